Source: an optimization exercise on an open RTL-to-GDS flow (aim: small area, a short achievable clock period and few clock cycles). Production flows keep margins and buffers that such runs may drop.
Where RTL was checked, it was by simulation tests only, not by an equivalence proof against the original.
Runs are listed by start time; runs that overlapped did not see each other's results, and the first one shown may already differ from the original design.
The series may have gaps, and a smaller design here may also do less where the tests do not look.
The RTL of runs 3 and 4 was laid out without a check of its function.
The clock port is modelled as an ideal driver; clocking choices that lean on that would not hold on a real chip.
Power is estimated from default activity; no workload was simulated.

`design/flow/run.sh`:
```
#!/bin/bash
# synth_recipe.tcl (not shown) runs the flow's synth.tcl, then flattens the netlist and writes it again
# the make line also repeats each setting of config.mk as NAME=value (left out here)
make -C /OpenROAD-flow-scripts/flow DESIGN_CONFIG=/design/flow/config.mk WORK_HOME=/design/flow/orfs CLKGATE_MAP_FILE= SYNTH_SCRIPT=/design/flow/synth_recipe.tcl finish
```
`design/flow/config.mk`:
```
export PLATFORM = sky130hd
export DESIGN_NAME = kbest_ped_sorter
export DESIGN_NICKNAME = kbest_ped_sorter
export VERILOG_FILES = /design/flow/design.v
export SDC_FILE = /design/flow/constraint.sdc
export NUM_CORES = 4
export LEC_CHECK = 0
export CAP_MARGIN = 20
export CORE_MARGIN = 2
export CORE_UTILIZATION = 40
export SLEW_MARGIN = 20
```
`design/flow/constraint.sdc`:
```
create_clock -name core_clock -period 7.0 [get_ports {clk}]
set_input_delay 1.4000 -clock core_clock [delete_from_list [all_inputs] [get_ports {clk}]]
set_output_delay 1.4000 -clock core_clock [all_outputs]
set_load 0.01 [all_outputs]
```
`design/flow/design.v`:
```
module kbest_ped_sorter #(
  parameter int PED_W = 24,
  parameter int SYM_W = 12,
  parameter int NSYM  = 4,
  parameter int K     = 16,
  parameter int CNT_W = 8
) (
  input  logic                    clk,
  input  logic                    rstn,
  input  logic                    in_valid,
  output logic                    in_ready,
  input  logic                    in_last,
  input  logic [PED_W-1:0]        in_ped,
  input  logic [NSYM*SYM_W-1:0]   in_sym,
  output logic                    out_valid,
  input  logic                    out_ready,
  output logic                    out_last,
  output logic [PED_W-1:0]        out_ped,
  output logic [NSYM*SYM_W-1:0]   out_sym,
  output logic [$clog2(K)-1:0]    out_rank,
  output logic [CNT_W-1:0]        set_count
);
  localparam int RANK_W = $clog2(K);
  localparam int TUP_W  = NSYM * SYM_W;
  typedef enum logic {
    COLLECT = 1'b0,
    DRAIN   = 1'b1
  } state_t;
  state_t                 state;
  logic [RANK_W-1:0]      rank;
  logic [K-1:0]           slot_vld;
  logic [PED_W-1:0]       slot_ped [K];
  logic [TUP_W-1:0]       slot_sym [K];
  logic                   in_fire;
  logic                   out_fire;
  logic [K-1:0]           le;
  logic [K-1:0]           prev_le;
  logic [K-1:0]           take_in;
  logic [K-1:0]           take_up;
  logic [PED_W-1:0]       up_ped [K];
  logic [TUP_W-1:0]       up_sym [K];
  for (genvar i = 0; i < K; i++) begin : g_cmp
    assign le[i] = slot_vld[i] && (slot_ped[i] <= in_ped);
    if (i == 0) begin : g_head
      assign prev_le[i] = 1'b1;
      assign up_ped[i]  = in_ped;
      assign up_sym[i]  = in_sym;
    end else begin : g_body
      assign prev_le[i] = le[i-1];
      assign up_ped[i]  = slot_ped[i-1];
      assign up_sym[i]  = slot_sym[i-1];
    end
  end
  assign take_in = ~le & prev_le;
  assign take_up = ~le & ~prev_le;
  assign in_ready  = (state == COLLECT);
  assign out_valid = (state == DRAIN);
  assign in_fire   = in_valid && in_ready;
  assign out_fire  = out_valid && out_ready;
  logic [K-1:0] vld_next;
  assign vld_next = slot_vld >> 1;
  assign out_last = out_valid && !vld_next[rank];
  assign out_ped  = out_valid ? slot_ped[rank] : '0;
  assign out_sym  = out_valid ? slot_sym[rank] : '0;
  assign out_rank = rank;
  always_ff @(posedge clk) begin
    if (in_fire) begin
      for (int i = 0; i < K; i++) begin
        if (take_in[i]) begin
          slot_ped[i] <= in_ped;
          slot_sym[i] <= in_sym;
        end else if (take_up[i]) begin
          slot_ped[i] <= up_ped[i];
          slot_sym[i] <= up_sym[i];
        end
      end
    end
  end
  always_ff @(posedge clk or negedge rstn) begin
    if (!rstn) begin
      state     <= COLLECT;
      slot_vld  <= '0;
      rank      <= '0;
      set_count <= '0;
    end else begin
      case (state)
        COLLECT: begin
          if (in_fire) begin
            slot_vld <= {slot_vld[K-2:0], 1'b1};
            if (set_count != {CNT_W{1'b1}}) begin
              set_count <= set_count + CNT_W'(1);
            end
            if (in_last) begin
              state <= DRAIN;
              rank  <= '0;
            end
          end
        end
        DRAIN: begin
          if (out_fire) begin
            if (out_last) begin
              state     <= COLLECT;
              slot_vld  <= '0;
              rank      <= '0;
              set_count <= '0;
            end else begin
              rank <= rank + RANK_W'(1);
            end
          end
        end
        default: begin
          state <= COLLECT;
        end
      endcase
    end
  end
endmodule
```
==> reports/metrics.cfg, run 1 <==
[status]
outcome = no timing/DRC/antenna violations

[final_layout]
drive_gt1_share_pct = 29.7
final_core_util_pct = 46.7
area_growth_pct = 15.8
fill_cells = 14600
fin_cells = 7358
nNetsFinal = 5541

[timing]
slew-limit-headroom_pct = 10.3
min_period_ns = 6.95
setup-tns-final_ns = 0
rsz0062_at_grt = false
setup_violations = 0
fin_crit_sh_pct = 99.3
tightest_slew_ns = 1.33
drv_slew = 0
fin_ws_ns = 0.0464
hold_viol = 0
fmax_ghz = 0.144
clock_skew_ns = 0.0477

[drt]
avgRoutedWirePerCell_microns = 39.0
viasPerCell = 6.88
drt-total-wl_mm = 287
drc = 0
via_count = 50600
first_pass_iters = 9
ant_nets = 0
dr.first_iter.drc_count = 8417

[clocking]
cts_resized = 0
clk_path_buf_depth = 3
tritoncts = built
cts-htree-levels = 4
hold_buffers = 0
clock_latency_ns = 0.82
clkTransAtPathRegs_ns = 0.06
root_buffer = clkbuf_16
clock-sinks = 1181
cts_buffers = 136
post_cts_buffers = 0

[yosys]
synth_edf_count = 1152
yosysMostFrequentCell = edfxtp_1
synthTopCellsByCount = 1,152 x edfxtp_1, 1,027 x mux2_2, 389 x ha_1, 243 x a21oi_1, 222 x clkbuf_1
synthDistinctLibCells = 70
synth_top_area_share_pct = 52.7
ys_ff_latch = 1181
avgSynthCellArea_sq_um = 13.4
yosysWarnings = 5
synth_nets = 5352
synth.yosys.seq_area_share_pct = 53.8
syn_area_sq_mm = 0.0657
ys.flop_type = edfxtp_1
synthArstFlopShare_pct = 2.46
synth_top_area_cell = edfxtp_1
syn_inst = 4886
synth_area_leaders = edfxtp_1 53%, mux2_2 18%, ha_1 7.4%

[power_and_ir_drop]
worst_ir_drop_vdd_v = 0.000369
finalPower_mw = 31.6
p_leak_nw = 26.2
power_density_mw_per_mm2 = 416

[worst_hold_path]
hold_path.class = reg2reg

[global_routing]
met3_usage_pct = 8.74
use_met2_pct = 50.0
grt_max_degree = 73
first_global_vias = 48200
grt_usage_pct = 33.3
grt_use_met1_pct = 43.9
busiest_layer = met2
antenna_found_initial = 19
grt-ovfl-total = 0
grt_pass1_wl_mm = 393

[floorplan]
die_width_microns = 409
dieArea_sq_mm = 0.167
core_sq_mm = 0.163
fp.dieH_microns = 409
io_pins = 164
rows = 148
start_util_pct = 40.3

[critical_path]
critPathMaxFanout = 12
crit_required_ns = 5.60
worstSetupStartpointType = register
end_kind = output port
crit_type = reg2out
crit_arrival_ns = 5.55

[run]
max_cap_viol_count = 0

[place]
dp_hpwl_mm = 180
dp_cells = 7111
routabilityCongestion = 1.01
post-place-ws_ns = 0.686
port_buffers = 163

==> layout make-up <==
type	instances	area [sq um]	area share (%)
tap	2175	2720	3.58
multi-input combinational	3298	29100	38.3
clock inverter	72	886	1.16
timing repair buffer	407	4210	5.54
sequential	1181	35300	46.5
inverter	51	193	0.253
clock buffer	169	3580	4.71
antenna	5	12.5	0.0165
==> per-stage QoR <==
| stage | cell area (sq um) | hold slack, ns |
|---|---|---|
| 2_1_floorplan | 65700 | 0.501 |
| 3_3_place_gp | 71600 | 0.538 |
| 3_5_place_dp | 71600 | 0.546 |
| 4_1_cts | 76000 | 0.534 |
| 5_1_grt | 76000 | 0.569 |
| 6_report | 76000 | 0.547 |
==> cell usage in the layout (no fill, tap or decap), drive strengths merged, types with 153 or more instances in the layout <==
| cell type | instances |
|---|---|
| ha | 389 |
| nand2 | 205 |
| clkdlybuf4s50 | 163 |
| edfxtp | 1152 |
| a21oi | 244 |
| mux2 | 1111 |
| o21ai | 180 |
| buf | 244 |
| a22oi | 153 |
| clkbuf | 169 |
==> critical path, cell delays in order, from the launching register on <==
cell and delay [ns]:
dfrtp_1 0.90, ha_4 0.40, inv_1 0.50, nor2_2 0.78
buf_4 0.39, a21oi_1 0.10, a21oi_1 0.16, a211oi_1 0.06
a31oi_1 0.75, clkdlybuf4s50_1 0.69
==> cells by family after synthesis <==
family | synth area share [%]
AND/OR/NAND/NOR | 5.42
AO/OA/AOI/OAI | 10.7
adder cells (fa/ha/maj) | 7.41
flip-flops | 53.8
XOR/XNOR | 0.0667
buffers and inverters | 2.61
multiplexers | 20.0
==> final timing paths <==
check	slack (ns)	cells past startpoint	startpoint	endpoint
worst max-delay path	0.05	9	rank[1]	out_ped[23]
worst min-delay path	0.55	1	slot_sym[8][11]	slot_sym[9][11]
worst max register to register	2.48	9	slot_ped[5][18]	slot_sym[6][34]
worst min register to register	0.55	1	slot_sym[8][11]	slot_sym[9][11]
max in group asynchronous	5.58	2	rstn	rank[2]
min in group asynchronous	1.02	2	rstn	set_count[4]
==> where the power goes <==
part	total, mW	internal, mW	switching (mW)
sequential	13.0	11.1	1.83
combinational	11.3	4.55	6.79
clock	7.30	4.06	3.24
==> per-layer routing <==
layer | vias up | routed length, microns
met5 | - | 144
met4 | 24 | 18100
met3 | 902 | 34900
met2 | 3832 | 125000
met1 | 25800 | 109000
li1 | 20000 | -
==> sequential cells by signal (all words and copies together) (netlist names) <==
register   flops
slot_vld      16
slot_ped     384
set_count      8
state          1
slot_sym     768
rank           4
Testbench counts, summed over its fixed seeds: cycles 10,752.
==> run 2, diff against run 1 <==
==> design/flow/design.v (replaced) <==
module kbest_ped_sorter #(
  parameter int PED_W = 24,
  parameter int SYM_W = 12,
  parameter int NSYM  = 4,
  parameter int K     = 16,
  parameter int CNT_W = 8
) (
  input  logic                    clk,
  input  logic                    rstn,
  input  logic                    in_valid,
  output logic                    in_ready,
  input  logic                    in_last,
  input  logic [PED_W-1:0]        in_ped,
  input  logic [NSYM*SYM_W-1:0]   in_sym,
  output logic                    out_valid,
  input  logic                    out_ready,
  output logic                    out_last,
  output logic [PED_W-1:0]        out_ped,
  output logic [NSYM*SYM_W-1:0]   out_sym,
  output logic [$clog2(K)-1:0]    out_rank,
  output logic [CNT_W-1:0]        set_count
);
  localparam int RANK_W = $clog2(K);
  localparam int TUP_W  = NSYM * SYM_W;
  logic                 s_v, s_last;
  logic [PED_W-1:0]     s_ped;
  logic [TUP_W-1:0]     s_sym;
  logic                 in_rdy_q;
  logic [K-1:0]         v, d;
  logic [RANK_W-1:0]    rk [K];
  logic [PED_W-1:0]     sp [K];
  logic [TUP_W-1:0]     ss [K];
  logic [CNT_W-1:0]     c_cnt, d_cnt;
  logic [RANK_W-1:0]    d_nm1, ld_rank;
  logic                 d_act, pend;
  logic                 o_v, o_last;
  logic [PED_W-1:0]     o_ped;
  logic [TUP_W-1:0]     o_sym;
  logic [RANK_W-1:0]    o_rank;
  logic [CNT_W-1:0]     o_cnt;
  assign in_ready  = in_rdy_q;
  assign out_valid = o_v;
  assign out_last  = o_last;
  assign out_ped   = o_ped;
  assign out_sym   = o_sym;
  assign out_rank  = o_rank;
  assign set_count = o_cnt;
  logic [K-1:0] cv, lt, le, maxoh, freeoh, tgt;
  logic         c_full, free_any, keep, adv, wr, close_now, trans;
  logic [RANK_W:0] pos;
  assign cv       = v & ~d;
  assign c_full   = |c_cnt[CNT_W-1:RANK_W];
  assign free_any = ~&v;
  assign freeoh   = ~v & (v + K'(1));
  always_comb begin
    pos = '0;
    for (int i = 0; i < K; i++) begin
      lt[i]    = cv[i] && (s_ped < sp[i]);
      le[i]    = cv[i] && !(s_ped < sp[i]);
      maxoh[i] = cv[i] && (rk[i] == RANK_W'(K-1));
      pos      = pos + (RANK_W+1)'(le[i]);
    end
  end
  assign keep      = |(lt & maxoh);
  assign adv       = s_v && !pend && (c_full || free_any);
  assign wr        = adv && (!c_full || keep);
  assign tgt       = c_full ? maxoh : freeoh;
  assign close_now = adv && s_last && !d_act;
  assign trans     = pend && !d_act;
  logic [CNT_W-1:0] c_inc;
  assign c_inc = (c_cnt == {CNT_W{1'b1}}) ? c_cnt : c_cnt + CNT_W'(1);
  logic [K-1:0]       sel;
  logic               load;
  logic [PED_W-1:0]   m_ped;
  logic [TUP_W-1:0]   m_sym;
  assign load = d_act && (!o_v || out_ready);
  always_comb begin
    m_ped = '0;
    m_sym = '0;
    for (int i = 0; i < K; i++) begin
      sel[i] = v[i] && d[i] && (rk[i] == ld_rank);
      m_ped  = m_ped | (sp[i] & {PED_W{sel[i]}});
      m_sym  = m_sym | (ss[i] & {TUP_W{sel[i]}});
    end
  end
  logic [K-1:0]     v_n;
  logic [CNT_W-1:0] c_cnt_n;
  logic             pend_n, s_v_n;
  always_comb begin
    v_n = v;
    if (load) v_n = v_n & ~sel;
    if (wr)   v_n = v_n | tgt;
  end
  always_comb begin
    c_cnt_n = c_cnt;
    pend_n  = pend;
    if (trans) begin
      c_cnt_n = '0;
      pend_n  = 1'b0;
    end else if (adv) begin
      if (close_now) c_cnt_n = '0;
      else           c_cnt_n = c_inc;
      if (s_last && d_act) pend_n = 1'b1;
    end
  end
  assign s_v_n = (s_v && !adv) || (in_valid && in_rdy_q);
  logic [CNT_W-1:0] new_cnt;
  assign new_cnt = trans ? c_cnt : c_inc;
  always_ff @(posedge clk or negedge rstn) begin
    if (!rstn) begin
      s_v      <= 1'b0;
      in_rdy_q <= 1'b1;
      v        <= '0;
      c_cnt    <= '0;
      pend     <= 1'b0;
      d_act    <= 1'b0;
      o_v      <= 1'b0;
    end else begin
      s_v      <= s_v_n;
      in_rdy_q <= !s_v_n || (!pend_n && ((|c_cnt_n[CNT_W-1:RANK_W]) || !(&v_n)));
      v        <= v_n;
      c_cnt    <= c_cnt_n;
      pend     <= pend_n;
      if (close_now || trans) d_act <= 1'b1;
      else if (load && ld_rank == d_nm1) d_act <= 1'b0;
      if (load) o_v <= 1'b1;
      else if (out_ready) o_v <= 1'b0;
    end
  end
  always_ff @(posedge clk) begin
    if (in_valid && in_rdy_q) begin
      s_ped  <= in_ped;
      s_sym  <= in_sym;
      s_last <= in_last;
    end
    for (int i = 0; i < K; i++) begin
      if (wr && tgt[i]) begin
        sp[i] <= s_ped;
        ss[i] <= s_sym;
        rk[i] <= pos[RANK_W-1:0];
      end else if (adv && lt[i]) begin
        rk[i] <= rk[i] + RANK_W'(1);
      end
      if (close_now || trans) d[i] <= 1'b1;
      else if (wr && tgt[i])  d[i] <= 1'b0;
    end
    if (close_now || trans) begin
      d_cnt   <= new_cnt;
      d_nm1   <= (|new_cnt[CNT_W-1:RANK_W]) ? RANK_W'(K-1) : RANK_W'(new_cnt - CNT_W'(1));
      ld_rank <= '0;
    end else if (load) begin
      ld_rank <= ld_rank + RANK_W'(1);
    end
    if (load) begin
      o_ped  <= m_ped;
      o_sym  <= m_sym;
      o_rank <= ld_rank;
      o_last <= (ld_rank == d_nm1);
      o_cnt  <= d_cnt;
    end
  end
endmodule
==> run 2 against run 1 <==
Still clean. Register-to-register slack got worse by 2.3 ns. Cell count decreased by 9.3%. Routed wire length decreased by 32%. Critical endpoint is now rk[0][1].
==> reports/metrics.cfg, run 2 <==
[critical_path]
critPathMaxFanout = 14
crit_arrival_ns = 7.34
worstSetupStartpointType = register
rrSetupSlack_ns = 0.13
crit_required_ns = 7.48
end_kind = register
crit_type = reg2reg

[timing]
fin_crit_sh_pct = 98.1
setup_violations = 0
hold_viol = 0
min_period_ns = 6.87
fin_ws_ns = 0.134
fmax_ghz = 0.146
slew-limit-headroom_pct = 19.2
tightest_slew_ns = 1.21
clock_skew_ns = 0.0511
rsz0062_at_grt = false
drv_slew = 0

[drt]
viasPerCell = 5.93
via_count = 39600
drt-total-wl_mm = 196
first_pass_iters = 7
ant_nets = 0
drc = 0
avgRoutedWirePerCell_microns = 29.4
dr.first_iter.drc_count = 5164

[yosys]
synth_nets = 4676
synthTopCellsByCount = 1,386 x edfxtp_1, 439 x inv_1, 392 x ha_1, 219 x a22oi_1, 162 x nand2_1
ys_ff_latch = 1435
yosysWarnings = 4
synth_edf_count = 1386
ys.flop_type = edfxtp_1
synthArstFlopShare_pct = 2.02
synth_area_leaders = edfxtp_1 67%, ha_1 7.9%, inv_1 2.6%
synth_top_area_cell = edfxtp_1
syn_area_sq_mm = 0.0625
synth_top_area_share_pct = 66.6
avgSynthCellArea_sq_um = 14.9
synth.yosys.seq_area_share_pct = 68.4
synthDistinctLibCells = 83
syn_inst = 4197
yosysMostFrequentCell = edfxtp_1

[place]
post-place-ws_ns = -0.00158
dp_hpwl_mm = 116
post_dp_cell_area_sq_mm = 0.0674
port_buffers = 163
routabilityCongestion = 0.949
dp_cells = 6391

[floorplan]
core_sq_mm = 0.156
io_pins = 164
start_util_pct = 40.1
fp.dieH_microns = 399
rows = 145
dieArea_sq_mm = 0.159
die_width_microns = 399

[final_layout]
largest_reg_flops = 768
drive_gt1_share_pct = 8.69
fin_cells = 6674
area_growth_pct = 16.2
largest-register = ss
final_cell_mix = 1,386 x edfxtp_1, 436 x inv_1, 392 x ha_1
finalInstanceArea_sq_mm = 0.0725
final_common_cell = edfxtp_1
reg_top3 = ss x768, sp x384, rk x64
nNetsFinal = 4967

[clocking]
clock-sinks = 1435
tritoncts = built
clk_path_buf_depth = 3
root_buffer = clkbuf_16
cts_buffers = 152
hold_buffers = 0
clock_latency_ns = 0.80
clkTransAtPathRegs_ns = 0.06
cts-htree-levels = 4

[run]
max_cap_viol_count = 0

[global_routing]
grt-ovfl-total = 0
first_global_vias = 38600
grt_pass1_wl_mm = 280
grt_usage_pct = 24.4
grt_max_degree = 79
antenna_found_initial = 6

[power_and_ir_drop]
worst_ir_drop_vdd_v = 0.000233
power_density_mw_per_mm2 = 317
p_leak_nw = 25.8

[status]
outcome = no timing/DRC/antenna violations

[worst_hold_path]
hold_path.class = reg2reg

-- run 2: worst paths after layout --
kind                               start  endpoint  depth (start not counted)
worst max-delay path            s_ped[5]  rk[0][1]                         17
worst min-delay path            d_cnt[3]  o_cnt[3]                          0
worst max register to register  s_ped[5]  rk[0][1]                         17
worst min register to register  d_cnt[3]  o_cnt[3]                          0
max in group asynchronous           rstn      v[3]                          2
min in group asynchronous           rstn       o_v                          2
-- run 2: metrics by stage --
step                utilization (%)  hold WS, ns  power [mW]  setup TNS, ns
global route                   46.6        0.427        23.9              0
floorplan                         -        0.400        12.9              0
global placement               43.3        0.402        14.9              0
finish                         46.6        0.418        23.0              0
detailed placement             43.3        0.406        15.0       -0.00158
CTS                            46.6        0.419        23.1              0
-- run 2: power breakdown --
part	leakage, nW	internal (mW)	switching, mW
clock	2.45	4.66	3.52
combinational	10.3	1.45	2.60
sequential	13.1	10.3	0.499
total	25.8	16.4	6.62
-- run 2: logic make-up (layout without fill, tap and decap cells) --
family          after synthesis  after routing  synth area share [%]
buf+inv                     584           1002                  3.59
xor+xnor                     99             99                  1.39
fa+ha+maj                   402            402                  8.17
simple gates                689            689                  6.08
other cells                   0              1                     0
compound gates              930            930                  11.4
mux                          58             58                 0.930
flops                      1435           1435                  68.4
-- run 2: per-layer routing --
metal | global-route usage (%) | part of all wire, % | vias to the layer above
met5 | 0 | 0.017 | -
met4 | 6.56 | 2.5 | 4
met3 | 4.59 | 8.8 | 289
met2 | 38.5 | 46 | 1951
met1 | 34.8 | 43 | 20100
li1 | - | - | 17200
-- run 2: cell type report --
| class | instances | area [sq um] |
|---|---|---|
| Antenna cell | 1 | 2.50 |
| Clock buffer | 182 | 3960 |
| Clock inverter | 99 | 1150 |
| Fill cell | 13600 | 83100 |
| Inverter | 441 | 1670 |
| Multi-Input combinational cell | 2178 | 17600 |
| Sequential cell | 1435 | 42700 |
| Tap cell | 2058 | 2570 |
| Timing Repair Buffer | 280 | 2840 |
-- run 2: what timing repair did --
item / in CTS / in global routing
setup endpoints to repair: 10 / 12
resized for setup: 1 / 1
setup buffers: 0 / 1
-- run 2: critical path: stages (launching register included) --
cell and delay (ns):
edfxtp_1 0.64, ha_1 0.41, and4_1 0.17, o21ai_0 0.08, o221ai_1 0.63, a31oi_1 0.45, o31a_1 0.39, nand2b_1 0.20
fa_1 0.60, fa_1 0.47, fa_1 0.55, inv_1 0.06, fa_1 0.54, ha_1 0.17, inv_1 0.05, fa_1 0.72
buf_4 0.30, o21ai_0 0.12
Testbench counts for the RTL of run 2, summed over its fixed seeds: cycles 8,008.
==> run 3, diff against run 2 <==
==> design/flow/design.v (replaced) <==
module kbest_ped_sorter #(
  parameter int PED_W = 24,
  parameter int SYM_W = 12,
  parameter int NSYM  = 4,
  parameter int K     = 16,
  parameter int CNT_W = 8
) (
  input  logic                    clk,
  input  logic                    rstn,
  input  logic                    in_valid,
  output logic                    in_ready,
  input  logic                    in_last,
  input  logic [PED_W-1:0]        in_ped,
  input  logic [NSYM*SYM_W-1:0]   in_sym,
  output logic                    out_valid,
  input  logic                    out_ready,
  output logic                    out_last,
  output logic [PED_W-1:0]        out_ped,
  output logic [NSYM*SYM_W-1:0]   out_sym,
  output logic [$clog2(K)-1:0]    out_rank,
  output logic [CNT_W-1:0]        set_count
);
  localparam int RANK_W = $clog2(K);
  localparam int TUP_W  = NSYM * SYM_W;
  logic                 s_v, s_last;
  logic [PED_W-1:0]     s_ped;
  logic [TUP_W-1:0]     s_sym;
  logic [K-1:0]         s_lt;        
  logic                 in_rdy_q;
  logic [K-1:0]         v, d;
  logic [RANK_W-1:0]    rk [K];
  logic [PED_W-1:0]     sp [K];
  logic [TUP_W-1:0]     ss [K];
  logic [CNT_W-1:0]     c_cnt, d_cnt;
  logic [RANK_W-1:0]    d_nm1, ld_rank;
  logic                 d_act, pend;
  logic                 o_v, o_last;
  logic [PED_W-1:0]     o_ped;
  logic [TUP_W-1:0]     o_sym;
  logic [RANK_W-1:0]    o_rank;
  assign in_ready  = in_rdy_q;
  assign out_valid = o_v;
  assign out_last  = o_last;
  assign out_ped   = o_ped;
  assign out_sym   = o_sym;
  assign out_rank  = o_rank;
  assign set_count = d_cnt;
  function automatic logic lt_tree(input logic [PED_W-1:0] a, input logic [PED_W-1:0] b);
    logic [23:0] l0, e0;
    logic [11:0] l1, e1;
    logic [5:0]  l2, e2;
    logic [2:0]  l3, e3;
    logic        l4, e4;
    l0 = ~a & b;
    e0 = ~a | b;
    for (int i = 0; i < 12; i++) begin
      l1[i] = l0[2*i+1] | (e0[2*i+1] & l0[2*i]);
      e1[i] = l0[2*i+1] | (e0[2*i+1] & e0[2*i]);
    end
    for (int i = 0; i < 6; i++) begin
      l2[i] = l1[2*i+1] | (e1[2*i+1] & l1[2*i]);
      e2[i] = l1[2*i+1] | (e1[2*i+1] & e1[2*i]);
    end
    for (int i = 0; i < 3; i++) begin
      l3[i] = l2[2*i+1] | (e2[2*i+1] & l2[2*i]);
      e3[i] = l2[2*i+1] | (e2[2*i+1] & e2[2*i]);
    end
    l4 = l3[1] | (e3[1] & l3[0]);
    e4 = l3[1] | (e3[1] & e3[0]);
    lt_tree = l3[2] | (e3[2] & l4);
  endfunction
  logic [K-1:0] cv, lt, le, maxoh, freeoh, tgt;
  logic         c_full, free_any, keep, adv, wr, trans;
  logic         fast, s_is_min, evict_free;
  logic [RANK_W:0] pos;
  logic [RANK_W-1:0] pos_q;
  logic [K-1:0]      pw;
  logic [RANK_W-1:0] ek [K];
  assign cv       = v & ~d;
  assign c_full   = |c_cnt[CNT_W-1:RANK_W];
  assign free_any = ~&v;
  assign freeoh   = ~v & (v + K'(1));
  always_comb begin
    for (int i = 0; i < K; i++) begin
      ek[i]    = pw[i] ? pos_q : rk[i];
      lt[i]    = cv[i] && s_lt[i];
      le[i]    = cv[i] && !s_lt[i];
      maxoh[i] = cv[i] && (ek[i] == RANK_W'(K-1));
    end
  end
  logic [1:0] pc2 [8];
  logic [2:0] pc3 [4];
  logic [3:0] pc4 [2];
  always_comb begin
    for (int j = 0; j < 8; j++) pc2[j] = {1'b0, le[2*j]} + {1'b0, le[2*j+1]};
    for (int j = 0; j < 4; j++) pc3[j] = {1'b0, pc2[2*j]} + {1'b0, pc2[2*j+1]};
    for (int j = 0; j < 2; j++) pc4[j] = {1'b0, pc3[2*j]} + {1'b0, pc3[2*j+1]};
    pos = {1'b0, pc4[0]} + {1'b0, pc4[1]};
  end
  assign keep      = |(lt & maxoh);
  assign adv       = s_v && !pend && (c_full || free_any);
  assign s_is_min  = ~|le;
  assign fast       = adv && s_last && !d_act && !o_v;
  assign wr         = adv && (!c_full || keep) && !(fast && s_is_min);
  assign evict_free = fast && s_is_min && c_full && keep;
  assign tgt        = c_full ? maxoh : freeoh;
  assign trans      = pend && !d_act && !o_v;
  logic [CNT_W-1:0] c_inc;
  assign c_inc = (c_cnt == {CNT_W{1'b1}}) ? c_cnt : c_cnt + CNT_W'(1);
  logic [K-1:0]       sel;
  logic               load, sel_s;
  logic [PED_W-1:0]   m_ped;
  logic [TUP_W-1:0]   m_sym;
  assign load = d_act && (!o_v || out_ready);
  assign sel_s = !d_act && s_is_min;
  always_comb begin
    m_ped = s_ped & {PED_W{sel_s}};
    m_sym = s_sym & {TUP_W{sel_s}};
    for (int i = 0; i < K; i++) begin
      sel[i] = v[i] && (d_act ? d[i] : !d[i]) && (ek[i] == ld_rank);
      m_ped  = m_ped | (sp[i] & {PED_W{sel[i] && !sel_s}});
      m_sym  = m_sym | (ss[i] & {TUP_W{sel[i] && !sel_s}});
    end
  end
  logic [K-1:0]     v_n;
  logic [CNT_W-1:0] c_cnt_n;
  logic             pend_n, s_v_n;
  always_comb begin
    v_n = v;
    if (load || (fast && !s_is_min)) v_n = v_n & ~sel;
    if (evict_free) v_n = v_n & ~maxoh;
    if (wr)   v_n = v_n | tgt;
  end
  always_comb begin
    c_cnt_n = c_cnt;
    pend_n  = pend;
    if (trans) begin
      c_cnt_n = '0;
      pend_n  = 1'b0;
    end else if (adv) begin
      if (fast) c_cnt_n = '0;
      else      c_cnt_n = c_inc;
      if (s_last && !fast) pend_n = 1'b1;
    end
  end
  assign s_v_n = (s_v && !adv) || (in_valid && in_rdy_q);
  logic [CNT_W-1:0] new_cnt;
  assign new_cnt = trans ? c_cnt : c_inc;
  logic [RANK_W-1:0] new_nm1;
  assign new_nm1 = (|new_cnt[CNT_W-1:RANK_W]) ? RANK_W'(K-1) : RANK_W'(new_cnt - CNT_W'(1));
  always_ff @(posedge clk or negedge rstn) begin
    if (!rstn) begin
      s_v      <= 1'b0;
      in_rdy_q <= 1'b1;
      v        <= '0;
      c_cnt    <= '0;
      pend     <= 1'b0;
      d_act    <= 1'b0;
      ld_rank  <= '0;
      o_v      <= 1'b0;
    end else begin
      s_v      <= s_v_n;
      in_rdy_q <= !s_v_n || (!pend_n && ((|c_cnt_n[CNT_W-1:RANK_W]) || !(&v_n)));
      v        <= v_n;
      c_cnt    <= c_cnt_n;
      pend     <= pend_n;
      if (fast) d_act <= (new_nm1 != '0);
      else if (trans) d_act <= 1'b1;
      else if (load && ld_rank == d_nm1) d_act <= 1'b0;
      if (trans) begin
        ld_rank <= '0;
      end else if (fast) begin
        ld_rank <= (new_nm1 != '0) ? RANK_W'(1) : '0;
      end else if (load) begin
        ld_rank <= (ld_rank == d_nm1) ? '0 : ld_rank + RANK_W'(1);
      end
      if (load || fast) o_v <= 1'b1;
      else if (out_ready) o_v <= 1'b0;
    end
  end
  always_ff @(posedge clk) begin
    if (in_valid && in_rdy_q) begin
      s_ped  <= in_ped;
      s_sym  <= in_sym;
      s_last <= in_last;
      for (int i = 0; i < K; i++) begin
        s_lt[i] <= (wr && tgt[i]) ? lt_tree(in_ped, s_ped) : lt_tree(in_ped, sp[i]);
      end
    end
    for (int i = 0; i < K; i++) begin
      if (wr && tgt[i]) begin
        sp[i] <= s_ped;
        ss[i] <= s_sym;
      end
      if (pw[i] || (adv && lt[i])) begin
        rk[i] <= ek[i] + RANK_W'(adv && lt[i]);
      end
      pw[i] <= wr && tgt[i];
      if (trans || fast) d[i] <= 1'b1;
      else if (wr && tgt[i])  d[i] <= 1'b0;
    end
    pos_q <= pos[RANK_W-1:0];
    if (trans || fast) begin
      d_cnt   <= new_cnt;
      d_nm1   <= new_nm1;
    end
    if (fast) begin
      o_ped  <= m_ped;
      o_sym  <= m_sym;
      o_rank <= '0;
      o_last <= (new_nm1 == '0);
    end else if (load) begin
      o_ped  <= m_ped;
      o_sym  <= m_sym;
      o_rank <= ld_rank;
      o_last <= (ld_rank == d_nm1);
    end
  end
endmodule
--- a/design/flow/config.mk
+++ b/design/flow/config.mk
@@ -8,4 +8,5 @@
 export CAP_MARGIN = 20
 export CORE_MARGIN = 2
 export CORE_UTILIZATION = 40
+export SETUP_SLACK_MARGIN = 3
 export SLEW_MARGIN = 20
==> run 3 against run 2 <==
First-iteration DRC count rose by 22%. Still clean. Cell area is 1.7% higher. Sequential cell count increased by 28. Sequential share of layout area shrank 0.10 points. Worst hold slack gained 0.035 ns. Combinational power increased by 86%. Clock power rose by 1%. Total power increased by 22%. Count of clock-buffer cells in the layout up 5. Maximum frequency increased by 73%.
==> reports/metrics.cfg, run 3 <==
[status]
outcome = no timing/DRC/antenna violations

[clocking]
clock-sinks = 1463
clkTransAtPathRegs_ns = 0.07
cts-htree-levels = 4
clk_path_buf_depth = 3
root_buffer = clkbuf_16
clock_latency_ns = 0.81
cts_buffers = 153
tritoncts = built
hold_buffers = 0

[yosys]
synth_area_leaders = edfxtp_1 66%, a22oi_1 4.0%, a221oi_1 2.1%
synth.yosys.seq_area_share_pct = 68.4
yosysMostFrequentCell = edfxtp_1
synthArstFlopShare_pct = 2.26
synthTopCellsByCount = 1,390 x edfxtp_1, 341 x a22oi_1, 279 x nand2_1, 206 x clkbuf_1, 173 x a21oi_1
ys.flop_type = edfxtp_1
yosysWarnings = 8
synth_nets = 4674
synth_top_area_share_pct = 65.8
syn_inst = 4546
ys_ff_latch = 1463
avgSynthCellArea_sq_um = 14.0
synthDistinctLibCells = 93
syn_area_sq_mm = 0.0634
synth_top_area_cell = edfxtp_1
synth_edf_count = 1390

[critical_path]
rr_startpoint = v[0]
crit_arrival_ns = 4.45
path_depth = 13
cp-startpoint = v[0]
crit_end = o_ped[12]
cp_num_buf_inv = 2
worstSetupStartpointType = register
end_kind = register
r2r_end = o_ped[12]
cp_slowest_cell = or4b_1
crit_required_ns = 7.48
rrSetupSlack_ns = 3.03
path_cells = nor2b_1 > nand2b_1 > ha_1 > nand4_1 > or4b_1 > nor3_4 > buf_6 > nor2_4 > buf_12 > a22o_1 > a221oi_1 > and3_1 > nand3_1
critPathMaxFanout = 72
reg2reg_depth = 13
cpPeakStageDelay_ns = 0.58
crit_family = simple AND/OR/NAND/NOR gates
crit_type = reg2reg

[final_layout]
largest_reg_flops = 768
nNetsFinal = 4886
area_growth_pct = 16.3
reg_top3 = ss x768, sp x384, rk x64
drive_gt1_share_pct = 11.7
fill_cells = 13800
final_core_util_pct = 46.7
final_common_cell = edfxtp_1
largest-register = ss
final_cell_mix = 1,390 x edfxtp_1, 341 x a22oi_1, 277 x nand2_1
multi_input_area_sq_mm = 0.0188
regArea_sq_mm = 0.0434
fin_cells = 6961

[place]
post-place-ws_ns = 1.58
dp_cells = 6636
routabilityCongestion = 0.930
port_buffers = 163
dp_hpwl_mm = 127

[drt]
dr.first_iter.drc_count = 6286
drc = 0
drt-total-wl_mm = 218
viasPerCell = 6.33
via_count = 44000
avgRoutedWirePerCell_microns = 31.3
ant_nets = 0
first_pass_iters = 10

[timing]
fmax_ghz = 0.252
fin_crit_sh_pct = 56.7
min_period_ns = 3.97
drv_slew = 0
hold_viol = 0
setup_violations = 0
tightest_slew_ns = 1.24
slew-limit-headroom_pct = 16.8
fin_ws_ns = 3.03
rsz0062_at_grt = true
clock_skew_ns = 0.0378
setup-tns-final_ns = 0

[global_routing]
grt_pass1_wl_mm = 307
grt_max_degree = 75
first_global_vias = 42500
antenna_found_initial = 16
grt-ovfl-total = 0
grt_usage_pct = 26.1

[floorplan]
rows = 146
io_pins = 164
fp.dieH_microns = 402
start_util_pct = 40.2
core_sq_mm = 0.158
dieArea_sq_mm = 0.162
die_width_microns = 402

[power_and_ir_drop]
power_density_mw_per_mm2 = 381
p_leak_nw = 24.1
worst_ir_drop_vdd_v = 0.000276

[run]
max_cap_viol_count = 0

[worst_hold_path]
hold_path.class = reg2reg

[run 3: worst reg2reg max path: cells and delay by family, from the launching register on]
kind | cells | cell delay [ns]
buffers and inverters | 2 | 0.54
AOI/OAI and AO/OA | 2 | 0.65
adders and majority gates | 1 | 0.19
and+or+nand+nor | 8 | 1.77
DFF | 1 | 0.48
[run 3: timing repair]
item,CTS,global route
setup endpoints to repair,1051,403
gates resized for setup,80,72
pin swaps,6,8
setup buffers,22,7
cloned,5,5
[run 3: area by class of cell]
| class | instances | area share [%] |
|---|---|---|
| Multi-Input combinational cell | 2664 | 25.5 |
| Timing Repair Buffer | 323 | 4.38 |
| Sequential cell | 1463 | 58.8 |
| Clock buffer | 187 | 5.45 |
| Inverter | 146 | 0.865 |
| Clock inverter | 96 | 1.41 |
| Antenna cell | 3 | 0.0102 |
| Tap cell | 2072 | 3.51 |
| Timing Repair inverter | 7 | 0.0611 |
[run 3: power by group]
part	switching [mW]	leakage (nW)	internal, mW
combinational	4.92	8.32	2.63
sequential	0.953	13.4	11.3
clock	3.57	2.46	4.69
[run 3: per-stage QoR]
step | hold slack [ns] | power [mW] | area (sq um)
2_1_floorplan | 0.456 | 16.1 | 63500
3_3_place_gp | 0.445 | 19.7 | 67900
3_5_place_dp | 0.451 | 19.7 | 68000
4_1_cts | 0.459 | 28.1 | 73500
5_1_grt | 0.482 | 29.1 | 73800
6_report | 0.453 | 28.1 | 73800
[run 3: cell families after synthesis]
group / synth area share, %
flops: 68.4
compound gates: 15.2
simple gates: 8.07
buf+inv: 2.59
fa+ha+maj: 2.85
xor+xnor: 1.67
mux: 1.20
[run 3: worst min-delay path by stage]
stage / startpoint / to / slack (ns) / depth (start not counted)
after CTS: o_rank[2] / o_rank[2] / 0.46 / 2
after global placement: o_rank[2] / o_rank[2] / 0.45 / 2
after global routing: o_rank[1] / o_rank[1] / 0.48 / 2
final: o_rank[2] / o_rank[2] / 0.45 / 2
after floorplan: d[12] / d[12] / 0.46 / 2
after detailed placement: o_rank[2] / o_rank[2] / 0.45 / 2
[run 3: per-layer routing]
metal / GRT usage, % / wire length (microns) / up-vias
met5: 0 / 107 / -
met4: 11.2 / 9760 / 18
met3: 4.70 / 20500 / 515
met2: 41.4 / 101000 / 2649
met1: 35.2 / 86500 / 22200
li1: - / - / 18700
==> run 4, diff against run 3 <==
==> design/flow/design.v (replaced) <==
module kbest_ped_sorter #(
  parameter int PED_W = 24,
  parameter int SYM_W = 12,
  parameter int NSYM  = 4,
  parameter int K     = 16,
  parameter int CNT_W = 8
) (
  input  logic                    clk,
  input  logic                    rstn,
  input  logic                    in_valid,
  output logic                    in_ready,
  input  logic                    in_last,
  input  logic [PED_W-1:0]        in_ped,
  input  logic [NSYM*SYM_W-1:0]   in_sym,
  output logic                    out_valid,
  input  logic                    out_ready,
  output logic                    out_last,
  output logic [PED_W-1:0]        out_ped,
  output logic [NSYM*SYM_W-1:0]   out_sym,
  output logic [$clog2(K)-1:0]    out_rank,
  output logic [CNT_W-1:0]        set_count
);
  localparam int RANK_W = $clog2(K);
  localparam int TUP_W  = NSYM * SYM_W;
  logic                 s_v, s_last;
  logic [PED_W-1:0]     s_ped;
  logic [TUP_W-1:0]     s_sym;
  logic [K-1:0]         s_lt;        
  logic                 in_rdy_q;
  logic [K-1:0]         v, d, pw, sel_q, maxoh_q;
  logic [RANK_W-1:0]    rk [K];
  logic [PED_W-1:0]     sp [K];
  logic [TUP_W-1:0]     ss [K];
  logic [RANK_W-1:0]    pos_q;
  logic [CNT_W-1:0]     c_cnt, d_cnt;
  logic [RANK_W-1:0]    d_nm1, ld_rank;
  logic                 d_act, pend;
  logic                 c_full, free_any;    
  logic                 o_v, o_last;
  logic [PED_W-1:0]     o_ped;
  logic [TUP_W-1:0]     o_sym;
  logic [RANK_W-1:0]    o_rank;
  assign in_ready  = in_rdy_q;
  assign out_valid = o_v;
  assign out_last  = o_last;
  assign out_ped   = o_ped;
  assign out_sym   = o_sym;
  assign out_rank  = o_rank;
  assign set_count = d_cnt;
  function automatic logic lt_tree(input logic [PED_W-1:0] a, input logic [PED_W-1:0] b);
    logic [23:0] l0, e0;
    logic [11:0] l1, e1;
    logic [5:0]  l2, e2;
    logic [2:0]  l3, e3;
    logic        l4;
    l0 = ~a & b;
    e0 = ~a | b;
    for (int i = 0; i < 12; i++) begin
      l1[i] = l0[2*i+1] | (e0[2*i+1] & l0[2*i]);
      e1[i] = l0[2*i+1] | (e0[2*i+1] & e0[2*i]);
    end
    for (int i = 0; i < 6; i++) begin
      l2[i] = l1[2*i+1] | (e1[2*i+1] & l1[2*i]);
      e2[i] = l1[2*i+1] | (e1[2*i+1] & e1[2*i]);
    end
    for (int i = 0; i < 3; i++) begin
      l3[i] = l2[2*i+1] | (e2[2*i+1] & l2[2*i]);
      e3[i] = l2[2*i+1] | (e2[2*i+1] & e2[2*i]);
    end
    l4 = l3[1] | (e3[1] & l3[0]);
    lt_tree = l3[2] | (e3[2] & l4);
  endfunction
  logic [K-1:0]      cv, lt, le, maxoh, freeoh, we, sel;
  logic              adv, fast, s_is_min, trans;
  logic [RANK_W-1:0] ek [K];
  logic [RANK_W:0]   pos;
  assign cv       = v & ~d;
  assign freeoh   = ~v & (v + K'(1));
  assign adv      = s_v && !pend && (c_full || free_any);
  assign s_is_min = ~|le;
  assign fast     = adv && s_last && !d_act && !o_v;
  assign trans    = pend && !d_act && !o_v;
  always_comb begin
    for (int i = 0; i < K; i++) begin
      ek[i]    = pw[i] ? pos_q : rk[i];
      lt[i]    = cv[i] && s_lt[i];
      le[i]    = cv[i] && !s_lt[i];
      maxoh[i] = maxoh_q[i] || (pw[i] && cv[i] && pos_q == RANK_W'(K-1));
      sel[i]   = sel_q[i] || (pw[i] && v[i] && (d_act ? d[i] : !d[i]) && pos_q == ld_rank);
      we[i]    = adv && (c_full ? (maxoh[i] && lt[i]) : freeoh[i]);
    end
  end
  logic [2:0]  oh2 [8];
  logic [4:0]  oh4 [4];
  logic [8:0]  oh8 [2];
  logic [16:0] oh16;
  always_comb begin
    for (int j = 0; j < 8; j++) begin
      oh2[j][0] = !le[2*j] && !le[2*j+1];
      oh2[j][1] = le[2*j] != le[2*j+1];
      oh2[j][2] = le[2*j] && le[2*j+1];
    end
    for (int j = 0; j < 4; j++) begin
      oh4[j] = '0;
      for (int a = 0; a < 3; a++)
        for (int b = 0; b < 3; b++)
          oh4[j][a+b] = oh4[j][a+b] | (oh2[2*j][a] & oh2[2*j+1][b]);
    end
    for (int j = 0; j < 2; j++) begin
      oh8[j] = '0;
      for (int a = 0; a < 5; a++)
        for (int b = 0; b < 5; b++)
          oh8[j][a+b] = oh8[j][a+b] | (oh4[2*j][a] & oh4[2*j+1][b]);
    end
    oh16 = '0;
    for (int a = 0; a < 9; a++)
      for (int b = 0; b < 9; b++)
        oh16[a+b] = oh16[a+b] | (oh8[0][a] & oh8[1][b]);
    pos = '0;
    for (int k = 0; k < 16; k++)
      if (oh16[k]) pos = pos | (RANK_W+1)'(k);
  end
  logic [CNT_W-1:0] c_inc, new_cnt;
  logic [RANK_W-1:0] new_nm1;
  assign c_inc   = (c_cnt == {CNT_W{1'b1}}) ? c_cnt : c_cnt + CNT_W'(1);
  assign new_cnt = trans ? c_cnt : c_inc;
  assign new_nm1 = (|new_cnt[CNT_W-1:RANK_W]) ? RANK_W'(K-1) : RANK_W'(new_cnt - CNT_W'(1));
  logic               load, take;
  logic [PED_W-1:0]   m_ped;
  logic [TUP_W-1:0]   m_sym;
  assign load = d_act && (!o_v || out_ready);
  assign take = load || (fast && !s_is_min);
  always_comb begin
    m_ped = '0;
    m_sym = '0;
    for (int i = 0; i < K; i++) begin
      m_ped = m_ped | (sp[i] & {PED_W{sel[i]}});
      m_sym = m_sym | (ss[i] & {TUP_W{sel[i]}});
    end
  end
  logic [K-1:0]      v_n, d_n;
  logic [RANK_W-1:0] rk_n [K];
  logic [CNT_W-1:0]  c_cnt_n;
  logic [RANK_W-1:0] ld_rank_n;
  logic              pend_n, s_v_n, d_act_n;
  always_comb begin
    for (int i = 0; i < K; i++) begin
      v_n[i] = v[i];
      if (take && sel[i]) v_n[i] = 1'b0;
      if (fast && s_is_min && c_full && maxoh[i] && lt[i]) v_n[i] = 1'b0;
      if (adv && !c_full && freeoh[i] && !(fast && s_is_min)) v_n[i] = 1'b1;
      if (trans || fast) d_n[i] = 1'b1;
      else if (we[i])    d_n[i] = 1'b0;
      else               d_n[i] = d[i];
      if (pw[i] || (adv && lt[i])) rk_n[i] = ek[i] + RANK_W'(adv && lt[i]);
      else                         rk_n[i] = rk[i];
    end
  end
  always_comb begin
    c_cnt_n = c_cnt;
    pend_n  = pend;
    if (trans) begin
      c_cnt_n = '0;
      pend_n  = 1'b0;
    end else if (adv) begin
      if (fast) c_cnt_n = '0;
      else      c_cnt_n = c_inc;
      if (s_last && !fast) pend_n = 1'b1;
    end
  end
  logic              d_act_ld, d_act_nl;
  logic [RANK_W-1:0] ld_rank_ld, ld_rank_nl;
  always_comb begin
    d_act_ld   = (ld_rank != d_nm1);
    ld_rank_ld = (ld_rank == d_nm1) ? '0 : ld_rank + RANK_W'(1);
    d_act_nl   = d_act;
    ld_rank_nl = ld_rank;
    if (fast) begin
      d_act_nl   = (new_nm1 != '0);
      ld_rank_nl = (new_nm1 != '0) ? RANK_W'(1) : '0;
    end else if (trans) begin
      d_act_nl   = 1'b1;
      ld_rank_nl = '0;
    end
  end
  assign d_act_n   = load ? d_act_ld : d_act_nl;
  assign ld_rank_n = load ? ld_rank_ld : ld_rank_nl;
  logic free2, set_any, evict_any, free_any_n, c_full_n;
  always_comb begin
    free2 = 1'b0;
    for (int i = 0; i < K; i++)
      for (int j = i + 1; j < K; j++)
        free2 = free2 | (!v[i] && !v[j]);
  end
  assign set_any    = adv && !c_full && !(fast && s_is_min);
  assign evict_any  = fast && s_is_min && c_full && |(maxoh & lt);
  assign free_any_n = free2 || (free_any && !set_any) || take || evict_any;
  assign c_full_n   = (c_full || (adv && c_cnt == CNT_W'(K-1))) && !fast && !trans;
  assign s_v_n = (s_v && !adv) || (in_valid && in_rdy_q);
  always_ff @(posedge clk or negedge rstn) begin
    if (!rstn) begin
      s_v      <= 1'b0;
      in_rdy_q <= 1'b1;
      v        <= '0;
      c_cnt    <= '0;
      c_full   <= 1'b0;
      free_any <= 1'b1;
      pend     <= 1'b0;
      d_act    <= 1'b0;
      ld_rank  <= '0;
      o_v      <= 1'b0;
    end else begin
      s_v      <= s_v_n;
      in_rdy_q <= !s_v_n || (!pend_n && (c_full_n || free_any_n));
      c_full   <= c_full_n;
      free_any <= free_any_n;
      v        <= v_n;
      c_cnt    <= c_cnt_n;
      pend     <= pend_n;
      d_act    <= d_act_n;
      ld_rank  <= ld_rank_n;
      if (load || fast) o_v <= 1'b1;
      else if (out_ready) o_v <= 1'b0;
    end
  end
  always_ff @(posedge clk) begin
    if (in_valid && in_rdy_q) begin
      s_ped  <= in_ped;
      s_sym  <= in_sym;
      s_last <= in_last;
      for (int i = 0; i < K; i++) begin
        s_lt[i] <= we[i] ? lt_tree(in_ped, s_ped) : lt_tree(in_ped, sp[i]);
      end
    end
    for (int i = 0; i < K; i++) begin
      if (we[i]) begin
        sp[i] <= s_ped;
        ss[i] <= s_sym;
      end
      rk[i]      <= rk_n[i];
      d[i]       <= d_n[i];
      pw[i]      <= we[i];
      sel_q[i]   <= v_n[i] && !we[i] && (d_act_n ? d_n[i] : !d_n[i]) && (rk_n[i] == ld_rank_n);
      maxoh_q[i] <= v_n[i] && !we[i] && !d_n[i] && (rk_n[i] == RANK_W'(K-1));
    end
    pos_q <= pos[RANK_W-1:0];
    if (trans || fast) begin
      d_cnt <= new_cnt;
      d_nm1 <= new_nm1;
    end
    if (fast || load) begin
      o_ped  <= (fast && s_is_min) ? s_ped : m_ped;
      o_sym  <= (fast && s_is_min) ? s_sym : m_sym;
      o_rank <= fast ? '0 : ld_rank;
      o_last <= fast ? (new_nm1 == '0) : (ld_rank == d_nm1);
    end
  end
endmodule
==> design/flow/flow/run.sh (new file) <==
#!/bin/bash
# The standard ORFS layout, run step by step so that the setup-repair
# margin can differ between the floorplan step (ideal clocks, no wires) and
# the later steps (propagated clocks, placed and routed wires).
set -euo pipefail
FP_MARGIN=2.5
LATE_MARGIN=4
sed 's/"\${@:-finish}"/SETUP_SLACK_MARGIN="$SSM" "${@:-finish}"/' standard.sh > standard_margin.sh
grep -q 'SETUP_SLACK_MARGIN="$SSM"' standard_margin.sh
SSM=$FP_MARGIN   bash standard_margin.sh synth     > synth.log 2>&1
SSM=$FP_MARGIN   bash standard_margin.sh floorplan > floorplan.log 2>&1
SSM=$LATE_MARGIN bash standard_margin.sh place     > place.log 2>&1
SSM=$LATE_MARGIN bash standard_margin.sh cts       > cts.log 2>&1
SSM=$LATE_MARGIN bash standard_margin.sh route     > route.log 2>&1
SSM=$LATE_MARGIN bash standard_margin.sh finish    > finish.log 2>&1
test -s out/final.def
==> design/flow/standard.sh (new file) <==
#!/bin/bash
# synth_recipe.tcl (not shown) runs the flow's synth.tcl, then flattens the netlist and writes it again
# the make line also repeats each setting of config.mk as NAME=value (left out here)
make -C /OpenROAD-flow-scripts/flow DESIGN_CONFIG=/design/flow/config.mk WORK_HOME=/design/flow/orfs CLKGATE_MAP_FILE= SYNTH_SCRIPT=/design/flow/synth_recipe.tcl "${@:-finish}"
--- a/design/flow/config.mk
+++ b/design/flow/config.mk
@@ -7,6 +7,8 @@
 export LEC_CHECK = 0
 export CAP_MARGIN = 20
 export CORE_MARGIN = 2
-export CORE_UTILIZATION = 40
-export SETUP_SLACK_MARGIN = 3
+export CORE_UTILIZATION = 60
+export CTS_CLUSTER_DIAMETER = 80
+export CTS_CLUSTER_SIZE = 30
+export PLACE_DENSITY = 0.7
 export SLEW_MARGIN = 20
removed: design/flow/run.sh
==> run 4 against run 3 <==
Sequential cell count is 34 higher. Die area fell by 31%. Synthesized cell count rose by 9.2%. Combinational power increased by 34%. Largest cell class unchanged. Critical path depth is 2 lower. First-iteration DRC count increased by 51%. Total power fell by 4.2%. Sequential power is essentially flat. Register-to-register slack better by 0.63 ns. Critical path type is now in2reg. Clock power down 41%.
==> reports/metrics.cfg, run 4 <==
[final_layout]
largest-register = ss
nNetsFinal = 5489
drive_gt1_share_pct = 20.3
final_core_util_pct = 71.3
fin_cells = 6806
fill_cells = 7175
finalInstanceArea_sq_mm = 0.0774
largest_reg_flops = 768
area_growth_pct = 18.3
reg_top3 = ss x768, sp x384, rk x64
final_cell_mix = 1,330 x edfxtp_1, 307 x nor2_1, 307 x a22oi_1
final_common_cell = edfxtp_1

[yosys]
synthArstFlopShare_pct = 2.34
yosysMostFrequentCell = edfxtp_1
yosysWarnings = 9
avgSynthCellArea_sq_um = 13.2
synth_area_leaders = edfxtp_1 61%, dfxtp_1 4.0%, a22oi_1 3.8%
ys.flop_type = edfxtp_1
syn_inst = 4965
synth_nets = 5093
synthDistinctLibCells = 91
syn_area_sq_mm = 0.0654
synthTopCellsByCount = 1,330 x edfxtp_1, 349 x nor2_1, 330 x a22oi_1, 224 x a21oi_1, 214 x nand2_1
synth_top_area_share_pct = 61.1
synth_top_area_cell = edfxtp_1
ys_ff_latch = 1497
synth_edf_count = 1330
synth.yosys.seq_area_share_pct = 66.4

[global_routing]
grt_pass1_wl_mm = 343
grt_max_degree = 64
first_global_vias = 46100
antenna_found_initial = 12
grt-ovfl-total = 0
grt_usage_pct = 43.5

[timing]
clock_skew_ns = 0.0489
slew-limit-headroom_pct = 18.0
rsz0062_at_grt = true
hold_viol = 0
tightest_slew_ns = 1.21
fin_ws_ns = 3.57
setup_violations = 0
drv_slew = 0
whs_ns = 0.542
setup-tns-final_ns = 0
fmax_ghz = 0.292
fin_crit_sh_pct = 49.0
min_period_ns = 3.43

[critical_path]
reg2reg_depth = 12
rr_startpoint = s_lt[3]
worstSetupStartpointType = input pin
crit_required_ns = 7.47
rrSetupSlack_ns = 3.66
cp_slowest_cell = a222oi_1
crit_arrival_ns = 3.90
path_cells = buf_8 > clkinvlp_4 > buf_6 > o21ai_2 > a2bb2oi_2 > a222oi_1 > o22ai_1 > maj3_2 > maj3_1 > a211oi_2 > a21oi_1
crit_family = compound AO/OA/AOI/OAI gates
critPathMaxFanout = 15
end_kind = register
r2r_end = pos_q[3]
crit_type = in2reg
cp_num_buf_inv = 3
cpPeakStageDelay_ns = 0.69

[place]
dp_hpwl_mm = 124
post-place-ws_ns = 1.65
dp_cells = 6341
routabilityCongestion = 1.02
post_dp_cell_area_sq_mm = 0.0686
port_buffers = 163

[clocking]
hold_buffers = 0
clock_latency_ns = 0.72
cts-htree-levels = 3
clk_path_buf_depth = 3
tritoncts = built
clock-sinks = 1497
clkTransAtPathRegs_ns = 0.12
root_buffer = clkbuf_16
cts_buffers = 67

[run]
max_cap_viol_count = 0

[drt]
avgRoutedWirePerCell_microns = 37.1
via_count = 50400
dr.first_iter.drc_count = 9463
first_pass_iters = 10
ant_nets = 0
drc = 0
drt-total-wl_mm = 252
viasPerCell = 7.41

[power_and_ir_drop]
worst_ir_drop_vdd_v = 0.000256
power.switching_mw = 10.1
finalPower_mw = 26.9
sw_frac_of_total_pct = 37.7
p_comb_share_pct = 37.5
p_leak_nw = 26.9
p_int_mw = 16.8
power.share.clock_pct = 18.1
p_seq_share_pct = 44.4
power_density_mw_per_mm2 = 348

[floorplan]
rows = 121
dieArea_sq_mm = 0.112
core_sq_mm = 0.109
io_pins = 164
start_util_pct = 60.3
die_width_microns = 334
fp.dieH_microns = 334

[worst_hold_path]
min_path_cells = 2
hold_end = rk[11][0]
min_from = rk[11][0]
hold_path.class = reg2reg

[status]
outcome = no timing/DRC/antenna violations

## run 4: cell families after synthesis
| family | share of synthesized area (%) |
|---|---|
| mux | 1.71 |
| fa+ha+maj | 2.86 |
| buf+inv | 2.93 |
| xor+xnor | 2.34 |
| flops | 66.4 |
| compound gates | 15.2 |
| simple gates | 8.46 |
## run 4: power by group through the flow
stage	logic [mW]	registers, mW	clock network (mW)
3_3_place_gp	6.60	12.0	0
4_1_cts	8.76	11.9	4.86
6_report	10.1	12.0	4.88
5_1_grt	10.3	12.0	5.14
3_5_place_dp	6.67	12.0	0
2_1_floorplan	3.88	11.9	0
## run 4: worst max path at each step
stage	start	end	slack, ns	cells past startpoint
global placement	in_ped[18]	s_lt[11]	1.68	10
CTS	in_ped[18]	s_lt[5]	3.65	10
floorplan	pos_q[1]	sel_q[5]	2.71	11
finish	in_ped[19]	s_lt[5]	3.57	11
global route	in_ped[0]	s_lt[8]	3.57	11
detailed placement	in_ped[18]	s_lt[5]	1.65	10
## run 4: what timing repair did
action / CTS / global route
setup buffers: 209 / 101
pin swaps: 109 / 136
gates resized for setup: 546 / 358
endpoints found under the setup margin: 1389 / 618
gates cloned: 47 / 8
## run 4: layout make-up
class	instances	area, sq um	area share, %
multi-input combinational	3035	23000	29.7
antenna	2	5.00	0.00647
timing repair inverter	14	90.1	0.116
timing repair buffer	579	5990	7.74
clock buffer	70	1730	2.24
tap	1414	1770	2.29
sequential	1497	43500	56.3
inverter	167	932	1.21
clock inverter	28	363	0.469
## run 4: worst register-to-register path, stage by stage (launching register included)
cell and delay, ns:
edfxtp_1 0.63, or3b_4 0.51, buf_6 0.13, ha_4 0.15, a222oi_1 0.31, buf_4 0.24
nor2_4 0.05, nor3_4 0.23, buf_4 0.15, o22a_1 0.13, o221ai_2 0.10, nor4_2 0.37
nand4_1 0.16
## run 4: per-layer routing
layer / share of wire (%) / up-vias / GRT usage (%)
li1: - / 20300 / -
met1: 34 / 24700 / 56.9
met2: 42 / 4448 / 62.7
met3: 15 / 1006 / 12.9
met5: 0.033 / - / 0.347
met4: 8.5 / 14 / 30.3
==> run 5, diff against run 4 <==
--- a/design/flow/design.v
+++ b/design/flow/design.v
@@ -86,7 +86,8 @@
       lt[i]    = cv[i] && s_lt[i];
       le[i]    = cv[i] && !s_lt[i];
       maxoh[i] = maxoh_q[i] || (pw[i] && cv[i] && pos_q == RANK_W'(K-1));
-      sel[i]   = sel_q[i] || (pw[i] && v[i] && (d_act ? d[i] : !d[i]) && pos_q == ld_rank);
+      sel[i]   = sel_q[i] || (pw[i] && v[i] && (d_act ? (d[i] && pos_q == RANK_W'(1))
+                                                      : (!d[i] && pos_q == '0)));
       we[i]    = adv && (c_full ? (maxoh[i] && lt[i]) : freeoh[i]);
     end
   end
--- a/design/flow/flow/run.sh
+++ b/design/flow/flow/run.sh
@@ -1,10 +1,12 @@
 #!/bin/bash
 # The standard ORFS layout, run step by step so that the setup-repair
 # margin can differ between the floorplan step (ideal clocks, no wires) and
-# the later steps (propagated clocks, placed and routed wires).
+# the later steps (propagated clocks, placed and routed wires). Ports are
+# buffered with buf_4 instead of the default (a slow delay cell).
 set -euo pipefail
 FP_MARGIN=2.5
-LATE_MARGIN=4
+LATE_MARGIN=${LATE_MARGIN:-4}
+export BUFFER_PORTS_ARGS="-buffer_cell sky130_fd_sc_hd__buf_4"
 sed 's/"\${@:-finish}"/SETUP_SLACK_MARGIN="$SSM" "${@:-finish}"/' standard.sh > standard_margin.sh
 grep -q 'SETUP_SLACK_MARGIN="$SSM"' standard_margin.sh
 SSM=$FP_MARGIN   bash standard_margin.sh synth     > synth.log 2>&1
--- a/design/flow/config.mk
+++ b/design/flow/config.mk
@@ -8,7 +8,7 @@
 export CAP_MARGIN = 20
 export CORE_MARGIN = 2
 export CORE_UTILIZATION = 60
-export CTS_CLUSTER_DIAMETER = 80
-export CTS_CLUSTER_SIZE = 30
+export CTS_CLUSTER_DIAMETER = 60
+export CTS_CLUSTER_SIZE = 24
 export PLACE_DENSITY = 0.7
 export SLEW_MARGIN = 20
==> run 5 against run 4 <==
Total power up 18%. First-iteration DRC count up 18%. Utilization up 3.2 points. Sequential power about the same. Register-to-register slack worse by 0.05 ns. Non-clock buffer count up 1. Critical endpoint is now pos_q[1]. Largest cell class unchanged.
==> reports/metrics.cfg, run 5 <==
[yosys]
synth-adder-area-share_pct = 2.96
yosysWarnings = 9
synth_nets = 5086
synth_comb_area_leader = compound AO/OA/AOI/OAI gates
syn_inst = 4958
synth_compound_area_share_pct = 16.1
synth_edf_count = 1330
syn_area_sq_mm = 0.0651
synth_area_leaders = edfxtp_1 61%, dfxtp_1 4.1%, a22oi_1 4.0%
ys_ff_latch = 1497
yosysMostFrequentCell = edfxtp_1
synth_xor_xnor_area_share_pct = 2.01
avgSynthCellArea_sq_um = 13.1
synth_top_area_cell = edfxtp_1
yosys.area_share.simple_pct = 7.61
synthDistinctLibCells = 91
synth.yosys.seq_area_share_pct = 66.8
synthArstFlopShare_pct = 2.34
synthTopCellsByCount = 1,330 x edfxtp_1, 351 x a22oi_1, 314 x nor2_1, 310 x nand2_1, 226 x a21oi_1
synth_top_area_share_pct = 61.4
ys.flop_type = edfxtp_1
muxShareOfSynthArea_pct = 1.54

[drt]
dr.first_iter.drc_count = 11100
first_pass_iters = 13
avgRoutedWirePerCell_microns = 37.1
via_count = 51900
drt-total-wl_mm = 257
viasPerCell = 7.50
ant_nets = 0
drc = 0

[timing]
tightest_slew_ns = 1.22
fin_crit_sh_pct = 48.5
rsz0062_at_grt = true
slew-limit-headroom_pct = 18.5
setup-tns-final_ns = 0
drv_slew = 0
setup_violations = 0
fmax_ghz = 0.295
fin_ws_ns = 3.61
whs_ns = 0.535
min_period_ns = 3.39
clock_skew_ns = 0.0530
hold_viol = 0

[final_layout]
fill_cells = 6638
fin_cells = 6921
final_cell_mix = 1,330 x edfxtp_1, 408 x buf_4, 332 x a22oi_1
finalInstanceArea_sq_mm = 0.0799
largest-register = ss
area_growth_pct = 22.8
reg_top3 = ss x768, sp x384, rk x64
drive_gt1_share_pct = 26.2
final_core_util_pct = 74.4
largest_reg_flops = 768
final_common_cell = edfxtp_1
nNetsFinal = 5535
multi_input_area_sq_mm = 0.0233
regArea_sq_mm = 0.0435

[critical_path]
crit_required_ns = 7.57
crit_type = reg2reg
crit_arrival_ns = 3.96
cp_num_buf_inv = 5
worstSetupStartpointType = register
path_cells = or3b_4 > inv_2 > ha_4 > a222oi_1 > buf_4 > buf_4 > nor2_1 > nor3_4 > buf_6 > buf_4 > o22ai_1 > nor3_1 > and2_1 > nand3_2
worst_path_most_repeated_cell = buf_4
rrSetupSlack_ns = 3.61
cpPeakStageDelay_ns = 0.55
cp_slowest_cell = edfxtp_1
crit_family = simple AND/OR/NAND/NOR gates
critPathMaxFanout = 3
end_kind = register

[power_and_ir_drop]
finalPower_mw = 31.8
power_density_mw_per_mm2 = 398
p_leak_nw = 27.9
worst_ir_drop_vdd_v = 0.000281

[floorplan]
fp.dieH_microns = 333
die_width_microns = 333
rows = 120
start_util_pct = 60.6
io_pins = 164
dieArea_sq_mm = 0.111
core_sq_mm = 0.107

[clocking]
root_buffer = clkbuf_16
tritoncts = built
clk_path_buf_depth = 3
clkTransAtPathRegs_ns = 0.09
clock-sinks = 1497
hold_buffers = 0
cts-htree-levels = 3
cts_buffers = 108
clock_latency_ns = 0.78

[status]
outcome = no timing/DRC/antenna violations

[place]
post-place-ws_ns = 2.33
post_dp_cell_area_sq_mm = 0.0677
dp_hpwl_mm = 122
port_buffers = 163
routabilityCongestion = 0.991
dp_cells = 6306

[global_routing]
antenna_found_initial = 17
grt-ovfl-total = 0
grt_usage_pct = 43.1
first_global_vias = 46800
grt_pass1_wl_mm = 340
grt_max_degree = 55

[worst_hold_path]
hold_path.class = reg2reg

[run]
max_cap_viol_count = 0

run 5: changes by cell type after synthesis, sizes merged, moves of 53 or more:
cell,delta
a31oi,+63
nor3,-86
nand3,-60
a221oi,-81
a22o,-88
nand2,+96
a211oi,+53
a222oi,+70
run 5: worst paths after layout:
kind | start | endpoint | cells after the start
setup / recovery | s_lt[3] | pos_q[1] | 14
hold / removal | rk[6][1] | rk[6][1] | 2
setup reg to reg | s_lt[3] | pos_q[1] | 14
hold reg to reg | rk[6][1] | rk[6][1] | 2
max in group asynchronous | rstn | c_cnt[0] | 1
min in group asynchronous | rstn | v[6] | 1
run 5: what timing repair did:
| item | CTS | global route |
|---|---|---|
| setup buffers | 192 | 125 |
| setup endpoints to repair | 1385 | 570 |
| pin swaps | 150 | 216 |
| cloned | 61 | 16 |
| resized for setup | 665 | 329 |
run 5: layout make-up:
type | count | share of cell area (%)
clock inverter | 91 | 1.48
multi-input combinational | 2998 | 29.1
sequential | 1497 | 54.5
tap | 1403 | 2.20
timing repair inverter | 23 | 0.205
antenna | 16 | 0.0501
inverter | 199 | 1.47
timing repair buffer | 580 | 7.49
clock buffer | 114 | 3.52
run 5: metal layers:
metal	global-route usage [%]	routed length, microns	vias up
li1	-	-	20500
met1	55.3	85500	25100
met2	61.4	107000	4962
met3	17.3	43600	1317
met4	26.5	20700	17
met5	0.695	448	-
run 5: cell families (layout without fill, tap and decap cells):
| logic type | count (synthesis) | count (layout) |
|---|---|---|
| adder cells (fa/ha/maj) | 179 | 180 |
| AO/OA/AOI/OAI | 1480 | 1513 |
| AND/OR/NAND/NOR | 1059 | 1063 |
| XOR/XNOR | 149 | 149 |
| buffers and inverters | 501 | 1007 |
| flip-flops | 1497 | 1497 |
| multiplexers | 93 | 93 |
| other | 0 | 16 |
run 5: worst register-to-register path, cell delays in order (launching register included):
cell and delay, ns:
edfxtp_1 0.55, or3b_4 0.50, inv_2 0.08, ha_4 0.20, a222oi_1 0.30, buf_4 0.22, buf_4 0.12, nor2_1 0.05
nor3_4 0.20, buf_6 0.14, buf_4 0.10, o22ai_1 0.06, nor3_1 0.24, and2_1 0.23, nand3_2 0.18
run 5: report_power, final:
part	leakage (nW)	total [mW]	internal, mW	switching, mW
clock	1.93	7.02	3.46	3.56
sequential	13.6	12.3	11.3	1.01
combinational	12.4	12.5	4.68	7.82
total	27.9	31.8	19.4	12.4
Testbench counts for the RTL of run 5, summed over its fixed seeds: cycles 7,816.
==> run 6, diff against run 5 <==
--- a/design/flow/flow/run.sh
+++ b/design/flow/flow/run.sh
@@ -5,7 +5,7 @@
 # buffered with buf_4 instead of the default (a slow delay cell).
 set -euo pipefail
 FP_MARGIN=2.5
-LATE_MARGIN=${LATE_MARGIN:-4}
+LATE_MARGIN=4.5
 export BUFFER_PORTS_ARGS="-buffer_cell sky130_fd_sc_hd__buf_4"
 sed 's/"\${@:-finish}"/SETUP_SLACK_MARGIN="$SSM" "${@:-finish}"/' standard.sh > standard_margin.sh
 grep -q 'SETUP_SLACK_MARGIN="$SSM"' standard_margin.sh
==> run 6 against run 5 <==
The flow now stops in 5_1_grt. Synthesized cell count unchanged. Synthesized area unchanged.
==> reports/metrics.cfg, run 6 <==
[status]
outcome = stopped before the end
haltStage = 5_1_grt
error_line = [ERROR GRT-0232] Routing congestion too high. Check the congestion heatmap in the GUI.

[yosys]
ys.flop_type = edfxtp_1
synthDistinctLibCells = 91
ys_ff_latch = 1497
synth_area_leaders = edfxtp_1 61%, dfxtp_1 4.1%, a22oi_1 4.0%
synth.yosys.seq_area_share_pct = 66.8
yosysMostFrequentCell = edfxtp_1
synth_edf_count = 1330
yosysWarnings = 9
synth_top_area_share_pct = 61.4
avgSynthCellArea_sq_um = 13.1
synthTopCellsByCount = 1,330 x edfxtp_1, 351 x a22oi_1, 314 x nor2_1, 310 x nand2_1, 226 x a21oi_1
synth_nets = 5086
syn_inst = 4958
syn_area_sq_mm = 0.0651
synth_top_area_cell = edfxtp_1
synthArstFlopShare_pct = 2.34

[floorplan]
die_width_microns = 333
rows = 120
fp.dieH_microns = 333
start_util_pct = 60.6
io_pins = 164

[clocking]
clock-sinks = 1497
hold_buffers = 0
clk_path_buf_depth = 3
root_buffer = clkbuf_16
cts_buffers = 108
cts-htree-levels = 3

[timing]
worst-ep-kind = register input
worst_endpoint = pos_q[1]$_SDFF_PP1_/D

[place]
dp_cells = 6306
routabilityCongestion = 0.991
port_buffers = 163
dp_hpwl_mm = 122

[global_routing]
grt_usage_pct = 73.0
grt-ovfl-total = 19
grt_max_degree = 41

## run 6: cell counts after synthesis
Identical to the previous run, type by type.
## run 6: what timing repair did
item                       in CTS
cloned                        166
resized for setup            1524
pin swaps                     445
setup endpoints to repair    1553
setup buffers                 532
## run 6: worst max path at each step
stage               cells past startpoint         end  slack (ns)
floorplan                              12  maxoh_q[9]        2.86
global placement                       10    s_lt[11]        2.46
detailed placement                     11    s_lt[10]        2.33
CTS                                    10    s_lt[10]        3.85
## run 6: power groups by stage
stage,logic (mW),clock network (mW),registers [mW]
2_1_floorplan,4.97,0,12.0
3_3_place_gp,8.16,0,12.2
3_5_place_dp,8.21,0,12.2
4_1_cts,14.4,6.99,12.2
## run 6: routing by layer
layer,overflow,track usage [%]
met1,3,74.3
met2,6,86.0
met3,0,62.8
met4,10,65.9
met5,0,40.4
## run 6: logic make-up after synthesis
logic type                 share of synthesized area, %
muxes                                              1.54
and+or+nand+nor                                    7.61
DFF                                                66.8
buffers and inverters                              3.03
adders and majority gates                          2.96
AOI/OAI and AO/OA                                  16.1
xor gates and xnor gates                           2.01
## run 6: per-stage QoR
step	total power [mW]	instance area (sq um)	worst slack (ns)	hold slack [ns]	util, %
after floorplan	17.0	65100	2.86	0.480	-
after global placement	20.4	67700	2.46	0.506	63.1
after CTS	33.6	86300	3.85	0.535	80.4
after detailed placement	20.5	67700	2.33	0.519	63.1
==> run 7, diff against run 6 <==
--- a/design/flow/flow/run.sh
+++ b/design/flow/flow/run.sh
@@ -5,7 +5,7 @@
 # buffered with buf_4 instead of the default (a slow delay cell).
 set -euo pipefail
 FP_MARGIN=2.5
-LATE_MARGIN=4.5
+LATE_MARGIN=4
 export BUFFER_PORTS_ARGS="-buffer_cell sky130_fd_sc_hd__buf_4"
 sed 's/"\${@:-finish}"/SETUP_SLACK_MARGIN="$SSM" "${@:-finish}"/' standard.sh > standard_margin.sh
 grep -q 'SETUP_SLACK_MARGIN="$SSM"' standard_margin.sh
--- a/design/flow/config.mk
+++ b/design/flow/config.mk
@@ -7,8 +7,9 @@
 export LEC_CHECK = 0
 export CAP_MARGIN = 20
 export CORE_MARGIN = 2
-export CORE_UTILIZATION = 60
+export CORE_UTILIZATION = 50
 export CTS_CLUSTER_DIAMETER = 60
 export CTS_CLUSTER_SIZE = 24
-export PLACE_DENSITY = 0.7
+export PLACE_DENSITY = 0.65
 export SLEW_MARGIN = 20
+export TNS_END_PERCENT = 5
==> run 7 against run 6 <==
Now clean on timing, DRC and antenna. Synthesized cell count stayed put. Synthesized area stayed put.
==> reports/metrics.cfg, run 7 <==
[timing]
setup-tns-final_ns = 0
setup_violations = 0
drv_slew = 0
hold_viol = 0
clock_skew_ns = 0.0740
slew-limit-headroom_pct = 19.8
min_period_ns = 3.28
tightest_slew_ns = 1.20
fin_crit_sh_pct = 46.9
fmax_ghz = 0.305
rsz0062_at_grt = true

[run]
max_cap_viol_count = 0

[power_and_ir_drop]
power_density_mw_per_mm2 = 387
finalPower_mw = 30.2
worst_ir_drop_vdd_v = 0.000250
p_leak_nw = 27.0

[clocking]
hold_buffers = 0
root_buffer = clkbuf_16
tritoncts = built
cts_buffers = 115
clk_path_buf_depth = 3
clock-sinks = 1497
cts-htree-levels = 3
clkTransAtPathRegs_ns = 0.08
clock_latency_ns = 0.80

[global_routing]
grt_max_degree = 78
grt-ovfl-total = 0
first_global_vias = 45900
grt_usage_pct = 36.6
grt_pass1_wl_mm = 344
antenna_found_initial = 19

[final_layout]
area_growth_pct = 19.9
largest_reg_flops = 768
fin_cells = 7176
final_cell_mix = 1,330 x edfxtp_1, 370 x buf_4, 336 x a22oi_1
multi_input_area_sq_mm = 0.0220
largest-register = ss
nNetsFinal = 5447
fill_cells = 9822
reg_top3 = ss x768, sp x384, rk x64
drive_gt1_share_pct = 22.3
regArea_sq_mm = 0.0435
final_common_cell = edfxtp_1

[drt]
ant_nets = 0
dr.first_iter.drc_count = 9132
viasPerCell = 6.96
drt-total-wl_mm = 253
drc = 0
via_count = 50000
avgRoutedWirePerCell_microns = 35.3
first_pass_iters = 12

[critical_path]
crit_required_ns = 7.44
cp_slowest_cell = inv_8
end_kind = register
path_depth = 8
crit_family = buffers and inverters
crit_arrival_ns = 3.73
reg2reg_depth = 8
cpPeakStageDelay_ns = 0.46
rrSetupSlack_ns = 3.72
path_cells = clkbuf_8 > and4_4 > a21oi_1 > nor2_1 > a21oi_1 > nand2b_1 > inv_8 > buf_4
worst_path_most_repeated_cell = a21oi_1
crit_type = reg2reg
cp_num_buf_inv = 3
worstSetupStartpointType = register
critPathMaxFanout = 39

[floorplan]
core_sq_mm = 0.129
fp.dieH_microns = 365
die_width_microns = 365
dieArea_sq_mm = 0.133
start_util_pct = 50.3
rows = 132
io_pins = 164

[yosys]
synth_nets = 5086
synthTopCellsByCount = 1,330 x edfxtp_1, 351 x a22oi_1, 314 x nor2_1, 310 x nand2_1, 226 x a21oi_1
yosysMostFrequentCell = edfxtp_1
synth_area_leaders = edfxtp_1 61%, dfxtp_1 4.1%, a22oi_1 4.0%
ys_ff_latch = 1497
syn_area_sq_mm = 0.0651
syn_inst = 4958
synthDistinctLibCells = 91
synth.yosys.seq_area_share_pct = 66.8
avgSynthCellArea_sq_um = 13.1
synth_top_area_share_pct = 61.4
yosysWarnings = 9
ys.flop_type = edfxtp_1
synthArstFlopShare_pct = 2.34
synth_edf_count = 1330
synth_top_area_cell = edfxtp_1

[worst_hold_path]
min_path_cells = 1
hold_path.class = reg2reg

[place]
dp_cells = 6635
port_buffers = 163
dp_hpwl_mm = 124
routabilityCongestion = 0.977

[status]
outcome = no timing/DRC/antenna violations

## run 7: worst paths after layout
check	startpoint	endpoint
max	pos_q[2]	ss[4][12]
min	rk[11][1]	rk[11][1]
max reg2reg	pos_q[2]	ss[4][12]
min reg2reg	rk[11][1]	rk[11][1]
max in group asynchronous	rstn	v[6]
min in group asynchronous	rstn	v[3]
## run 7: area by class of cell
| class | instances | area share, % |
|---|---|---|
| Antenna cell | 15 | 0.0481 |
| Clock buffer | 123 | 3.77 |
| Clock inverter | 94 | 1.53 |
| Inverter | 199 | 1.39 |
| Multi-Input combinational cell | 2989 | 28.2 |
| Sequential cell | 1497 | 55.8 |
| Tap cell | 1742 | 2.79 |
| Timing Repair Buffer | 498 | 6.36 |
| Timing Repair inverter | 19 | 0.172 |
## run 7: worst register-to-register path, stage by stage, from the launching register on
cell and delay [ns]:
dfxtp_1 0.36, clkbuf_8 0.38, and4_4 0.47, a21oi_1 0.10
nor2_1 0.27, a21oi_1 0.11, nand2b_1 0.29, inv_8 0.46
buf_4 0.51
## run 7: cells by family after synthesis
group	Yosys count	synth area share [%]
buffers and inverters	501	3.03
AO/OA/AOI/OAI	1480	16.1
multiplexers	93	1.54
flip-flops	1497	66.8
XOR/XNOR	149	2.01
adder cells (fa/ha/maj)	179	2.96
AND/OR/NAND/NOR	1059	7.61
## run 7: metal layers
layer	wire length [microns]	track usage [%]	share of wire, %
met4	17700	21.1	7.0
met2	107000	53.5	42
met1	91100	48.4	36
met3	36500	11.3	14
met5	230	0.581	0.091
## run 7: power breakdown
| group | internal [mW] | switching, mW |
|---|---|---|
| Combinational | 3.84 | 6.83 |
| Clock | 3.52 | 3.67 |
| Sequential | 11.3 | 1.03 |
## run 7: through the flow
step | worst slack [ns] | hold slack (ns) | utilization, % | cell area, sq um
finish | 3.72 | 0.541 | 60.3 | 78000
global route | 3.70 | 0.558 | 60.3 | 78000
CTS | 3.85 | 0.534 | 58.9 | 76100
detailed placement | 2.16 | 0.515 | 52.7 | 68100
global placement | 2.14 | 0.509 | 52.7 | 68100
floorplan | 2.86 | 0.480 | - | 65100
## run 7: timing repair
item	in CTS	in global routing
setup endpoints to repair	1402	685
setup buffers	162	86
pin swaps	115	122
hold endpoints to repair	0	0
gates resized for setup	505	214
cloned	50	10
==> run 8, diff against run 7 <==
--- a/design/flow/config.mk
+++ b/design/flow/config.mk
@@ -8,8 +8,8 @@
 export CAP_MARGIN = 20
 export CORE_MARGIN = 2
 export CORE_UTILIZATION = 50
-export CTS_CLUSTER_DIAMETER = 60
-export CTS_CLUSTER_SIZE = 24
+export CTS_CLUSTER_DIAMETER = 70
+export CTS_CLUSTER_SIZE = 28
 export PLACE_DENSITY = 0.65
 export SLEW_MARGIN = 20
 export TNS_END_PERCENT = 5
==> run 8 against run 7 <==
Sequential share of layout area up 0.69 points. Utilization down 0.74 points. Cell area decreased by 1.2%. Die area unchanged. Synthesized area did not move. Combinational power is essentially flat. Global-route usage shrank 0.54 points. Register-to-register slack about the same. Clock skew shrank 0.024 ns. Worst hold slack gained 0.0041 ns.
==> reports/metrics.cfg, run 8 <==
[timing]
setup-tns-final_ns = 0
drv_slew = 0
slew-limit-headroom_pct = 13.5
hold_viol = 0
whs_ns = 0.545
fin_crit_sh_pct = 47.0
rsz0062_at_grt = true
tightest_slew_ns = 1.30
clock_skew_ns = 0.0504
setup_violations = 0
fmax_ghz = 0.304
min_period_ns = 3.29

[final_layout]
final_common_cell = edfxtp_1
drive_gt1_share_pct = 21.3
final_core_util_pct = 59.6
final_cell_mix = 1,330 x edfxtp_1, 357 x buf_4, 336 x a22oi_1
regArea_sq_mm = 0.0435
largest_reg_flops = 768
nNetsFinal = 5406
fill_cells = 9925
area_growth_pct = 18.4
reg_top3 = ss x768, sp x384, rk x64
largest-register = ss
multi_input_area_sq_mm = 0.0220

[yosys]
avgSynthCellArea_sq_um = 13.1
synth_comb_area_leader = compound AO/OA/AOI/OAI gates
synth_area_leaders = edfxtp_1 61%, dfxtp_1 4.1%, a22oi_1 4.0%
yosysMostFrequentCell = edfxtp_1
syn_area_sq_mm = 0.0651
synth-adder-area-share_pct = 2.96
synthArstFlopShare_pct = 2.34
syn_inst = 4958
yosys.area_share.simple_pct = 7.61
synth_nets = 5086
synthDistinctLibCells = 91
yosysWarnings = 9
synth_xor_xnor_area_share_pct = 2.01
ys_ff_latch = 1497
ys.flop_type = edfxtp_1
synth_top_area_cell = edfxtp_1
synth.yosys.seq_area_share_pct = 66.8
synthTopCellsByCount = 1,330 x edfxtp_1, 351 x a22oi_1, 314 x nor2_1, 310 x nand2_1, 226 x a21oi_1
synth_top_area_share_pct = 61.4
synth_compound_area_share_pct = 16.1
muxShareOfSynthArea_pct = 1.54
synth_edf_count = 1330

[global_routing]
antenna_found_initial = 16
grt_max_degree = 78
grt_usage_pct = 36.1
grt_pass1_wl_mm = 339
first_global_vias = 45300
grt-ovfl-total = 0

[clocking]
clock_latency_ns = 0.79
clkTransAtPathRegs_ns = 0.08
tritoncts = built
cts-htree-levels = 3
hold_buffers = 0
clk_path_buf_depth = 3
cts_buffers = 93
root_buffer = clkbuf_16
clock-sinks = 1497

[run]
max_cap_viol_count = 0

[critical_path]
end_kind = register
r2r_end = o_ped[3]
critPathMaxFanout = 11
cp-startpoint = in_ped[5]
worstSetupStartpointType = input pin
reg2reg_depth = 7
crit_type = in2reg
crit_required_ns = 7.60
rrSetupSlack_ns = 3.71
rr_startpoint = pos_q[1]
crit_arrival_ns = 3.89

[status]
outcome = no timing/DRC/antenna violations

[drt]
met1_length_mm = 90.8
viasPerCell = 6.95
via_count = 49400
dr.first_iter.drc_count = 8685
first_pass_iters = 10
ant_nets = 0
wl_met3_mm = 34.1
drt-total-wl_mm = 249
avgRoutedWirePerCell_microns = 35.1
drc = 0
routed.top_layer = met5
dr_wl_met2_mm = 107

[floorplan]
die_width_microns = 365
io_pins = 164
dieArea_sq_mm = 0.133
start_util_pct = 50.3
rows = 132
core_sq_mm = 0.129
fp.dieH_microns = 365

[worst_hold_path]
hold_end = rk[11][1]
min_path_cells = 1
hold_path.class = reg2reg
min_from = rk[11][1]

[place]
dp_hpwl_mm = 124
port_buffers = 163
routabilityCongestion = 0.977

[power_and_ir_drop]
power_density_mw_per_mm2 = 378
finalPower_mw = 29.1
p_leak_nw = 26.5
worst_ir_drop_vdd_v = 0.000246

run 8: cell counts after synthesis:
No cell type changed its count.
run 8: metrics by stage:
step	cell area, sq um	setup slack [ns]	instances
after global routing	77000	3.66	7101
after CTS	74800	3.79	6995
after detailed placement	68100	2.16	6635
after global placement	68100	2.14	6635
after floorplan	65100	2.86	4958
final	77100	3.71	7108
run 8: metal layers:
metal / global-route usage (%) / vias up
li1: - / 20200
met1: 47.9 / 24500
met2: 53.3 / 3832
met3: 10.3 / 809
met4: 20.6 / 8
met5: 0 / -
run 8: worst max path at each step:
stage                 end  slack (ns)  depth (start not counted)
6_report          s_lt[9]        3.71                         10
5_1_grt          pos_q[0]        3.66                         12
4_1_cts           s_lt[8]        3.79                         10
3_5_place_dp     s_lt[12]        2.16                         10
3_3_place_gp     s_lt[12]        2.14                         10
2_1_floorplan  maxoh_q[9]        2.86                         12
run 8: what timing repair did:
| item | 4_1_cts | 5_1_grt |
|---|---|---|
| pin swaps | 92 | 120 |
| gates cloned | 46 | 9 |
| setup buffers | 140 | 95 |
| resized for setup | 436 | 291 |
| setup endpoints to repair | 1402 | 797 |
run 8: layout make-up:
class,instances,share of cell area (%)
inverters,199,1.41
flip-flops and latches,1497,56.5
clock inverters,75,1.35
multi-input cells,2987,28.6
well taps,1742,2.83
clock buffers,99,3.05
repair buffers,480,6.14
repair inverters,20,0.180
diodes,9,0.0292
run 8: logic make-up after synthesis:
logic type,count (synthesis)
flops,1497
fa+ha+maj,179
mux,93
simple gates,1059
compound gates,1480
xor+xnor,149
buf+inv,501
run 8: critical path, stage by stage:
cell	delay [ns]
buf_4	0.19
clkinvlp_4	0.15
nor2_1	0.06
maj3_1	0.37
a221oi_1	0.61
a31oi_4	0.18
maj3_1	0.41
o211ai_1	0.29
a21oi_2	0.10
o21ai_1	0.13
run 8: power breakdown:
part | internal [mW] | switching (mW)
registers | 11.3 | 1.03
logic | 3.80 | 6.72
clock network | 2.78 | 3.53
total | 17.9 | 11.3
==> run 9, diff against run 8 <==
--- a/design/flow/flow/run.sh
+++ b/design/flow/flow/run.sh
@@ -5,7 +5,7 @@
 # buffered with buf_4 instead of the default (a slow delay cell).
 set -euo pipefail
 FP_MARGIN=2.5
-LATE_MARGIN=4
+LATE_MARGIN=4.2
 export BUFFER_PORTS_ARGS="-buffer_cell sky130_fd_sc_hd__buf_4"
 sed 's/"\${@:-finish}"/SETUP_SLACK_MARGIN="$SSM" "${@:-finish}"/' standard.sh > standard_margin.sh
 grep -q 'SETUP_SLACK_MARGIN="$SSM"' standard_margin.sh
--- a/design/flow/config.mk
+++ b/design/flow/config.mk
@@ -12,4 +12,4 @@
 export CTS_CLUSTER_SIZE = 28
 export PLACE_DENSITY = 0.65
 export SLEW_MARGIN = 20
-export TNS_END_PERCENT = 5
+export TNS_END_PERCENT = 2
==> run 9 against run 8 <==
Clock power about the same. Critical path depth grew 1. Utilization is 0.43 points lower. Combinational power rose by 5%. Non-clock buffer count decreased by 34. Global-route usage decreased by 0.45 points. Sequential cell count stayed put. Highest routed layer unchanged. Register-to-register slack improved by 0.09 ns. Die area unchanged. Synthesized area did not move. Sequential share of layout area up 0.43 points.
==> reports/metrics.cfg, run 9 <==
[critical_path]
rr_startpoint = s_lt[15]
critPathMaxFanout = 6
crit_arrival_ns = 3.69
cp-startpoint = in_ped[1]
end_kind = register
worstSetupStartpointType = input pin
crit_required_ns = 7.47
crit_type = in2reg

[clocking]
root_buffer = clkbuf_16
clkTransAtPathRegs_ns = 0.09
cts-htree-levels = 3
clock-sinks = 1497
tritoncts = built
clock_latency_ns = 0.79
cts_buffers = 94
clk_path_buf_depth = 3

[drt]
ant_nets = 0
viasPerCell = 6.94
drc = 0
via_count = 49100
first_pass_iters = 10
drt-total-wl_mm = 245
dr.first_iter.drc_count = 8227
avgRoutedWirePerCell_microns = 34.6

[yosys]
synth_top_area_share_pct = 61.4
synth_area_leaders = edfxtp_1 61%, dfxtp_1 4.1%, a22oi_1 4.0%
synth_edf_count = 1330
synthTopCellsByCount = 1,330 x edfxtp_1, 351 x a22oi_1, 314 x nor2_1, 310 x nand2_1, 226 x a21oi_1
synthDistinctLibCells = 91
ys.flop_type = edfxtp_1
synth_top_area_cell = edfxtp_1
synth.yosys.seq_area_share_pct = 66.8
yosysWarnings = 9
ys_ff_latch = 1497
avgSynthCellArea_sq_um = 13.1
yosysMostFrequentCell = edfxtp_1
synth_nets = 5086
syn_area_sq_mm = 0.0651
synthArstFlopShare_pct = 2.34
syn_inst = 4958

[timing]
clock_skew_ns = 0.0670
min_period_ns = 3.21
hold_viol = 0
rsz0062_at_grt = true
fmax_ghz = 0.311
drv_slew = 0
setup_violations = 0
whs_ns = 0.541
fin_crit_sh_pct = 45.9
setup-tns-final_ns = 0
fin_ws_ns = 3.79
slew-limit-headroom_pct = 27.1
tightest_slew_ns = 1.09

[global_routing]
grt_use_met1_pct = 47.0
antenna_found_initial = 20
grt-ovfl-total = 0
use_met2_pct = 53.5
grt_max_degree = 76
grt_pass1_wl_mm = 335
met3_usage_pct = 11.2
grt_usage_pct = 35.7
busiest_layer = met2
first_global_vias = 45000

[final_layout]
finalInstanceArea_sq_mm = 0.0765
final_common_cell = edfxtp_1
regArea_sq_mm = 0.0435
nNetsFinal = 5370
reg_top3 = ss x768, sp x384, rk x64
largest-register = ss
largest_reg_flops = 768
final_cell_mix = 1,330 x edfxtp_1, 346 x buf_4, 339 x a22oi_1
multi_input_area_sq_mm = 0.0220
fill_cells = 10100
drive_gt1_share_pct = 20.4
area_growth_pct = 17.5

[floorplan]
core_sq_mm = 0.129
fp.dieH_microns = 365
dieArea_sq_mm = 0.133
die_width_microns = 365
io_pins = 164
rows = 132
start_util_pct = 50.3

[place]
post_dp_cell_area_sq_mm = 0.0682
post-place-ws_ns = 2.43
dp_hpwl_mm = 124
port_buffers = 163
routabilityCongestion = 0.955

[run]
max_cap_viol_count = 0

[status]
outcome = no timing/DRC/antenna violations

[worst_hold_path]
min_from = rk[0][1]
hold_path.class = reg2reg

[power_and_ir_drop]
worst_ir_drop_vdd_v = 0.000218
p_leak_nw = 26.3
power_density_mw_per_mm2 = 385

[run 9: cell counts after synthesis]
Identical to the previous run, type by type.
[run 9: kinds of logic (layout without fill, tap and decap cells)]
| group | after synthesis | in the layout | synth area share (%) |
|---|---|---|---|
| flops | 1497 | 1497 | 66.8 |
| compound gates | 1480 | 1501 | 16.1 |
| simple gates | 1059 | 1063 | 7.61 |
| buf+inv | 501 | 835 | 3.03 |
| fa+ha+maj | 179 | 180 | 2.96 |
| xor+xnor | 149 | 149 | 2.01 |
| mux | 93 | 93 | 1.54 |
| other cells | 0 | 10 | 0 |
[run 9: worst paths after layout]
check | to | slack (ns) | depth (start not counted)
worst min-delay path | rk[0][1] | 0.54 | 2
max in group asynchronous | c_cnt[0] | 5.91 | 1
worst max register to register | pos_q[0] | 3.80 | 12
worst min register to register | rk[0][1] | 0.54 | 2
worst max-delay path | s_lt[11] | 3.79 | 11
min in group asynchronous | v[0] | 0.64 | 1
[run 9: layout make-up]
| cell class | instances | share of cell area (%) |
|---|---|---|
| Clock inverter | 75 | 1.33 |
| Timing Repair inverter | 18 | 0.155 |
| Sequential cell | 1497 | 56.9 |
| Tap cell | 1742 | 2.85 |
| Antenna cell | 10 | 0.0327 |
| Timing Repair Buffer | 446 | 5.54 |
| Multi-Input combinational cell | 2986 | 28.7 |
| Inverter | 199 | 1.34 |
| Clock buffer | 97 | 3.12 |
[run 9: metal layers]
| metal | routed length, microns | share of wire [%] | up-vias |
|---|---|---|---|
| met3 | 34000 | 14 | 759 |
| met5 | 172 | 0.070 | - |
| met4 | 14600 | 6.0 | 19 |
| li1 | - | - | 20100 |
| met2 | 106000 | 44 | 3675 |
| met1 | 89300 | 37 | 24500 |
[run 9: timing repair]
action,in CTS,in global routing
endpoints found under the setup margin,1415,1011
setup buffers,156,35
hold endpoints to repair,0,0
hold buffers,0,0
resized for setup,505,149
pin swaps,104,91
cloned,46,4
[run 9: stage by stage]
stage / std cells / total power, mW / utilization, %
after detailed placement: 6647 / 20.6 / 52.7
after CTS: 7021 / 28.8 / 58.4
after floorplan: 4958 / 17.0 / -
after global placement: 6647 / 20.5 / 52.7
final: 7070 / 29.5 / 59.1
after global routing: 7063 / 30.2 / 59.1
[run 9: power by group]
part	internal, mW	total, mW	switching [mW]	leakage (nW)
clock	2.80	6.30	3.50	1.64
sequential	11.3	12.2	0.949	13.6
combinational	3.88	11.0	7.08	11.0
total	18.0	29.5	11.5	26.3
[run 9: worst max-delay path: stages]
cell        delay (ns)
buf_12            0.10
clkinvlp_4        0.14
a21oi_1           0.16
o31ai_1           0.12
maj3_1            0.38
a221oi_1          0.27
o2bb2ai_1         0.16
maj3_1            0.47
a21oi_4           0.26
or3_1             0.15
a22oi_1           0.07
==> run 10, diff against run 9 <==
--- a/design/flow/flow/run.sh
+++ b/design/flow/flow/run.sh
@@ -5,7 +5,7 @@
 # buffered with buf_4 instead of the default (a slow delay cell).
 set -euo pipefail
 FP_MARGIN=2.5
-LATE_MARGIN=4.2
+LATE_MARGIN=4.4
 export BUFFER_PORTS_ARGS="-buffer_cell sky130_fd_sc_hd__buf_4"
 sed 's/"\${@:-finish}"/SETUP_SLACK_MARGIN="$SSM" "${@:-finish}"/' standard.sh > standard_margin.sh
 grep -q 'SETUP_SLACK_MARGIN="$SSM"' standard_margin.sh
==> run 10 against run 9 <==
Via count rose by 0.41%. Combinational power barely moved. Still clean on timing, DRC and antenna. Global-route usage rose by 0.080 points.
==> reports/metrics.cfg, run 10 <==
[final_layout]
nNetsFinal = 5396
drive_gt1_share_pct = 21.2
reg_top3 = ss x768, sp x384, rk x64
area_growth_pct = 18.4
regArea_sq_mm = 0.0435
fin_cells = 7095
final_common_cell = edfxtp_1
multi_input_area_sq_mm = 0.0220
final_cell_mix = 1,330 x edfxtp_1, 345 x buf_4, 340 x a22oi_1
fill_cells = 10000
largest-register = ss
largest_reg_flops = 768
final_core_util_pct = 59.6

[yosys]
synth-adder-area-share_pct = 2.96
synthTopCellsByCount = 1,330 x edfxtp_1, 351 x a22oi_1, 314 x nor2_1, 310 x nand2_1, 226 x a21oi_1
synth_top_area_cell = edfxtp_1
yosys.area_share.simple_pct = 7.61
ys_ff_latch = 1497
synth_top_area_share_pct = 61.4
ys.flop_type = edfxtp_1
synth_comb_area_leader = compound AO/OA/AOI/OAI gates
syn_inst = 4958
synthDistinctLibCells = 91
synth_area_leaders = edfxtp_1 61%, dfxtp_1 4.1%, a22oi_1 4.0%
syn_area_sq_mm = 0.0651
muxShareOfSynthArea_pct = 1.54
synth_xor_xnor_area_share_pct = 2.01
synth_compound_area_share_pct = 16.1
yosysWarnings = 9
synth_nets = 5086
synth.yosys.seq_area_share_pct = 66.8
avgSynthCellArea_sq_um = 13.1
synthArstFlopShare_pct = 2.34
synth_edf_count = 1330
yosysMostFrequentCell = edfxtp_1

[clocking]
hold_buffers = 0
cts_buffers = 94
clock-sinks = 1497
clock_latency_ns = 0.79
tritoncts = built
cts-htree-levels = 3
clk_path_buf_depth = 3
clkTransAtPathRegs_ns = 0.09
root_buffer = clkbuf_16

[critical_path]
cpPeakStageDelay_ns = 0.48
worst_path_most_repeated_cell = maj3_1
crit_type = in2reg
rrSetupSlack_ns = 3.81
crit_arrival_ns = 3.70
cp-startpoint = in_ped[1]
reg2reg_depth = 10
end_kind = register
cp_slowest_cell = maj3_1
crit_end = s_lt[11]
worstSetupStartpointType = input pin
r2r_end = o_sym[24]
critPathMaxFanout = 6
crit_required_ns = 7.47
path_cells = buf_12 > clkinvlp_4 > a21oi_1 > o31ai_1 > maj3_1 > a221oi_1 > o2bb2ai_1 > maj3_1 > a21oi_4 > or3_1 > a22oi_1
rr_startpoint = pos_q[0]

[power_and_ir_drop]
p_comb_share_pct = 37.6
p_int_mw = 18.1
worst_ir_drop_vdd_v = 0.000217
sw_frac_of_total_pct = 39.1
p_leak_nw = 26.5
power.switching_mw = 11.6
p_seq_share_pct = 41.2
power.share.clock_pct = 21.2
power_density_mw_per_mm2 = 385

[timing]
setup-tns-final_ns = 0
rsz0062_at_grt = true
slew-limit-headroom_pct = 28.2
tightest_slew_ns = 1.08
setup_violations = 0
fmax_ghz = 0.310
drv_slew = 0
clock_skew_ns = 0.0642
fin_crit_sh_pct = 46.1
min_period_ns = 3.23
hold_viol = 0

[global_routing]
antenna_found_initial = 25
grt_max_degree = 76
grt_pass1_wl_mm = 336
grt-ovfl-total = 0
grt_usage_pct = 35.7
first_global_vias = 45100

[floorplan]
io_pins = 164
dieArea_sq_mm = 0.133
fp.dieH_microns = 365
start_util_pct = 50.3
core_sq_mm = 0.129
rows = 132
die_width_microns = 365

[place]
port_buffers = 163
routabilityCongestion = 0.955
dp_cells = 6647
dp_hpwl_mm = 124

[drt]
ant_nets = 0
first_pass_iters = 14
dr.first_iter.drc_count = 8431
viasPerCell = 6.94
drt-total-wl_mm = 246
drc = 0
avgRoutedWirePerCell_microns = 34.7
via_count = 49300

[run]
max_cap_viol_count = 0

[status]
outcome = no timing/DRC/antenna violations

[worst_hold_path]
hold_path.class = reg2reg

-- run 10: cell counts after synthesis --
No cell type changed its count.
-- run 10: final cells by class --
type	instances	area share (%)
Clock buffer	97	3.09
Antenna cell	9	0.0292
Tap cell	1742	2.83
Multi-Input combinational cell	2985	28.6
Timing Repair Buffer	473	6.15
Clock inverter	75	1.32
Sequential cell	1497	56.5
Timing Repair inverter	18	0.154
Inverter	199	1.35
-- run 10: how the worst min path moves through the flow --
stage	startpoint	slack (ns)	endpoint	cells after the start
after floorplan	rk[12][0]	0.48	rk[12][0]	2
after global placement	rk[0][1]	0.51	rk[0][1]	2
after detailed placement	rk[12][1]	0.52	rk[12][1]	2
after CTS	rk[1][1]	0.54	rk[1][1]	2
after global routing	rk[13][1]	0.56	rk[13][1]	1
final	rk[1][1]	0.54	rk[1][1]	2
-- run 10: power by group through the flow --
stage	clock network (mW)	registers, mW	logic (mW)
finish	6.30	12.2	11.2
global route	6.63	12.3	11.5
CTS	6.32	12.2	10.4
detailed placement	0	12.3	8.32
global placement	0	12.2	8.30
floorplan	0	12.0	4.97
-- run 10: per-stage QoR --
step	worst slack (ns)	cell area (sq um)	hold WS, ns	total power, mW
4_1_cts	3.89	75600	0.537	28.9
3_3_place_gp	2.50	68200	0.511	20.5
3_5_place_dp	2.43	68200	0.517	20.6
5_1_grt	3.74	77000	0.564	30.4
2_1_floorplan	1.80	65100	0.480	17.0
6_report	3.77	77100	0.538	29.7
-- run 10: repair_timing --
action	CTS	global route
setup endpoints to repair	1521	1351
setup buffers	157	55
pin swaps	104	105
cloned	47	8
gates resized for setup	512	194
-- run 10: per-layer routing --
| metal | part of all wire (%) | routed length, microns | GRT usage [%] | vias up |
|---|---|---|---|---|
| li1 | - | - | - | 20200 |
| met1 | 36 | 89400 | 47.1 | 24500 |
| met2 | 43 | 107000 | 53.4 | 3738 |
| met3 | 14 | 34500 | 11.4 | 771 |
| met4 | 6.3 | 15400 | 17.7 | 26 |
| met5 | 0.078 | 192 | 0 | - |
-- run 10: cell families (layout without fill, tap and decap cells) --
logic type / count (synthesis) / after routing
other: 0 / 9
xor gates and xnor gates: 149 / 149
DFF: 1497 / 1497
AOI/OAI and AO/OA: 1480 / 1501
buffers and inverters: 501 / 862
muxes: 93 / 93
adders and majority gates: 179 / 180
and+or+nand+nor: 1059 / 1062
-- run 10: critical path: cells and delay by family --
kind	cells	cell delay, ns
buf+inv	2	0.24
compound gates	6	1.06
fa+ha+maj	2	0.86
simple gates	1	0.15
==> run 11, diff against run 10 <==
--- a/design/flow/flow/run.sh
+++ b/design/flow/flow/run.sh
@@ -5,7 +5,7 @@
 # buffered with buf_4 instead of the default (a slow delay cell).
 set -euo pipefail
 FP_MARGIN=2.5
-LATE_MARGIN=4.4
+LATE_MARGIN=4.2
 export BUFFER_PORTS_ARGS="-buffer_cell sky130_fd_sc_hd__buf_4"
 sed 's/"\${@:-finish}"/SETUP_SLACK_MARGIN="$SSM" "${@:-finish}"/' standard.sh > standard_margin.sh
 grep -q 'SETUP_SLACK_MARGIN="$SSM"' standard_margin.sh
--- a/design/flow/config.mk
+++ b/design/flow/config.mk
@@ -8,8 +8,8 @@
 export CAP_MARGIN = 20
 export CORE_MARGIN = 2
 export CORE_UTILIZATION = 50
-export CTS_CLUSTER_DIAMETER = 70
-export CTS_CLUSTER_SIZE = 28
+export CTS_CLUSTER_DIAMETER = 75
+export CTS_CLUSTER_SIZE = 30
 export PLACE_DENSITY = 0.65
 export SLEW_MARGIN = 20
-export TNS_END_PERCENT = 2
+export TNS_END_PERCENT = 1
==> run 11 against run 10 <==
Worst hold slack better by 0.0046 ns. Total power down 2.5%. Setup slack worse by 0.040 ns. Clock power down 8.1%. Critical path type is now reg2reg. Critical endpoint is now o_ped[19]. Highest routed layer unchanged.
==> reports/metrics.cfg, run 11 <==
[yosys]
synth_comb_area_leader = compound AO/OA/AOI/OAI gates
synth.yosys.seq_area_share_pct = 66.8
synth_area_leaders = edfxtp_1 61%, dfxtp_1 4.1%, a22oi_1 4.0%
muxShareOfSynthArea_pct = 1.54
ys.flop_type = edfxtp_1
yosysMostFrequentCell = edfxtp_1
syn_area_sq_mm = 0.0651
synth_top_area_cell = edfxtp_1
avgSynthCellArea_sq_um = 13.1
synthDistinctLibCells = 91
synth_xor_xnor_area_share_pct = 2.01
yosys.area_share.simple_pct = 7.61
synthArstFlopShare_pct = 2.34
synth_compound_area_share_pct = 16.1
synth_top_area_share_pct = 61.4
synth-adder-area-share_pct = 2.96
synthTopCellsByCount = 1,330 x edfxtp_1, 351 x a22oi_1, 314 x nor2_1, 310 x nand2_1, 226 x a21oi_1
yosysWarnings = 9
synth_edf_count = 1330
syn_inst = 4958
ys_ff_latch = 1497
synth_nets = 5086

[timing]
setup-tns-final_ns = 0
whs_ns = 0.543
fin_crit_sh_pct = 46.7
slew-limit-headroom_pct = 26.3
tightest_slew_ns = 1.10
min_period_ns = 3.27
clock_skew_ns = 0.0657
fmax_ghz = 0.306
hold_viol = 0
drv_slew = 0
setup_violations = 0
rsz0062_at_grt = true

[global_routing]
grt_usage_pct = 35.7
antenna_found_initial = 20
first_global_vias = 45000
grt-ovfl-total = 0
grt_pass1_wl_mm = 336
grt_max_degree = 76

[clocking]
hold_buffers = 0
clock-sinks = 1497
cts-htree-levels = 3
clock_latency_ns = 0.78
tritoncts = built
clkTransAtPathRegs_ns = 0.10
cts_buffers = 81
root_buffer = clkbuf_16
clk_path_buf_depth = 3

[critical_path]
end_kind = register
crit_arrival_ns = 3.80
critPathMaxFanout = 20
crit_required_ns = 7.53
worstSetupStartpointType = register
crit_type = reg2reg

[drt]
dr.first_iter.drc_count = 8094
via_count = 48800
drc = 0
ant_nets = 0
drt-total-wl_mm = 245
first_pass_iters = 9
viasPerCell = 6.93
avgRoutedWirePerCell_microns = 34.8

[power_and_ir_drop]
power_density_mw_per_mm2 = 381
worst_ir_drop_vdd_v = 0.000225
p_leak_nw = 26.0
p_int_mw = 17.6
power.switching_mw = 11.3
finalPower_mw = 29.0
p_comb_share_pct = 37.8
power.share.clock_pct = 20.0
p_seq_share_pct = 42.2
sw_frac_of_total_pct = 39.1

[final_layout]
reg_top3 = ss x768, sp x384, rk x64
final_cell_mix = 1,330 x edfxtp_1, 339 x a22oi_1, 334 x buf_4
area_growth_pct = 16.8
nNetsFinal = 5351
final_common_cell = edfxtp_1
largest-register = ss
regArea_sq_mm = 0.0435
drive_gt1_share_pct = 19.8
multi_input_area_sq_mm = 0.0219
fill_cells = 10100
largest_reg_flops = 768

[floorplan]
start_util_pct = 50.3
dieArea_sq_mm = 0.133
rows = 132
core_sq_mm = 0.129
fp.dieH_microns = 365
die_width_microns = 365
io_pins = 164

[place]
routabilityCongestion = 0.955
dp_hpwl_mm = 124
port_buffers = 163

[status]
outcome = no timing/DRC/antenna violations

[worst_hold_path]
hold_path.class = reg2reg

[run]
max_cap_viol_count = 0

[run 11: path summary, 6_finish.rpt]
| kind | startpoint | end | slack, ns | cells past startpoint |
|---|---|---|---|---|
| min reg2reg | rk[12][1] | rk[12][1] | 0.54 | 2 |
| max in group asynchronous | rstn | c_cnt[0] | 5.91 | 1 |
| min | rk[12][1] | rk[12][1] | 0.54 | 2 |
| max reg2reg | pos_q[3] | o_ped[19] | 3.73 | 11 |
| min in group asynchronous | rstn | v[0] | 0.61 | 1 |
| max | pos_q[3] | o_ped[19] | 3.73 | 11 |
[run 11: final cells by class]
class / instances / area share, %
antenna: 13 / 0.0428
timing repair inverter: 17 / 0.151
clock buffer: 87 / 2.78
tap: 1742 / 2.87
timing repair buffer: 440 / 5.66
sequential: 1497 / 57.2
clock inverter: 56 / 1.07
multi-input combinational: 2987 / 28.8
inverter: 199 / 1.37
[run 11: cells by family after synthesis]
logic type	count (synthesis)
AO/OA/AOI/OAI	1480
XOR/XNOR	149
adder cells (fa/ha/maj)	179
buffers and inverters	501
flip-flops	1497
multiplexers	93
AND/OR/NAND/NOR	1059
[run 11: through the flow]
step	cell area (sq um)	utilization [%]	instances	worst slack (ns)
2_1_floorplan	65100	-	4958	1.80
3_3_place_gp	68200	52.7	6647	2.50
3_5_place_dp	68200	52.7	6647	2.43
4_1_cts	74900	57.9	6989	3.87
5_1_grt	76000	58.8	7029	3.74
6_report	76000	58.8	7038	3.73
[run 11: repair_timing]
item | CTS | global route
gates cloned | 49 | 3
setup endpoints to repair | 1414 | 1018
gates resized for setup | 490 | 159
setup buffers | 150 | 33
pin swaps | 98 | 87
[run 11: power by group through the flow]
| stage | registers [mW] | clock network [mW] | logic, mW |
|---|---|---|---|
| after floorplan | 12.0 | 0 | 4.97 |
| after global placement | 12.2 | 0 | 8.30 |
| after detailed placement | 12.3 | 0 | 8.32 |
| after CTS | 12.1 | 5.82 | 10.3 |
| after global routing | 12.3 | 6.12 | 11.3 |
| final | 12.2 | 5.79 | 10.9 |
[run 11: critical path, cell delays in order, from the launching register on]
cell and delay, ns:
dfxtp_1 0.33, buf_12 0.14, or3_4 0.36, a21oi_4 0.40, buf_12 0.23, a41o_4 0.45, buf_8 0.28, a22o_1 0.17
a221oi_1 0.05, nand3_1 0.18, a211oi_2 0.09, a31oi_1 0.32
[run 11: routing by layer]
layer  global-route usage [%]  vias to the layer above  wire length, microns  part of all wire (%)
li1                         -                    20100                     -                     -
met4                     18.6                       26                 14500                   5.9
met5                        0                        -                   509                  0.21
met2                     53.0                     3770                106000                    43
met1                     46.5                    24200                 88100                    36
met3                     12.4                      740                 35500                    14

## separate check: timing with driven ports
Ports are ideal in the flow. The routed layouts listed here were re-timed in OpenROAD.
Step 1 (the two cells are an assumption about what drives the block):
set clk [get_ports {clk}]
set_driving_cell -lib_cell sky130_fd_sc_hd__clkbuf_16 $clk
set_driving_cell -lib_cell sky130_fd_sc_hd__buf_2 [delete_from_list [all_inputs] $clk]
Step 2 times the ports against the registers' clock, not the clock port: input delays grow and output delays shrink by t, the midpoint of the rising clock arrivals with the driver on.
a / b / c = ideal / step 1 / step 2; a / b = the first two.
| run | t, ns | setup WS [ns] | hold WS [ns] | latest minus earliest clock arrival (ns) | worst slew at a driven data input, ns |
|---|---|---|---|---|---|
| run 1 | 0.873 | 0.046 / -0.032 / 0.363 | 0.547 / 0.547 / 0.547 | 0.048 / 0.048 | 0.23 |
| run 2 | 0.857 | 0.134 / 0.134 / 0.134 | 0.418 / 0.418 / 0.418 | 0.051 / 0.051 | 0.09 |
| run 3 | 0.868 | 3.033 / 3.026 / 2.158 | 0.453 / 0.453 / 0.453 | 0.038 / 0.038 | 0.16 |
| run 4 | 0.772 | 3.571 / 3.598 / 2.825 | 0.542 / 0.542 / 0.542 | 0.049 / 0.049 | 0.16 |
| run 5 | 0.823 | 3.605 / 3.605 / 2.896 | 0.535 / 0.535 / 0.535 | 0.053 / 0.053 | 0.24 |
| run 7 | 0.836 | 3.718 / 3.718 / 2.897 | 0.541 / 0.541 / 0.541 | 0.074 / 0.074 | 0.27 |
| run 8 | 0.834 | 3.709 / 3.710 / 2.885 | 0.545 / 0.545 / 0.545 | 0.051 / 0.050 | 0.26 |
| run 9 | 0.830 | 3.786 / 3.693 / 2.863 | 0.541 / 0.541 / 0.541 | 0.075 / 0.075 | 0.24 |
| run 10 | 0.834 | 3.771 / 3.695 / 2.861 | 0.538 / 0.538 / 0.538 | 0.071 / 0.071 | 0.23 |
| run 11 | 0.816 | 3.731 / 3.633 / 2.818 | 0.543 / 0.543 / 0.543 | 0.068 / 0.067 | 0.23 |
After both steps every run listed still meets setup and hold. The setup slack of run 9, which loses most, moves by -0.093 ns with the drivers and by -0.923 ns with both steps.
